What follows belongs to an exercise in optimizing a design on an open flow for small area, a short achievable clock period and few clock cycles; a production flow would make more cautious choices. The RTL was checked by simulation tests, not by an equivalence proof against the original design. Order is by start time. A run may have started before the one above it ended, and the first run may already hold edits. The series may have gaps, and a smaller design here may also do less where the tests do not look. Power and IR drop assume default switching activity.

==> flow/design.v <==
package wbps_pkg;
  localparam int ADDR_W    = 32;
  localparam int LEN_W     = 5;
  localparam int CFG_IDX_W = 2;
  localparam int CFG_DATA_W = 64;
  localparam int PAT_BYTES = 16;
  localparam logic [CFG_IDX_W-1:0] CFG_PATTERN_LOW    = 2'd0;
  localparam logic [CFG_IDX_W-1:0] CFG_PATTERN_HIGH   = 2'd1;
  localparam logic [CFG_IDX_W-1:0] CFG_CARE_MASK      = 2'd2;
  localparam logic [CFG_IDX_W-1:0] CFG_PATTERN_LENGTH = 2'd3;
  typedef struct packed {
    logic [8*PAT_BYTES-1:0] pattern;         
    logic [PAT_BYTES-1:0]   care_mask;
    logic [LEN_W-1:0]       pattern_length;
  } cfg_t;
  typedef struct packed {
    logic [7:0]        data_byte;
    logic [ADDR_W-1:0] region_base;
    logic              first_of_region;
    logic              start_of_scan;
    logic              end_of_scan;
  } item_t;
  typedef struct packed {
    logic              found;
    logic [ADDR_W-1:0] match_address;
  } res_t;
endpackage
module wbps_cfg_regs
(
  input  logic                  clk,
  input  logic                  rst,
  input  logic                  cfg_valid,
  output logic                  cfg_ready,
  input  logic [wbps_pkg::CFG_IDX_W-1:0]  cfg_index,
  input  logic [wbps_pkg::CFG_DATA_W-1:0] cfg_data,
  output wbps_pkg::cfg_t                  cfg
);
  wbps_pkg::cfg_t cfg_regs;
  assign cfg_ready = 1'b1;
  assign cfg       = cfg_regs;
  always_ff @(posedge clk) begin
    if (rst) begin
      cfg_regs <= '0;
    end else if (cfg_valid) begin
      unique case (cfg_index)
        wbps_pkg::CFG_PATTERN_LOW:    cfg_regs.pattern[63:0]   <= cfg_data;
        wbps_pkg::CFG_PATTERN_HIGH:   cfg_regs.pattern[127:64] <= cfg_data;
        wbps_pkg::CFG_CARE_MASK:      cfg_regs.care_mask       <= cfg_data[wbps_pkg::PAT_BYTES-1:0];
        wbps_pkg::CFG_PATTERN_LENGTH: cfg_regs.pattern_length  <= cfg_data[wbps_pkg::LEN_W-1:0];
      endcase
    end
  end
endmodule
module wbps_core
#(
  parameter int MAX_PATTERN = 16
)
(
  input  logic  clk,
  input  logic  rst,
  input  logic  advance,
  input  wbps_pkg::item_t item,
  input  wbps_pkg::cfg_t  cfg,
  output logic  res_valid,
  output wbps_pkg::res_t  res
);
  localparam logic [wbps_pkg::LEN_W-1:0] MAX_LEN = wbps_pkg::LEN_W'(MAX_PATTERN);
  logic [7:0]        window     [MAX_PATTERN];
  logic [7:0]        window_next[MAX_PATTERN];
  logic [wbps_pkg::ADDR_W-1:0] region_offset;
  logic              reported;
  logic              restart;
  logic [wbps_pkg::ADDR_W-1:0] offset_eff;
  logic              reported_eff;
  logic [wbps_pkg::LEN_W-1:0]  len;
  logic [wbps_pkg::LEN_W-1:0]  len_m1;
  logic              filled_ok;
  logic              mismatch;
  logic [wbps_pkg::LEN_W-1:0]  sel;
  logic [7:0]        win_byte;
  logic              hit;
  logic [wbps_pkg::ADDR_W-1:0] start_off;
  logic [wbps_pkg::ADDR_W-1:0] addr;
  assign restart      = item.first_of_region | item.start_of_scan;
  assign offset_eff   = restart ? '0 : region_offset;
  assign reported_eff = item.start_of_scan ? 1'b0 : reported;
  assign len          = (cfg.pattern_length > MAX_LEN) ? MAX_LEN : cfg.pattern_length;
  assign len_m1       = len - wbps_pkg::LEN_W'(1);
  assign filled_ok    = offset_eff >= wbps_pkg::ADDR_W'(len_m1);
  always_comb begin
    window_next[0] = item.data_byte;
    for (int k = 1; k < MAX_PATTERN; k++) begin
      window_next[k] = window[k-1];
    end
  end
  always_comb begin
    mismatch = 1'b0;
    sel      = '0;
    win_byte = '0;
    for (int i = 0; i < MAX_PATTERN; i++) begin
      sel      = len_m1 - wbps_pkg::LEN_W'(i);
      win_byte = '0;
      for (int j = 0; j < MAX_PATTERN; j++) begin
        if (sel == wbps_pkg::LEN_W'(j)) begin
          win_byte = window_next[j];
        end
      end
      if ((wbps_pkg::LEN_W'(i) < len) && cfg.care_mask[i] &&
          (win_byte != cfg.pattern[8*i +: 8])) begin
        mismatch = 1'b1;
      end
    end
  end
  assign hit       = (len == '0) || (filled_ok && !mismatch);
  assign start_off = (len == '0) ? '0 : offset_eff - wbps_pkg::ADDR_W'(len_m1);
  assign addr      = item.region_base + start_off;
  assign res_valid         = !reported_eff && (hit || item.end_of_scan);
  assign res.found         = hit;
  assign res.match_address = hit ? addr : '0;
  always_ff @(posedge clk) begin
    if (advance) begin
      for (int k = 0; k < MAX_PATTERN; k++) begin
        window[k] <= window_next[k];
      end
    end
  end
  always_ff @(posedge clk) begin
    if (rst) begin
      region_offset <= '0;
      reported      <= 1'b0;
    end else if (advance) begin
      region_offset <= offset_eff + wbps_pkg::ADDR_W'(1);
      reported      <= reported_eff | hit | item.end_of_scan;
    end
  end
endmodule
module wildcard_byte_pattern_scanner
#(
  parameter int MAX_PATTERN = 16
)
(
  input  logic                  clk,
  input  logic                  rst,
  input  logic                  in_valid,
  output logic                  in_ready,
  input  logic [7:0]            data_byte,
  input  logic [wbps_pkg::ADDR_W-1:0]     region_base,
  input  logic                  first_of_region,
  input  logic                  start_of_scan,
  input  logic                  end_of_scan,
  output logic                  out_valid,
  input  logic                  out_ready,
  output logic                  found,
  output logic [wbps_pkg::ADDR_W-1:0]     match_address,
  input  logic                  cfg_valid,
  output logic                  cfg_ready,
  input  logic [wbps_pkg::CFG_IDX_W-1:0]  cfg_index,
  input  logic [wbps_pkg::CFG_DATA_W-1:0] cfg_data
);
  wbps_pkg::cfg_t  cfg;
  wbps_pkg::item_t s1_item;
  logic  s1_valid;
  logic  s1_adv;
  logic  in_fire;
  logic  core_res_valid;
  wbps_pkg::res_t  core_res;
  wbps_pkg::res_t  out_res;
  wbps_cfg_regs u_cfg (
    .clk       (clk),
    .rst       (rst),
    .cfg_valid (cfg_valid),
    .cfg_ready (cfg_ready),
    .cfg_index (cfg_index),
    .cfg_data  (cfg_data),
    .cfg       (cfg)
  );
  assign s1_adv   = s1_valid && (!out_valid || out_ready);
  assign in_ready = !s1_valid || s1_adv;
  assign in_fire  = in_valid && in_ready;
  always_ff @(posedge clk) begin
    if (in_fire) begin
      s1_item.data_byte       <= data_byte;
      s1_item.region_base     <= region_base;
      s1_item.first_of_region <= first_of_region;
      s1_item.start_of_scan   <= start_of_scan;
      s1_item.end_of_scan     <= end_of_scan;
    end
  end
  always_ff @(posedge clk) begin
    if (rst) begin
      s1_valid <= 1'b0;
    end else begin
      s1_valid <= in_fire || (s1_valid && !s1_adv);
    end
  end
  wbps_core #(
    .MAX_PATTERN (MAX_PATTERN)
  ) u_core (
    .clk       (clk),
    .rst       (rst),
    .advance   (s1_adv),
    .item      (s1_item),
    .cfg       (cfg),
    .res_valid (core_res_valid),
    .res       (core_res)
  );
  always_ff @(posedge clk) begin
    if (rst) begin
      out_valid <= 1'b0;
    end else begin
      priority if (s1_adv && core_res_valid) begin
        out_valid <= 1'b1;
      end else if (out_ready) begin
        out_valid <= 1'b0;
      end else begin
        out_valid <= out_valid;
      end
    end
  end
  always_ff @(posedge clk) begin
    if (s1_adv && core_res_valid) begin
      out_res <= core_res;
    end
  end
  assign found         = out_res.found;
  assign match_address = out_res.match_address;
endmodule
==> flow/run.sh <==
#!/bin/bash
# synth_recipe.tcl (not shown) runs the flow's synth.tcl, then flattens the netlist and writes it again
# the make line also repeats each setting of config.mk as NAME=value (left out here)
make -C /OpenROAD-flow-scripts/flow DESIGN_CONFIG=/design/flow/config.mk WORK_HOME=/design/flow/orfs CLKGATE_MAP_FILE= SYNTH_SCRIPT=/design/flow/synth_recipe.tcl finish
==> flow/config.mk <==
export PLATFORM = sky130hd
export DESIGN_NAME = wildcard_byte_pattern_scanner
export DESIGN_NICKNAME = wildcard_byte_pattern_scanner
export VERILOG_FILES = /design/flow/design.v
export SDC_FILE = /design/flow/constraint.sdc
export NUM_CORES = 8
export LEC_CHECK = 0
export CAP_MARGIN = 20
export CORE_MARGIN = 2
export CORE_UTILIZATION = 30
export SLEW_MARGIN = 20
==> flow/constraint.sdc <==
create_clock -name core_clock -period 8.0 [get_ports {clk}]
set_input_delay 1.6000 -clock core_clock [delete_from_list [all_inputs] [get_ports {clk}]]
set_output_delay 1.6000 -clock core_clock [all_outputs]
set_load 0.01 [all_outputs]
==> impl_results.md, run 1 <==
- First-pass GRT wire length: 452 mm
- Share of cells above drive strength 1: 0.103
- Chip height: 368 um
- Core outline area: 0.132 mm2
- Critical path data required time: 8.40 ns
- Wire per inst: 45.9 um
- Postcts setup bufs: 0
- Clock Sinks: 380
- Total GRT Usage: 0.484
- Post-CTS resize count: 0
- Clock Power Share: 0.312
- Crit. End Element: flip-flop
- Setup TNS: 0 ns
- Synthesized area per cell: 7.13 um2
- DP Cell Count: 7,280
- Post-Synthesis Cells: 5,584
- Worst VDD drop: 0.174 mV
- Initial core utilization: 0.302
- DRT iter0 DRCs: 9,961
- Worst clock skew: 0.0552 ns
- H-tree lvl count: 2
- Fraction of registers with async set/reset: 0
- Final wirelength: 342 mm
- Via density: 7.46
- Final GP Congestion: 1.11
- Worst hold start: u_core.window[3][3]$_DFFE_PP_
- Number of flops mapped to enable cells by yosys: 196
- Max Clock Freq: 130 MHz
- Reg2reg end: out_res[19]$_SDFFCE_PN0P_
- Fin. max-slew vios: 0
- Non-Filler Instances: 7,457
- Internal: 4230 uW
- Switching Share: 0.430
- Min-Delay Endpoint: u_core.window[4][3]$_DFFE_PP_
- Synthesized cell area: 0.0398 mm2
- Post-synthesis sequential area ratio: 0.240
- I/O pins: 150
- Clock-pin slew on the worst setup and hold paths: 0.07 ns
- Post-synth cell types: 114
- Via count: 55,665
- Final antenna-violating net count: 0
- Switch Pwr: 3200 uW
- Hold Crit Depth: 0
- TritonCTS Buffers: 49
- Worst-case reg-to-reg path depth: 26
- Clock buffer depth: 3
- Crit Path Class: flip-flop to flip-flop
- Largest net degree at the start of global routing: 106
- Crit path DAT: 8.10 ns
- Drt pass-1 iters: 9
- Critical path fanouts, max: 17
- Synth Net Count: 5,752
- CTS Hold Buffers Added: 0
- Final nets: 5,747
- Pleak: 0.0156 uW
- CTS tree: built
- Final hold vios: 0
- Cell taking the most area after synthesis: edfxtp_1
- Fin crit share: 0.963
- Max-cap violation count: 0
- Status: finished clean
- Hold_ws: 0.441 ns
- R2R setup slack: 0.30 ns
- Top_reg_cell synth: edfxtp_1
- Vias in the first global route: 50,069
- Die width: 368 um
- Overall die area: 0.136 mm2
- Flop pwr share: 0.308
- Worst hold path type: flip-flop to flip-flop
- Fillers: 14,088
- Relative slew margins: 0.0818
- Final setup viols: 0
- DPL Wire Length: 240 mm
- Num rows: 133
- Reg2reg start: u_cfg.cfg_regs[4]$_SDFFE_PP0P_
- Root Driver: clkbuf_16
- Initial antenna violation count: 71
- Worst-Skew Late Latency: 0.71 ns
- Main area contributors after synthesis: edfxtp_1 15%, dfxtp_1 9.3%, nand2_1 7.4%
- Synthesis-stage register bit count: 380
- Slew @ Worst Pin: 1.37 ns
- Yosys top cell area share: 0.148
- Gate power share: 0.380
- I/O Buffers: 148
- Clock period minus worst slack: 7.70 ns
- RSZ-0062 raised after global routing: no
- Congestion Overflow GR: 0
- Crit path launch type: flip-flop
- Area grow syn2layout: 15.6%
- Cell area power density: 161 mW/mm2
- Residual DRC count: 0
- Syn. warnings: 5
## worst max-delay path: stages (launching register included)
cell,delay (ns)
dfxtp_4,0.42
inv_1,0.07
nand2_1,0.19
buf_4,0.22
ha_4,0.21
nand2_1,0.19
a221o_4,0.46
clkinv_2,0.06
nor2_1,0.04
ha_2,0.48
buf_4,0.25
nor3b_4,0.40
nand2_1,0.32
o221ai_1,0.38
o21bai_1,0.15
a2111o_1,0.43
nor4b_1,0.30
a21oi_1,0.15
a2111oi_1,0.47
a41oi_2,0.45
buf_4,0.29
nor3_1,0.18
nor4bb_1,0.23
nand4b_1,0.42
buf_4,0.31
nand2_2,0.11
buf_12,0.17
## how the worst max path moves through the flow
stage,slack (ns),end,start,depth (start not counted)
after global placement,0.23,out_res[3]$_SDFFCE_PN0P_,u_cfg.cfg_regs[4]$_SDFFE_PP0P_,26
after global routing,0.02,out_res[17]$_SDFFCE_PN0P_,u_cfg.cfg_regs[4]$_SDFFE_PP0P_,26
after detailed placement,0.32,out_res[2]$_SDFFCE_PN0P_,u_cfg.cfg_regs[4]$_SDFFE_PP0P_,26
final,0.30,out_res[19]$_SDFFCE_PN0P_,u_cfg.cfg_regs[4]$_SDFFE_PP0P_,26
after CTS,0.27,out_res[6]$_SDFFCE_PN0P_,u_cfg.cfg_regs[4]$_SDFFE_PP0P_,26
after floorplan,0.14,out_res[0]$_SDFFCE_PN0P_,u_cfg.cfg_regs[4]$_SDFFE_PP0P_,32
## layout make-up
| class | count | area [um2] | share of cell area |
|---|---|---|---|
| Multi-Input combinational cell | 4544 | 27700 | 0.603 |
| Timing Repair Buffer | 504 | 4310 | 0.0937 |
| Sequential cell | 380 | 9580 | 0.208 |
| Inverter | 100 | 382 | 0.00829 |
| Clock buffer | 65 | 1360 | 0.0295 |
| Clock inverter | 25 | 253 | 0.00549 |
| Antenna cell | 84 | 210 | 0.00457 |
| Tap cell | 1755 | 2200 | 0.0477 |
## logic make-up after synthesis
family	count (synthesis)	share of synthesized area
xor gates and xnor gates	158	0.0348
muxes	78	0.0205
and+or+nand+nor	2111	0.256
DFF	380	0.240
other	1	0.0000942
buffers and inverters	660	0.0684
adders and majority gates	57	0.0181
AOI/OAI and AO/OA	2139	0.361
## sequential cells by signal, indices dropped and copies added (netlist names)
register	flops
u_cfg.cfg_regs	149
u_core.window	120
s1_item	43
out_res	33
u_core.region_offset	32
out_valid	1
s1_valid	1
u_core.reported	1
## power by group through the flow
stage / clock network, uW / registers [uW] / logic (uW)
after detailed placement: 0 / 2320 / 2590
after floorplan: 0 / 2260 / 1370
after CTS: 2340 / 2280 / 2600
final: 2320 / 2290 / 2830
after global placement: 0 / 2320 / 2610
after global routing: 2420 / 2280 / 2820
## per-layer routing
metal	wire length [um]	GRT usage	share of wire
met2	133000	0.661	0.39
met3	50000	0.239	0.15
met1	121000	0.551	0.35
met5	297	0.00214	0.00087
met4	38300	0.429	0.11
## cell usage after synthesis, types with 19 or more instances
master and number:
a2111oi_0 26, a211o_1 19, a211oi_1 96, a21boi_0 22, a21o_1 40, a21oi_1 577, a221o_1 36, a221oi_1 97
a22o_1 23, a22oi_1 75, a31oi_1 96, a32oi_1 31, and2_1 39, and3_1 38, buf_1 49, buf_2 106
clkbuf_1 381, dfxtp_1 184, edfxtp_1 196, ha_1 52, inv_1 93, mux2i_1 60, nand2_1 789, nand2b_1 60
nand3_1 177, nand3b_1 47, nand4_1 58, nor2_1 416, nor2b_1 56, nor3_1 166, nor3b_1 35, nor4_1 61
o2111ai_1 29, o211ai_1 87, o21a_1 22, o21ai_0 337, o221ai_1 59, o22ai_1 143, o311ai_0 28, o31ai_1 43
o32ai_1 28, or2_2 21, or3_1 38, xnor2_1 86, xor2_1 72
## through the flow
step	util	worst slack, ns	instance area [um2]	total power, uW
global placement	0.335	0.225	44100	4930
finish	0.350	0.299	46000	7430
global route	0.348	0.0152	45800	7520
CTS	0.347	0.270	45700	7220
floorplan	-	0.141	39800	3630
detailed placement	0.335	0.319	44100	4910
## cells in the final DEF (no fill, tap or decap), types with 31 or more instances in the layout
master | netlist | final
nand2_1 | 789 | 788
a21oi_1 | 577 | 577
nor2_1 | 416 | 410
buf_4 | 13 | 342
o21ai_0 | 337 | 335
edfxtp_1 | 196 | 196
dfxtp_1 | 184 | 181
nand3_1 | 177 | 177
nor3_1 | 166 | 162
clkdlybuf4s50_1 | 0 | 147
o22ai_1 | 143 | 143
a221oi_1 | 97 | 97
a31oi_1 | 96 | 96
a211oi_1 | 96 | 95
inv_1 | 93 | 89
o211ai_1 | 87 | 87
xnor2_1 | 86 | 86
diode_2 | 0 | 84
a22oi_1 | 75 | 75
xor2_1 | 72 | 72
nor4_1 | 61 | 61
nand2b_1 | 60 | 60
mux2i_1 | 60 | 60
o221ai_1 | 59 | 58
nand4_1 | 58 | 58
nor2b_1 | 56 | 54
clkbuf_16 | 0 | 51
nand3b_1 | 47 | 47
o31ai_1 | 43 | 43
ha_1 | 52 | 43
a21o_1 | 40 | 40
and2_1 | 39 | 38
or3_1 | 38 | 38
and3_1 | 38 | 38
a221o_1 | 36 | 35
nor3b_1 | 35 | 32
a32oi_1 | 31 | 31
Testbench counts, summed over its fixed seeds: cycles 91,008.
==> run 2: changes to the inputs <==
==> flow/design.v (replaced) <==
package wbps_pkg;
  localparam int ADDR_W     = 32;
  localparam int LEN_W      = 5;
  localparam int CFG_IDX_W  = 2;
  localparam int CFG_DATA_W = 64;
  localparam int PAT_BYTES  = 16;
  localparam int OFF_W      = 16;
  localparam logic [CFG_IDX_W-1:0] CFG_PATTERN_LOW    = 2'd0;
  localparam logic [CFG_IDX_W-1:0] CFG_PATTERN_HIGH   = 2'd1;
  localparam logic [CFG_IDX_W-1:0] CFG_CARE_MASK      = 2'd2;
  localparam logic [CFG_IDX_W-1:0] CFG_PATTERN_LENGTH = 2'd3;
endpackage
module wbps_cfg_regs
(
  input  logic                                clk,
  input  logic                                rst,
  input  logic                                cfg_valid,
  output logic                                cfg_ready,
  input  logic [wbps_pkg::CFG_IDX_W-1:0]      cfg_index,
  input  logic [wbps_pkg::CFG_DATA_W-1:0]     cfg_data,
  output logic [8*wbps_pkg::PAT_BYTES-1:0]    pattern,
  output logic [wbps_pkg::PAT_BYTES-1:0]      care_mask,
  output logic                                len_zero,
  output logic [3:0]                          len_m1
);
  logic [4:0] wlen;
  assign cfg_ready = 1'b1;
  assign wlen      = cfg_data[wbps_pkg::LEN_W-1:0];
  always_ff @(posedge clk) begin
    if (rst) begin
      pattern   <= '0;
      care_mask <= '0;
      len_zero  <= 1'b1;
      len_m1    <= '0;
    end else if (cfg_valid) begin
      unique case (cfg_index)
        wbps_pkg::CFG_PATTERN_LOW:    pattern[63:0]   <= cfg_data;
        wbps_pkg::CFG_PATTERN_HIGH:   pattern[127:64] <= cfg_data;
        wbps_pkg::CFG_CARE_MASK:      care_mask       <= cfg_data[wbps_pkg::PAT_BYTES-1:0];
        wbps_pkg::CFG_PATTERN_LENGTH: begin
          len_zero <= (wlen == 5'd0);
          len_m1   <= wlen[4] ? 4'hF : (wlen[3:0] - 4'd1);
        end
      endcase
    end
  end
endmodule
module wbps_core
(
  input  logic                              clk,
  input  logic                              rst,
  input  logic                              advance,
  input  logic [7:0]                        data_byte,
  input  logic [wbps_pkg::ADDR_W-1:0]       region_base,
  input  logic                              first_of_region,
  input  logic                              start_of_scan,
  input  logic                              end_of_scan,
  input  logic [8*wbps_pkg::PAT_BYTES-1:0]  pattern,
  input  logic [wbps_pkg::PAT_BYTES-1:0]    care_mask,
  input  logic                              len_zero,
  input  logic [3:0]                        len_m1,
  output logic                              res_valid,
  output logic                              hit,
  output logic [wbps_pkg::ADDR_W-1:0]       addr,
  output logic                              reported_after
);
  localparam int P = wbps_pkg::PAT_BYTES;
  logic [P-2:0]               pre;         
  logic [wbps_pkg::OFF_W-1:0] start_cnt;   
  logic                       reported;
  logic                       reported_next;
  logic                       restart;
  logic                       reported_eff;
  logic [P-1:0]               byte_ok;
  logic [P-1:0]               pre_next;
  logic [wbps_pkg::OFF_W-1:0] start_init;
  logic [wbps_pkg::OFF_W-1:0] start_cur;
  logic [wbps_pkg::OFF_W-1:0] start_off;
  assign restart      = first_of_region | start_of_scan;
  assign reported_eff = reported & ~start_of_scan;
  always_comb begin
    for (int k = 0; k < P; k++) begin
      byte_ok[k] = ~care_mask[k] | (data_byte == pattern[8*k +: 8]);
    end
  end
  always_comb begin
    pre_next[0] = byte_ok[0];
    for (int k = 1; k < P; k++) begin
      pre_next[k] = pre[k-1] & ~restart & byte_ok[k];
    end
  end
  assign hit = len_zero | pre_next[len_m1];
  assign start_init = -{12'd0, len_m1};
  assign start_cur  = restart ? start_init : start_cnt;
  assign start_off  = len_zero ? '0 : start_cur;
  assign addr       = region_base + {{(wbps_pkg::ADDR_W-wbps_pkg::OFF_W){1'b0}}, start_off};
  assign res_valid     = ~reported_eff & (hit | end_of_scan);
  assign reported_next = reported_eff | hit | end_of_scan;
  assign reported_after = advance ? reported_next : reported;
  always_ff @(posedge clk) begin
    if (advance) begin
      pre       <= pre_next[P-2:0];
      start_cnt <= start_cur + wbps_pkg::OFF_W'(1);
    end
  end
  always_ff @(posedge clk) begin
    if (rst) begin
      reported <= 1'b0;
    end else if (advance) begin
      reported <= reported_next;
    end
  end
endmodule
module wildcard_byte_pattern_scanner
#(
  parameter int MAX_PATTERN = 16
)
(
  input  logic                  clk,
  input  logic                  rst,
  input  logic                  in_valid,
  output logic                  in_ready,
  input  logic [7:0]            data_byte,
  input  logic [wbps_pkg::ADDR_W-1:0]     region_base,
  input  logic                  first_of_region,
  input  logic                  start_of_scan,
  input  logic                  end_of_scan,
  output logic                  out_valid,
  input  logic                  out_ready,
  output logic                  found,
  output logic [wbps_pkg::ADDR_W-1:0]     match_address,
  input  logic                  cfg_valid,
  output logic                  cfg_ready,
  input  logic [wbps_pkg::CFG_IDX_W-1:0]  cfg_index,
  input  logic [wbps_pkg::CFG_DATA_W-1:0] cfg_data
);
  logic [8*wbps_pkg::PAT_BYTES-1:0] pattern;
  logic [wbps_pkg::PAT_BYTES-1:0]   care_mask;
  logic                             len_zero;
  logic [3:0]                       len_m1;
  logic                        s1_valid;
  logic                        s1_may_res;
  logic [7:0]                  s1_byte;
  logic [wbps_pkg::ADDR_W-1:0] s1_base;
  logic                        s1_first;
  logic                        s1_start;
  logic                        s1_end;
  logic                        res_found;
  logic [wbps_pkg::ADDR_W-1:0] res_addr;
  logic                        in_ready_q;
  logic                        in_fire;
  logic                        out_free;
  logic                        s1_adv;
  logic                        core_res_valid;
  logic                        core_hit;
  logic [wbps_pkg::ADDR_W-1:0] core_addr;
  logic                        reported_after;
  logic                        may_res;
  logic                        s1_valid_next;
  logic                        s1_may_res_next;
  logic                        out_valid_next;
  wbps_cfg_regs u_cfg (
    .clk       (clk),
    .rst       (rst),
    .cfg_valid (cfg_valid),
    .cfg_ready (cfg_ready),
    .cfg_index (cfg_index),
    .cfg_data  (cfg_data),
    .pattern   (pattern),
    .care_mask (care_mask),
    .len_zero  (len_zero),
    .len_m1    (len_m1)
  );
  assign in_ready = in_ready_q;
  assign in_fire  = in_valid & in_ready_q;
  assign out_free = ~out_valid | out_ready;
  assign s1_adv   = s1_valid & (out_free | ~s1_may_res);
  wbps_core u_core (
    .clk             (clk),
    .rst             (rst),
    .advance         (s1_adv),
    .data_byte       (s1_byte),
    .region_base     (s1_base),
    .first_of_region (s1_first),
    .start_of_scan   (s1_start),
    .end_of_scan     (s1_end),
    .pattern         (pattern),
    .care_mask       (care_mask),
    .len_zero        (len_zero),
    .len_m1          (len_m1),
    .res_valid       (core_res_valid),
    .hit             (core_hit),
    .addr            (core_addr),
    .reported_after  (reported_after)
  );
  assign may_res = start_of_scan ? (end_of_scan | len_zero | (len_m1 == 4'd0))
                                 : ~reported_after;
  assign s1_valid_next   = in_fire | (s1_valid & ~s1_adv);
  assign s1_may_res_next = in_fire ? may_res : s1_may_res;
  assign out_valid_next  = (s1_valid & out_free & core_res_valid) | (out_valid & ~out_ready);
  always_ff @(posedge clk) begin
    if (in_ready_q) begin
      s1_byte  <= data_byte;
      s1_base  <= region_base;
      s1_first <= first_of_region;
      s1_start <= start_of_scan;
      s1_end   <= end_of_scan;
    end
  end
  always_ff @(posedge clk) begin
    if (in_ready_q) begin
      s1_may_res <= may_res;
    end
  end
  always_ff @(posedge clk) begin
    if (rst) begin
      s1_valid   <= 1'b0;
      out_valid  <= 1'b0;
      in_ready_q <= 1'b1;
    end else begin
      s1_valid   <= s1_valid_next;
      out_valid  <= out_valid_next;
      in_ready_q <= ~s1_valid_next | ~out_valid_next | ~s1_may_res_next;
    end
  end
  always_ff @(posedge clk) begin
    if (out_free) begin
      res_found <= core_hit;
      res_addr  <= core_hit ? core_addr : '0;
    end
  end
  assign found         = res_found;
  assign match_address = res_addr;
endmodule
==> run 2 against run 1 <==
  * Die area is 68% lower
  * Global-route usage is 33 points lower
  * Combinational power is 84% lower
  * Count of clock-buffer cells in the layout is 28 lower
  * Clock skew is 0.026 ns lower
  * Register-to-register slack better by 3.4 ns
  * Power is 57% lower
  * Maximum frequency is 78% higher
  * Sequential power is 34% lower
  * Cell count is 73% lower
  * Synthesized area is 69% lower
  * Utilization is 2.4 points higher
  * Largest cell class is now sequential cells
  * Highest routed layer is now met4
==> impl_results.md, run 2 <==
- Clock buffer depth: 3 (unchanged)
- Fin. max-slew vios: 0 (unchanged)
- Drt pass-1 iters: 5 (was 9)
- DRT iter0 DRCs: 545 (was 9,961)
- Synth Net Count: 1,510 (was 5,752)
- Final setup viols: 0 (unchanged)
- RSZ-0062 raised after global routing: no (unchanged)
- Post-Synthesis Cells: 1,374 (was 5,584)
- Number of diodes: 0 (was 84)
- Number of flops mapped to enable cells by yosys: 108 (was 196)
- TritonCTS Buffers: 28 (was 49)
- Critical path data required time: 8.29 ns (was 8.40 ns)
- Relative slew margins: 0.390 (was 0.0818)
- Initial antenna violation count: 0 (was 71)
- Worst clock skew: 0.0288 ns (was 0.0552 ns)
- I/O Buffers: 148 (unchanged)
- Clock-pin slew on the worst setup and hold paths: 0.06 ns (was 0.07 ns)
- Worst VDD drop: 0.133 mV (was 0.174 mV)
- Status: finished clean (unchanged)
- Share of cells above drive strength 1: 0.0503 (was 0.103)
- Post-synth top cells: 331 x nand2_1, 173 x a21oi_1, 153 x dfxtp_1 (was 789 x nand2_1, 577 x a21oi_1, 416 x nor2_1)
- Final antenna-violating net count: 0 (unchanged)
- Num rows: 74 (was 133)
- Pleak: 0.00520 uW (was 0.0156 uW)
- Crit. End Element: flip-flop (unchanged)
- Total GRT Usage: 0.151 (was 0.484)
- DP Area: 0.0144 mm2 (was 0.0441 mm2)
- Crit path DAT: 4.61 ns (was 8.10 ns)
- Count leader, synth: nand2_1 (unchanged)
- Initial core utilization: 0.305 (was 0.302)
- Root Driver: clkbuf_16 (unchanged)
- DPL Wire Length: 22.7 mm (was 240 mm)
- Synthesis-stage register bit count: 261 (was 380)
- Fraction of registers with async set/reset: 0 (unchanged)
- Via density: 4.88 (was 7.46)
- Die width: 208 um (was 368 um)
- Cell area power density: 209 mW/mm2 (was 161 mW/mm2)
- Overall die area: 0.0433 mm2 (was 0.136 mm2)
- Final wirelength: 33.6 mm (was 342 mm)
- Post-synth cell types: 67 (was 114)
- Cell area after layout: 0.0153 mm2 (was 0.0460 mm2)
- Post-synthesis sequential area ratio: 0.505 (was 0.240)
- Final nets: 1,626 (was 5,747)
- Clock Sinks: 261 (was 380)
- Post-CTS resize count: 0 (unchanged)
- Final hold vios: 0 (unchanged)
- Synthesized cell area: 0.0125 mm2 (was 0.0398 mm2)
- Worst hold path type: flip-flop to flip-flop (unchanged)
- Cell taking the most area after synthesis: edfxtp_1 (unchanged)
- Yosys top cell area share: 0.260 (was 0.148)
- Final core utilization: 0.373 (was 0.350)
- Via count: 9,975 (was 55,665)
- First-pass GRT wire length: 52.9 mm (was 452 mm)
- Final setup margin: 3.68 ns (was 0.299 ns)
- Final GP Congestion: 0.832 (was 1.11)
- Largest Register: u_cfg.pattern (was u_cfg.cfg_regs)
- Crit Path Class: flip-flop to flip-flop (unchanged)
- Syn. warnings: 3 (was 5)
- Vias in the first global route: 9,555 (was 50,069)
- Top_reg_cell synth: dfxtp_1 (was edfxtp_1)
- Main area contributors after synthesis: edfxtp_1 26%, dfxtp_1 25%, nand2_1 9.9% (was edfxtp_1 15%, dfxtp_1 9.3%, nand2_1 7.4%)
- Core outline area: 0.0410 mm2 (was 0.132 mm2)
- Max-cap violation count: 0 (unchanged)
- CTS Hold Buffers Added: 0 (unchanged)
- H-tree lvl count: 1 (was 2)
- Fin crit share: 0.540 (was 0.963)
- Area grow syn2layout: 22.6% (was 15.6%)
- Max reg flops: 128 (was 149)
- Hold_ws: 0.458 ns (was 0.441 ns)
- Postcts setup bufs: 0 (unchanged)
- Wire per inst: 16.5 um (was 45.9 um)
- I/O pins: 150 (unchanged)
- Setup TNS: 0 ns (unchanged)
- Biggest regs: u_cfg.pattern x128, res_addr x32, s1_base x32 (was u_cfg.cfg_regs x149, u_core.window x120, s1_item x43)
- Largest net degree at the start of global routing: 86 (was 106)
- Slew @ Worst Pin: 0.915 ns (was 1.37 ns)
- Worst-Skew Late Latency: 0.57 ns (was 0.71 ns)
- Most frequent cells in the layout: 331 x nand2_1, 173 x a21oi_1, 152 x dfxtp_1 (was 788 x nand2_1, 577 x a21oi_1, 410 x nor2_1)
- Post-placement setup slack: 3.75 ns (was 0.319 ns)
- Residual DRC count: 0 (unchanged)
- Max Clock Freq: 231 MHz (was 130 MHz)
- CTS tree: built (unchanged)
- Synthesized area per cell: 9.10 um2 (was 7.13 um2)
- Crit path launch type: flip-flop (unchanged)
- Critical path fanouts, max: 11 (was 17)
- Clock period minus worst slack: 4.32 ns (was 7.70 ns)
- Chip height: 208 um (was 368 um)
- Commonest non-fill, non-tap cell in the layout: nand2_1 (unchanged)
- Congestion Overflow GR: 0 (unchanged)
## run 2: changes by cell type in the layout (fill, tap and decap cells not counted), moves of 138 or more
cell	before	now
a21oi_1	577	173
nor3_1	162	24
o22ai_1	143	5
buf_4	342	20
o21ai_0	335	19
nor2_1	410	67
nand3_1	177	21
nand2_1	788	331
## run 2: power by group
part           total (uW)  leakage (uW)  internal (uW)  switching [uW]
clock                1240      0.000429            698             542
sequential           1520       0.00233           1470            44.1
combinational         448       0.00243            208             240
## run 2: through the flow
stage               instances  total power [uW]
floorplan                1374              1800
global placement         1992              1990
detailed placement       1992              1990
CTS                      2044              3240
global route             2044              3340
finish                   2044              3210
## run 2: path summary, 6_finish.rpt
path                                                 startpoint                         endpoint  slack [ns]  cells after the start
worst max-delay path               u_cfg.len_m1[0]$_SDFFE_PP0P_       res_addr[21]$_SDFFCE_PN0P_        3.68                     15
worst min-delay path            u_cfg.care_mask[9]$_SDFFE_PP0P_  u_cfg.care_mask[9]$_SDFFE_PP0P_        0.46                      2
worst max register to register     u_cfg.len_m1[0]$_SDFFE_PP0P_       res_addr[21]$_SDFFCE_PN0P_        3.68                     15
worst min register to register  u_cfg.care_mask[9]$_SDFFE_PP0P_  u_cfg.care_mask[9]$_SDFFE_PP0P_        0.46                      2
## run 2: critical path, stage by stage (launching register included)
cell	delay [ns]
dfxtp_1	0.41
inv_1	0.17
ha_1	0.20
or3b_1	0.44
nand2b_1	0.27
o21ai_0	0.23
nor2_1	0.08
ha_1	0.33
o21ai_0	0.12
a21o_1	0.21
nor3_1	0.36
nor3_1	0.16
o31ai_2	0.64
nand4_1	0.20
xor2_1	0.16
nor2_1	0.05
## run 2: routing by layer
layer / track usage / share of wire / wire, um
met1: 0.200 / 0.46 / 15400
met2: 0.260 / 0.48 / 16100
met3: 0.0261 / 0.046 / 1550
met4: 0.0308 / 0.020 / 659
met5: 0 / 0 / 0
## run 2: cell type report
cell class	instances	area (um2)
Clock buffer	37	754
Clock inverter	15	125
Fill cell	4192	25700
Inverter	24	90.1
Multi-Input combinational cell	1008	5760
Sequential cell	261	6310
Tap cell	532	666
Timing Repair Buffer	167	1620
## run 2: kinds of logic after synthesis
kind of cell	after synthesis	share of synthesized area
flip-flops	261	0.505
buffers and inverters	105	0.0358
AND/OR/NAND/NOR	545	0.193
other	1	0.000300
adder cells (fa/ha/maj)	22	0.0226
AO/OA/AOI/OAI	272	0.124
multiplexers	6	0.00531
XOR/XNOR	162	0.114
Testbench counts for the RTL of run 2, summed over its fixed seeds: cycles 91,086.
==> run 3: changes to the inputs <==
==> flow/design.v (replaced) <==
package wbps_pkg;
  localparam int ADDR_W     = 32;
  localparam int LEN_W      = 5;
  localparam int CFG_IDX_W  = 2;
  localparam int CFG_DATA_W = 64;
  localparam int PAT_BYTES  = 16;
  localparam int OFF_W      = 16;
  localparam logic [CFG_IDX_W-1:0] CFG_PATTERN_LOW    = 2'd0;
  localparam logic [CFG_IDX_W-1:0] CFG_PATTERN_HIGH   = 2'd1;
  localparam logic [CFG_IDX_W-1:0] CFG_CARE_MASK      = 2'd2;
  localparam logic [CFG_IDX_W-1:0] CFG_PATTERN_LENGTH = 2'd3;
endpackage
module wbps_cfg_regs
(
  input  logic                                clk,
  input  logic                                rst,
  input  logic                                cfg_valid,
  output logic                                cfg_ready,
  input  logic [wbps_pkg::CFG_IDX_W-1:0]      cfg_index,
  input  logic [wbps_pkg::CFG_DATA_W-1:0]     cfg_data,
  output logic [8*wbps_pkg::PAT_BYTES-1:0]    pattern,
  output logic [wbps_pkg::PAT_BYTES-1:0]      care_mask,
  output logic                                len_zero,
  output logic [3:0]                          len_neg
);
  logic [4:0] wlen;
  assign cfg_ready = 1'b1;
  assign wlen      = cfg_data[wbps_pkg::LEN_W-1:0];
  always_ff @(posedge clk) begin
    if (rst) begin
      pattern   <= '0;
      care_mask <= '0;
      len_zero  <= 1'b1;
      len_neg   <= '0;
    end else if (cfg_valid) begin
      unique case (cfg_index)
        wbps_pkg::CFG_PATTERN_LOW:    pattern[63:0]   <= cfg_data;
        wbps_pkg::CFG_PATTERN_HIGH:   pattern[127:64] <= cfg_data;
        wbps_pkg::CFG_CARE_MASK:      care_mask       <= cfg_data[wbps_pkg::PAT_BYTES-1:0];
        wbps_pkg::CFG_PATTERN_LENGTH: begin
          len_zero <= (wlen == 5'd0);
          len_neg  <= wlen[4] ? 4'h1 : (4'd1 - wlen[3:0]);
        end
      endcase
    end
  end
endmodule
module wbps_core
(
  input  logic                              clk,
  input  logic                              rst,
  input  logic                              advance,
  input  logic [7:0]                        data_byte,
  input  logic                              first_of_region,
  input  logic                              start_of_scan,
  input  logic                              end_of_scan,
  input  logic [8*wbps_pkg::PAT_BYTES-1:0]  pattern,
  input  logic [wbps_pkg::PAT_BYTES-1:0]    care_mask,
  input  logic                              len_zero,
  input  logic [3:0]                        len_neg,
  output logic                              res_valid,
  output logic                              hit,
  output logic [wbps_pkg::OFF_W-1:0]        off,
  output logic                              may_hit_next
);
  localparam int P  = wbps_pkg::PAT_BYTES;
  localparam int OW = wbps_pkg::OFF_W;
  logic [P-2:0]  pre;         
  logic          reported;
  logic          restart;
  logic          reported_eff;
  logic          reported_next;
  logic          reported_after;
  logic [P-1:0]  byte_ok;
  logic [P-1:0]  pre_next;
  logic [P-1:0]  last_sel;    
  logic [P-1:0]  last_arm;    
  logic          armed_next;
  logic [OW-1:0] off_init;
  logic [OW-1:0] off_inc;
  logic [OW-1:0] off_next;
  assign restart      = first_of_region | start_of_scan;
  assign reported_eff = reported & ~start_of_scan;
  always_comb begin
    for (int k = 0; k < P; k++) begin
      byte_ok[k] = ~care_mask[k] | (data_byte == pattern[8*k +: 8]);
    end
  end
  always_comb begin
    pre_next[0] = byte_ok[0];
    for (int k = 1; k < P; k++) begin
      pre_next[k] = pre[k-1] & ~restart & byte_ok[k];
    end
  end
  always_comb begin
    for (int k = 0; k < P; k++) begin
      last_sel[k] = (len_neg == 4'(-k));
    end
    last_arm[0] = last_sel[0];
    for (int k = 1; k < P; k++) begin
      last_arm[k] = last_sel[k] & pre[k-1] & ~restart;
    end
  end
  assign hit = len_zero | |(last_arm & byte_ok);
  assign off_init = len_zero ? '0 : {{(OW-4){|len_neg}}, len_neg};
  always_comb begin
    logic [OW-1:0] ones;
    ones = off;
    for (int d = 1; d < OW; d = 2 * d) begin
      for (int i = OW - 1; i >= d; i--) begin
        ones[i] = ones[i] & ones[i-d];
      end
    end
    off_inc = off ^ {ones[OW-2:0], 1'b1};
  end
  assign off_next = (restart | len_zero) ? off_init : off_inc;
  assign res_valid      = ~reported_eff & (hit | end_of_scan);
  assign reported_next  = reported_eff | hit | end_of_scan;
  assign reported_after = advance ? reported_next : reported;
  always_comb begin
    armed_next = 1'b0;
    for (int k = 2; k < P; k++) begin
      armed_next = armed_next | (last_sel[k] & (advance ? (pre[k-2] & ~restart) : pre[k-1]));
    end
    armed_next = armed_next | last_sel[1];
  end
  assign may_hit_next = len_zero | last_sel[0] | (~reported_after & armed_next);
  always_ff @(posedge clk) begin
    if (advance) begin
      pre <= pre_next[P-2:0];
      off <= off_next;
    end
  end
  always_ff @(posedge clk) begin
    if (rst) begin
      reported <= 1'b0;
    end else if (advance) begin
      reported <= reported_next;
    end
  end
endmodule
module wildcard_byte_pattern_scanner
#(
  parameter int MAX_PATTERN = 16
)
(
  input  logic                  clk,
  input  logic                  rst,
  input  logic                  in_valid,
  output logic                  in_ready,
  input  logic [7:0]            data_byte,
  input  logic [wbps_pkg::ADDR_W-1:0]     region_base,
  input  logic                  first_of_region,
  input  logic                  start_of_scan,
  input  logic                  end_of_scan,
  output logic                  out_valid,
  input  logic                  out_ready,
  output logic                  found,
  output logic [wbps_pkg::ADDR_W-1:0]     match_address,
  input  logic                  cfg_valid,
  output logic                  cfg_ready,
  input  logic [wbps_pkg::CFG_IDX_W-1:0]  cfg_index,
  input  logic [wbps_pkg::CFG_DATA_W-1:0] cfg_data
);
  localparam int OW = wbps_pkg::OFF_W;
  localparam int AW = wbps_pkg::ADDR_W;
  logic [8*wbps_pkg::PAT_BYTES-1:0] pattern;
  logic [wbps_pkg::PAT_BYTES-1:0]   care_mask;
  logic                             len_zero;
  logic [3:0]                       len_neg;
  logic              in_ready_q;
  logic              pend_nf;     
  logic              add1;        
  logic              add2;        
  logic              res_found;
  logic [AW-1:0]     res_addr;
  logic              carry_lo;    
  logic              carry_mid;   
  logic              in_fire;
  logic              out_free;
  logic              core_res_valid;
  logic              new_res;
  logic              core_hit;
  logic [OW-1:0]     core_off;
  logic              may_hit_next;
  logic              add1_next;
  logic              out_valid_next;
  logic              pend_nf_next;
  logic [8:0]        sum_lo;
  logic [8:0]        sum_mid;
  wbps_cfg_regs u_cfg (
    .clk       (clk),
    .rst       (rst),
    .cfg_valid (cfg_valid),
    .cfg_ready (cfg_ready),
    .cfg_index (cfg_index),
    .cfg_data  (cfg_data),
    .pattern   (pattern),
    .care_mask (care_mask),
    .len_zero  (len_zero),
    .len_neg   (len_neg)
  );
  assign in_ready = in_ready_q;
  assign in_fire  = in_valid & in_ready_q;
  assign out_free = ~add1 & ~add2 & (~out_valid | out_ready);
  wbps_core u_core (
    .clk             (clk),
    .rst             (rst),
    .advance         (in_fire),
    .data_byte       (data_byte),
    .first_of_region (first_of_region),
    .start_of_scan   (start_of_scan),
    .end_of_scan     (end_of_scan),
    .pattern         (pattern),
    .care_mask       (care_mask),
    .len_zero        (len_zero),
    .len_neg         (len_neg),
    .res_valid       (core_res_valid),
    .hit             (core_hit),
    .off             (core_off),
    .may_hit_next    (may_hit_next)
  );
  assign new_res        = in_fire & core_res_valid;
  assign add1_next      = out_free & (pend_nf | new_res);
  assign out_valid_next = add2 | (out_valid & ~out_ready);
  assign pend_nf_next   = ~out_free & (pend_nf | new_res);
  always_ff @(posedge clk) begin
    if (rst) begin
      add1       <= 1'b0;
      add2       <= 1'b0;
      out_valid  <= 1'b0;
      pend_nf    <= 1'b0;
      in_ready_q <= 1'b1;
    end else begin
      add1       <= add1_next;
      add2       <= add1;
      out_valid  <= out_valid_next;
      pend_nf    <= pend_nf_next;
      in_ready_q <= ~pend_nf_next &
                    (~(add1_next | add1 | out_valid_next) | ~may_hit_next);
    end
  end
  assign sum_lo  = {1'b0, res_addr[7:0]}  + {1'b0, core_off[7:0]};
  assign sum_mid = {1'b0, res_addr[15:8]} + {1'b0, core_off[15:8]};
  always_ff @(posedge clk) begin
    if (add1) begin
      res_addr[7:0]   <= res_found ? sum_lo[7:0]     : '0;
      res_addr[15:8]  <= res_found ? sum_mid[7:0]    : '0;
      res_addr[31:16] <= res_found ? res_addr[31:16] : '0;
      carry_lo        <= res_found & sum_lo[8];
      carry_mid       <= res_found & sum_mid[8];
    end else if (add2) begin
      res_addr[15:8]  <= res_addr[15:8] + {7'd0, carry_lo};
      res_addr[31:16] <= res_addr[31:16] +
                         {15'd0, carry_mid | (carry_lo & (&res_addr[15:8]))};
    end else if (out_free) begin
      res_addr  <= region_base;
      res_found <= core_hit & ~pend_nf;
    end
  end
  assign found         = res_found;
  assign match_address = res_addr;
endmodule
==> flow/flow/run.sh (new file) <==
#!/bin/bash
set -euo pipefail
export BUFFER_PORTS_ARGS="-buffer_cell sky130_fd_sc_hd__buf_2"
bash standard.sh > standard.log 2>&1
==> flow/standard.sh (new file) <==
#!/bin/bash
# synth_recipe.tcl (not shown) runs the flow's synth.tcl, then flattens the netlist and writes it again
# the make line also repeats each setting of config.mk as NAME=value (left out here)
make -C /OpenROAD-flow-scripts/flow DESIGN_CONFIG=/design/flow/config.mk WORK_HOME=/design/flow/orfs CLKGATE_MAP_FILE= SYNTH_SCRIPT=/design/flow/synth_recipe.tcl "${@:-finish}"
--- a/flow/config.mk
+++ b/flow/config.mk
@@ -7,5 +7,7 @@
 export LEC_CHECK = 0
 export CAP_MARGIN = 20
 export CORE_MARGIN = 2
-export CORE_UTILIZATION = 30
+export CORE_UTILIZATION = 40
+export CTS_BUF_LIST = sky130_fd_sc_hd__clkbuf_4 sky130_fd_sc_hd__clkbuf_8
+export SETUP_SLACK_MARGIN = 5
 export SLEW_MARGIN = 20
removed: flow/run.sh
==> run 3 against run 2 <==
  * Still clean on timing, DRC and antenna
  * Worst setup slack better by 1.3 ns
  * Global-route usage increased by 5.6 points
  * Non-clock buffer count down 5
  * Combinational power increased by 3%
  * Critical path depth is 5 lower
  * Utilization rose by 10 points
  * Cell count decreased by 9.5%
  * Synthesized area down 9.1%
  * Synthesized cell count is 3.0% lower
  * Largest cell class is now multi-input gates
==> impl_results.md, run 3 <==
- Crit Path Class: input pin to flip-flop (was flip-flop to flip-flop)
- Fin. max-slew vios: 0 (unchanged)
- Synthesized area per cell: 8.52 um2 (was 9.10 um2)
- Crit. End Element: flip-flop (unchanged)
- Worst VDD drop: 0.119 mV (was 0.133 mV)
- Drt pass-1 iters: 5 (unchanged)
- Cell taking the most area after synthesis: dfxtp_1 (was edfxtp_1)
- Initial core utilization: 0.408 (was 0.305)
- Root Driver: clkbuf_8 (was clkbuf_16)
- TritonCTS Buffers: 39 (was 28)
- Setup TNS: 0 ns (unchanged)
- H-tree lvl count: 2 (was 1)
- Post-placement setup slack: 3.69 ns (was 3.75 ns)
- Worst hold path type: flip-flop to flip-flop (unchanged)
- Cell area power density: 217 mW/mm2 (was 209 mW/mm2)
- Status: finished clean (unchanged)
- Congestion Overflow GR: 0 (unchanged)
- Final nets: 1,581 (was 1,626)
- Stages on worst setup path: 10 (was 15)
- Area of the multi-input gates: 0.00585 mm2 (was 0.00576 mm2)
- Post-synthesis sequential area ratio: 0.448 (was 0.505)
- Reg2reg end: in_ready_q$_SDFF_PP1_ (was res_addr[21]$_SDFFCE_PN0P_)
- Buf/Inv on CP: 1 (unchanged)
- Share of cells above drive strength 1: 0.174 (was 0.0503)
- Largest net degree at the start of global routing: 65 (was 86)
- Final setup viols: 0 (unchanged)
- Overall die area: 0.0298 mm2 (was 0.0433 mm2)
- Chip height: 173 um (was 208 um)
- Max reg flops: 128 (unchanged)
- Largest Register: u_cfg.pattern (unchanged)
- I/O Buffers: 148 (unchanged)
- RSZ-0062 raised after global routing: yes (was no)
- Via density: 5.22 (was 4.88)
- Worst hold start: u_cfg.care_mask[14]$_SDFFE_PP0P_ (was u_cfg.care_mask[9]$_SDFFE_PP0P_)
- Total GRT Usage: 0.207 (was 0.151)
- I/O pins: 150 (unchanged)
- Critical path fanouts, max: 16 (was 11)
- Cell family with most CP delay: compound AO/OA/AOI/OAI gates (was simple AND/OR/NAND/NOR gates)
- Crit path DAT: 3.48 ns (was 4.61 ns)
- Final antenna-violating net count: 0 (unchanged)
- Clock buffer depth: 3 (unchanged)
- Synthesized cell area: 0.0114 mm2 (was 0.0125 mm2)
- R2R setup slack: 5.45 ns (was 3.68 ns)
- Fillers: 2,764 (was 4,192)
- Min-Delay Endpoint: u_cfg.care_mask[14]$_SDFFE_PP0P_ (was u_cfg.care_mask[9]$_SDFFE_PP0P_)
- Relative slew margins: 0.460 (was 0.390)
- CTS tree: built (unchanged)
- Post-synth top cells: 324 x nand2_1, 171 x a21oi_1, 155 x dfxtp_1 (was 331 x nand2_1, 173 x a21oi_1, 153 x dfxtp_1)
- Most frequent cells in the layout: 323 x nand2_1, 169 x a21oi_1, 155 x dfxtp_1 (was 331 x nand2_1, 173 x a21oi_1, 152 x dfxtp_1)
- Max-cap violation count: 0 (unchanged)
- CP max-delay cell: a2111oi_4 (was o31ai_2)
- Final wirelength: 31.2 mm (was 33.6 mm)
- Hold Crit Depth: 2 (unchanged)
- Residual DRC count: 0 (unchanged)
- FF+latch area: 0.00508 mm2 (was 0.00631 mm2)
- Worst-Skew Late Latency: 0.55 ns (was 0.57 ns)
- Final hold vios: 0 (unchanged)
- Final GP Congestion: 0.825 (was 0.832)
- Fin crit share: 0.381 (was 0.540)
- Worst-case reg-to-reg path depth: 7 (was 15)
- First-pass GRT wire length: 50.7 mm (was 52.9 mm)
- Clock Sinks: 221 (was 261)
- CP peak stage delay: 0.43 ns (was 0.64 ns)
- Number of flops mapped to enable cells by yosys: 66 (was 108)
- Final setup margin: 4.95 ns (was 3.68 ns)
- Worst clock skew: 0.0332 ns (was 0.0288 ns)
- Area grow syn2layout: 17.3% (was 22.6%)
- Post-synth cell types: 61 (was 67)
- Num rows: 61 (was 74)
- CP cell instances: buf_12 > xnor2_1 > nand4_1 > o21ai_1 > and3_1 > a22o_1 > a2111oi_4 > a21oi_2 > a221oi_2 > o21bai_1 (was inv_1 > ha_1 > or3b_1 > nand2b_1 > o21ai_0 > nor2_1 > ha_1 > o21ai_0 > a21o_1 > nor3_1 > nor3_1 > o31ai_2 > nand4_1 > xor2_1 > nor2_1)
- Pleak: 0.00476 uW (was 0.00520 uW)
- Core outline area: 0.0279 mm2 (was 0.0410 mm2)
- Slew @ Worst Pin: 0.808 ns (was 0.915 ns)
- Post-Synthesis Cells: 1,333 (was 1,374)
- Count leader, synth: nand2_1 (unchanged)
- Crit path launch type: input pin (was flip-flop)
- Max Clock Freq: 328 MHz (was 231 MHz)
- Reg2reg start: u_cfg.len_neg[3]$_SDFFE_PP0P_ (was u_cfg.len_m1[0]$_SDFFE_PP0P_)
- Biggest regs: u_cfg.pattern x128, res_addr x32 (was u_cfg.pattern x128, res_addr x32, s1_base x32)
- Critical path data required time: 8.43 ns (was 8.29 ns)
- Top_reg_cell synth: dfxtp_1 (unchanged)
- Commonest non-fill, non-tap cell in the layout: nand2_1 (unchanged)
- Main area contributors after synthesis: dfxtp_1 27%, edfxtp_1 17%, nand2_1 11% (was edfxtp_1 26%, dfxtp_1 25%, nand2_1 9.9%)
- DRT iter0 DRCs: 648 (was 545)
- Wire per inst: 16.9 um (was 16.5 um)
- Vias in the first global route: 9,652 (was 9,555)
- Clock period minus worst slack: 3.05 ns (was 4.32 ns)
- Synthesis-stage register bit count: 221 (was 261)
- Syn. warnings: 3 (unchanged)
- Die width: 173 um (was 208 um)
- DPL Wire Length: 21.1 mm (was 22.7 mm)
- Via count: 9,652 (was 9,975)
- Clock-pin slew on the worst setup and hold paths: 0.06 ns (about the same)
- Yosys top cell area share: 0.273 (was 0.260)
- Fraction of registers with async set/reset: 0 (unchanged)
- Initial antenna violation count: 3 (was 0)
- Synth Net Count: 1,471 (was 1,510)
==> run 3: changes by cell type after synthesis, sizes merged, moves of 8 or more <==
cell / change
a211oi: +9
clkbuf: +8
edfxtp: -42
nand3: +12
nor2: -20
nor3: -17
o21ai: +14
xor2: +12
==> run 3: logic make-up (layout without fill, tap and decap cells) <==
| logic type | count (synthesis) | count (layout) | synth area share |
|---|---|---|---|
| AOI/OAI and AO/OA | 281 | 281 | 0.141 |
| other | 1 | 3 | 0.000330 |
| and+or+nand+nor | 514 | 514 | 0.199 |
| adders and majority gates | 24 | 24 | 0.0278 |
| DFF | 221 | 221 | 0.448 |
| muxes | 6 | 6 | 0.00639 |
| buffers and inverters | 115 | 251 | 0.0453 |
| xor gates and xnor gates | 171 | 171 | 0.132 |
==> run 3: timing repair <==
item	4_1_cts	5_1_grt
setup buffers	1	2
setup endpoints to repair	5	4
gates cloned	0	0
hold buffers	0	0
gates resized for setup	27	24
pin swaps	2	6
==> run 3: worst reg2reg max path: cells and delay by family (launching register included) <==
family / cells / cell delay (ns)
AND/OR/NAND/NOR: 2 / 0.54
flip-flops: 1 / 0.72
AO/OA/AOI/OAI: 5 / 1.19
==> run 3: through the flow <==
stage / instances / power (uW) / utilization / cell area [um2] / hold WS [ns]
2_1_floorplan: 1333 / 1640 / - / 11400 / 0.433
3_3_place_gp: 1776 / 1780 / 0.439 / 12200 / 0.442
3_5_place_dp: 1777 / 1790 / 0.440 / 12300 / 0.446
4_1_cts: 1845 / 2920 / 0.473 / 13200 / 0.454
5_1_grt: 1849 / 3030 / 0.478 / 13300 / 0.479
6_report: 1849 / 2900 / 0.478 / 13300 / 0.456
==> run 3: layout make-up <==
cell class,count,area share
multi-input combinational,997,0.439
sequential,221,0.382
timing repair buffer,162,0.0751
clock buffer,62,0.0551
tap,378,0.0355
inverter,22,0.00648
clock inverter,5,0.00620
antenna,2,0.000376
==> run 3: worst max-delay path by stage <==
stage | start | to
2_1_floorplan | data_byte[1] | in_ready_q$_SDFF_PP1_
4_1_cts | data_byte[6] | in_ready_q$_SDFF_PP1_
3_5_place_dp | in_valid | in_ready_q$_SDFF_PP1_
3_3_place_gp | in_valid | in_ready_q$_SDFF_PP1_
5_1_grt | data_byte[1] | in_ready_q$_SDFF_PP1_
6_report | data_byte[0] | in_ready_q$_SDFF_PP1_
==> run 3: layer usage <==
layer | track usage | share of wire | up-vias
met5 | 0 | 0.00035 | -
li1 | - | - | 4771
met3 | 0.0327 | 0.051 | 44
met1 | 0.270 | 0.44 | 4595
met2 | 0.351 | 0.48 | 240
met4 | 0.0648 | 0.021 | 2
==> run 3: power by group <==
group / internal [uW] / leakage (uW) / switching (uW)
combinational: 203 / 0.00240 / 258
clock: 645 / 0.000433 / 466
sequential: 1240 / 0.00193 / 79.6
total: 2090 / 0.00476 / 803
Testbench counts for the RTL of run 3, summed over its fixed seeds: cycles 91,925.
==> run 4: changes to the inputs <==
--- a/flow/config.mk
+++ b/flow/config.mk
@@ -5,9 +5,12 @@
 export SDC_FILE = /design/flow/constraint.sdc
 export NUM_CORES = 8
 export LEC_CHECK = 0
+export ABC_AREA = 1
 export CAP_MARGIN = 20
 export CORE_MARGIN = 2
 export CORE_UTILIZATION = 40
-export CTS_BUF_LIST = sky130_fd_sc_hd__clkbuf_4 sky130_fd_sc_hd__clkbuf_8
+export CTS_BUF_LIST = sky130_fd_sc_hd__clkbuf_8 sky130_fd_sc_hd__clkbuf_16
+export CTS_CLUSTER_DIAMETER = 100
+export CTS_CLUSTER_SIZE = 30
 export SETUP_SLACK_MARGIN = 5
 export SLEW_MARGIN = 20
==> run 4 against run 3 <==
  * Highest routed layer unchanged
  * First-iteration DRC count is 6.3% higher
  * Register-to-register slack worse by 0.28 ns
  * Die area up 2.5%
  * Still clean
==> impl_results.md, run 4 <==
- Status: finished clean (unchanged)
- Slew @ Worst Pin: 0.727 ns (was 0.808 ns)
- Cell family with most CP delay: buffers and inverters (was compound AO/OA/AOI/OAI gates)
- Fin. max-slew vios: 0 (unchanged)
- Post-Synthesis Cells: 1,526 (was 1,333)
- Critical path fanouts, max: 66 (was 16)
- Via count: 10,082 (was 9,652)
- Die width: 175 um (was 173 um)
- Critical path data required time: 8.43 ns (about the same)
- Yosys top cell area share: 0.266 (was 0.273)
- Max reg flops: 128 (unchanged)
- Final setup margin: 5.14 ns (was 4.95 ns)
- Total GRT Usage: 0.199 (was 0.207)
- Crit path DAT: 3.29 ns (was 3.48 ns)
- Crit path to: u_cfg.pattern[108]$_SDFFE_PP0P_ (was in_ready_q$_SDFF_PP1_)
- Synthesis-stage register bit count: 221 (unchanged)
- Clock buffer depth: 3 (unchanged)
- Most frequent cells in the layout: 357 x nor2_1, 254 x nand2_1, 186 x o21ai_0 (was 323 x nand2_1, 169 x a21oi_1, 155 x dfxtp_1)
- Synth Net Count: 1,664 (was 1,471)
- Crit Path Class: input pin to flip-flop (unchanged)
- CP cell instances: buf_2 > nand2_1 > nor2_4 > clkbuf_8 > inv_4 > buf_4 > o21ai_0 > a21oi_1 (was buf_12 > xnor2_1 > nand4_1 > o21ai_1 > and3_1 > a22o_1 > a2111oi_4 > a21oi_2 > a221oi_2 > o21bai_1)
- Final setup viols: 0 (unchanged)
- Final nets: 1,771 (was 1,581)
- Area of the multi-input gates: 0.00582 mm2 (was 0.00585 mm2)
- Number of flops mapped to enable cells by yosys: 66 (unchanged)
- Crit. End Element: flip-flop (unchanged)
- Clock-pin slew on the worst setup and hold paths: 0.12 ns (was 0.06 ns)
- Num rows: 62 (was 61)
- DPL Wire Length: 21.3 mm (was 21.1 mm)
- First-pass GRT wire length: 49.4 mm (was 50.7 mm)
- Syn. warnings: 3 (unchanged)
- Worst hold path type: flip-flop to flip-flop (unchanged)
- Cell area power density: 194 mW/mm2 (was 217 mW/mm2)
- Post-placement setup slack: 4.00 ns (was 3.69 ns)
- Final antenna-violating net count: 0 (unchanged)
- Clock period minus worst slack: 2.86 ns (was 3.05 ns)
- Worst-case reg-to-reg path depth: 20 (was 7)
- I/O pins: 150 (unchanged)
- Cell taking the most area after synthesis: dfxtp_1 (unchanged)
- Crit path launch type: input pin (unchanged)
- Final GP Congestion: 0.885 (was 0.825)
- FF+latch area: 0.00508 mm2 (unchanged)
- Synthesized area per cell: 7.64 um2 (was 8.52 um2)
- Core outline area: 0.0287 mm2 (was 0.0279 mm2)
- Commonest non-fill, non-tap cell in the layout: nor2_1 (was nand2_1)
- Worst VDD drop: 0.167 mV (was 0.119 mV)
- Worst clock skew: 0.0210 ns (was 0.0332 ns)
- Main area contributors after synthesis: dfxtp_1 27%, edfxtp_1 17%, nor2_1 12% (was dfxtp_1 27%, edfxtp_1 17%, nand2_1 11%)
- Count leader, synth: nor2_1 (was nand2_1)
- Worst-Skew Late Latency: 0.49 ns (was 0.55 ns)
- Max Clock Freq: 350 MHz (was 328 MHz)
- Post-synth top cells: 361 x nor2_1, 258 x nand2_1, 186 x o21ai_0 (was 324 x nand2_1, 171 x a21oi_1, 155 x dfxtp_1)
- Via density: 4.98 (was 5.22)
- Final hold vios: 0 (unchanged)
- R2R setup slack: 5.17 ns (was 5.45 ns)
- Initial antenna violation count: 4 (was 3)
- I/O Buffers: 148 (unchanged)
- Final wirelength: 30.8 mm (was 31.2 mm)
- Chip height: 175 um (was 173 um)
- Max-cap violation count: 0 (unchanged)
- Vias in the first global route: 9,462 (was 9,652)
- Pleak: 0.00545 uW (was 0.00476 uW)
- Area grow syn2layout: 12.7% (was 17.3%)
- CTS Hold Buffers Added: 0 (unchanged)
- Root Driver: clkbuf_16 (was clkbuf_8)
- TritonCTS Buffers: 12 (was 39)
- DRT iter0 DRCs: 689 (was 648)
- Residual DRC count: 0 (unchanged)
- CP peak stage delay: 0.45 ns (was 0.43 ns)
- Largest Register: u_cfg.pattern (unchanged)
- Post-synthesis sequential area ratio: 0.436 (was 0.448)
- Top_reg_cell synth: dfxtp_1 (unchanged)
- Reg2reg end: res_addr[30]$_SDFFCE_PP0P_ (was in_ready_q$_SDFF_PP1_)
- Buf/Inv on CP: 4 (was 1)
- Biggest regs: u_cfg.pattern x128, res_addr x32 (unchanged)
- Fraction of registers with async set/reset: 0 (unchanged)
- Setup TNS: 0 ns (unchanged)
- Synthesized cell area: 0.0117 mm2 (was 0.0114 mm2)
- Overall die area: 0.0305 mm2 (was 0.0298 mm2)
- CTS tree: built (unchanged)
- Post-synth cell types: 49 (was 61)
- Wire per inst: 15.2 um (was 16.9 um)
- Fillers: 2,964 (was 2,764)
- Largest net degree at the start of global routing: 95 (was 65)
- Initial core utilization: 0.406 (was 0.408)
- Reg2reg start: res_addr[14]$_DFFE_PP_ (was u_cfg.len_neg[3]$_SDFFE_PP0P_)
- Origin of the worst setup path: cfg_valid (was data_byte[0])
- Relative slew margins: 0.515 (was 0.460)
- Fin crit share: 0.358 (was 0.381)
- CP max-delay cell: buf_4 (was a2111oi_4)
- H-tree lvl count: 1 (was 2)
- RSZ-0062 raised after global routing: yes (unchanged)
- Share of cells above drive strength 1: 0.132 (was 0.174)
- Congestion Overflow GR: 0 (unchanged)
- Stages on worst setup path: 8 (was 10)
- Clock Sinks: 221 (unchanged)
- Drt pass-1 iters: 7 (was 5)
## run 4: changes by cell type in the layout (fill, tap and decap cells not counted), sizes merged, moves of 15 or more
cell	previous run	this run
o21ai	46	187
a21oi	172	56
clkbuf	62	15
xnor2	138	123
xor2	33	6
inv	22	95
nand4	42	5
nand2	324	261
nor2	48	364
## run 4: timing repair
action,4_1_cts,5_1_grt
resized for setup,15,21
endpoints found under the setup margin,63,19
gates cloned,1,0
pin swaps,0,5
setup buffers,3,8
## run 4: power by group
group / internal, uW / total, uW / switching [uW] / leakage [uW]
registers: 1250 / 1330 / 74.2 / 0.00194
clock network: 332 / 739 / 407 / 0.000203
logic: 198 / 485 / 287 / 0.00330
## run 4: per-layer routing
layer	routed length (um)	GRT usage	share of wire
met5	25	0	0.00081
met4	504	0.0365	0.016
met3	1550	0.0305	0.050
met2	14000	0.336	0.46
met1	14700	0.272	0.48
## run 4: worst min path at each step
stage / startpoint / endpoint / slack, ns / depth (start not counted)
global route: u_cfg.pattern[41]$_SDFFE_PP0P_ / u_cfg.pattern[41]$_SDFFE_PP0P_ / 0.49 / 2
global placement: u_cfg.pattern[16]$_SDFFE_PP0P_ / u_cfg.pattern[16]$_SDFFE_PP0P_ / 0.45 / 2
floorplan: u_cfg.pattern[126]$_SDFFE_PP0P_ / u_cfg.pattern[126]$_SDFFE_PP0P_ / 0.44 / 2
CTS: u_cfg.pattern[41]$_SDFFE_PP0P_ / u_cfg.pattern[41]$_SDFFE_PP0P_ / 0.48 / 2
finish: u_cfg.pattern[41]$_SDFFE_PP0P_ / u_cfg.pattern[41]$_SDFFE_PP0P_ / 0.48 / 2
detailed placement: u_cfg.pattern[41]$_SDFFE_PP0P_ / u_cfg.pattern[41]$_SDFFE_PP0P_ / 0.46 / 2
## run 4: cell type report
| type | count | share of cell area |
|---|---|---|
| multi-input combinational | 1135 | 0.443 |
| sequential | 221 | 0.387 |
| timing repair buffer | 167 | 0.0725 |
| tap | 384 | 0.0366 |
| inverter | 95 | 0.0282 |
| clock buffer | 14 | 0.0267 |
| clock inverter | 6 | 0.00448 |
| timing repair inverter | 1 | 0.000572 |
| antenna | 2 | 0.000381 |
## run 4: kinds of logic (layout without fill, tap and decap cells)
logic type,Yosys count,after routing,share of synthesized area
flops,221,221,0.436
simple gates,689,689,0.234
other cells,1,3,0.000322
buf+inv,170,283,0.0682
xor+xnor,129,129,0.0970
fa+ha+maj,24,24,0.0271
mux,1,1,0.000859
compound gates,291,291,0.137
## run 4: worst reg2reg max path, delay by kind of cell, from the launching register on
family          cells  cell delay (ns)
compound gates      2             0.29
fa+ha+maj           2             0.39
buf+inv             2             0.14
flops               1             0.44
simple gates       14             1.31
## run 4: metrics by stage
stage               total power [uW]  area [um2]  hold slack, ns  std cells   util
floorplan                       1680       11700           0.442       1526      -
global placement                1820       12500           0.454       1991  0.436
detailed placement              1830       12500           0.463       1991  0.436
CTS                             2570       13000           0.480       2015  0.453
global route                    2690       13100           0.495       2023  0.457
finish                          2550       13100           0.480       2025  0.458
==> run 5: changes to the inputs <==
--- a/flow/design.v
+++ b/flow/design.v
@@ -9,6 +9,28 @@
   localparam logic [CFG_IDX_W-1:0] CFG_PATTERN_HIGH   = 2'd1;
   localparam logic [CFG_IDX_W-1:0] CFG_CARE_MASK      = 2'd2;
   localparam logic [CFG_IDX_W-1:0] CFG_PATTERN_LENGTH = 2'd3;
+  function automatic logic [8:0] add8(input logic [7:0] a, input logic [7:0] b);
+    logic [7:0] g, p;
+    g = a & b;
+    p = a ^ b;
+    for (int d = 1; d < 8; d = 2 * d) begin
+      for (int i = 7; i >= d; i--) begin
+        g[i] = g[i] | (p[i] & g[i-d]);
+        p[i] = p[i] & p[i-d];
+      end
+    end
+    add8 = {g[7], a ^ b ^ {g[6:0], 1'b0}};
+  endfunction
+  function automatic logic [15:0] inc16(input logic [15:0] a, input logic c);
+    logic [15:0] ones;
+    ones = a;
+    for (int d = 1; d < 16; d = 2 * d) begin
+      for (int i = 15; i >= d; i--) begin
+        ones[i] = ones[i] & ones[i-d];
+      end
+    end
+    inc16 = a ^ ({ones[14:0], 1'b1} & {16{c}});
+  endfunction
 endpackage
 module wbps_cfg_regs
 (
@@ -184,6 +206,8 @@
   logic [OW-1:0]     core_off;
   logic              may_hit_next;
   logic              add1_next;
+  logic              add2_next;
+  logic              direct;
   logic              out_valid_next;
   logic              pend_nf_next;
   logic [8:0]        sum_lo;
@@ -221,8 +245,11 @@
     .may_hit_next    (may_hit_next)
   );
   assign new_res        = in_fire & core_res_valid;
-  assign add1_next      = out_free & (pend_nf | new_res);
-  assign out_valid_next = add2 | (out_valid & ~out_ready);
+  assign direct         = new_res & core_hit &
+                          (len_zero | ((first_of_region | start_of_scan) & (len_neg == 4'd0)));
+  assign add1_next      = out_free & (pend_nf | (new_res & ~direct));
+  assign add2_next      = add1 & res_found;
+  assign out_valid_next = add2 | (add1 & ~res_found) | (out_free & direct) | (out_valid & ~out_ready);
   assign pend_nf_next   = ~out_free & (pend_nf | new_res);
   always_ff @(posedge clk) begin
     if (rst) begin
@@ -233,15 +260,15 @@
       in_ready_q <= 1'b1;
     end else begin
       add1       <= add1_next;
-      add2       <= add1;
+      add2       <= add2_next;
       out_valid  <= out_valid_next;
       pend_nf    <= pend_nf_next;
       in_ready_q <= ~pend_nf_next &
-                    (~(add1_next | add1 | out_valid_next) | ~may_hit_next);
-    end
-  end
-  assign sum_lo  = {1'b0, res_addr[7:0]}  + {1'b0, core_off[7:0]};
-  assign sum_mid = {1'b0, res_addr[15:8]} + {1'b0, core_off[15:8]};
+                    (~(add1_next | add2_next | out_valid_next) | ~may_hit_next);
+    end
+  end
+  assign sum_lo  = wbps_pkg::add8(res_addr[7:0],  core_off[7:0]);
+  assign sum_mid = wbps_pkg::add8(res_addr[15:8], core_off[15:8]);
   always_ff @(posedge clk) begin
     if (add1) begin
       res_addr[7:0]   <= res_found ? sum_lo[7:0]     : '0;
@@ -250,9 +277,9 @@
       carry_lo        <= res_found & sum_lo[8];
       carry_mid       <= res_found & sum_mid[8];
     end else if (add2) begin
-      res_addr[15:8]  <= res_addr[15:8] + {7'd0, carry_lo};
-      res_addr[31:16] <= res_addr[31:16] +
-                         {15'd0, carry_mid | (carry_lo & (&res_addr[15:8]))};
+      res_addr[15:8]  <= 8'(wbps_pkg::inc16({8'd0, res_addr[15:8]}, carry_lo));
+      res_addr[31:16] <= wbps_pkg::inc16(res_addr[31:16],
+                                         carry_mid | (carry_lo & (&res_addr[15:8])));
     end else if (out_free) begin
       res_addr  <= region_base;
       res_found <= core_hit & ~pend_nf;
==> run 5 against run 4 <==
  * First-iteration DRC count down 7.3%
  * Clock power up 0.7%
  * Worst setup slack better by 0.0042 ns
  * Critical path depth up 9
  * Hold slack worse by 0.013 ns
  * Sequential share of layout area down 0.50 points
  * Critical path type unchanged
==> impl_results.md, run 5 <==
- Cell area power density: 184 mW/mm2 (was 194 mW/mm2)
- Crit path DAT: 3.26 ns (was 3.29 ns)
- Pleak: 0.00547 uW (was 0.00545 uW)
- Overall die area: 0.0307 mm2 (was 0.0305 mm2)
- Max-cap violation count: 0 (unchanged)
- Via density: 5.03 (was 4.98)
- Clock buffer depth: 3 (unchanged)
- Reg2reg start: u_core.off[1]$_DFFE_PN_ (was res_addr[14]$_DFFE_PP_)
- Fin. max-slew vios: 0 (unchanged)
- Congestion Overflow GR: 0 (unchanged)
- Final core utilization: 0.462 (was 0.458)
- CTS tree: built (unchanged)
- Largest family of logic cells by synthesized area: simple AND/OR/NAND/NOR gates (unchanged)
- Initial antenna violation count: 3 (was 4)
- Gate power share: 0.166 (was 0.190)
- TritonCTS Buffers: 12 (unchanged)
- Worst hold path type: flip-flop to flip-flop (unchanged)
- Worst hold start: u_cfg.pattern[98]$_SDFFE_PP0P_ (was u_cfg.pattern[41]$_SDFFE_PP0P_)
- CP max-delay cell: or2_0 (was buf_4)
- I/O Buffers: 148 (unchanged)
- Hold_ws: 0.467 ns (was 0.480 ns)
- Max reg flops: 128 (unchanged)
- Clock period minus worst slack: 2.86 ns (about the same)
- Crit path launch type: input pin (unchanged)
- Area grow syn2layout: 13.3% (was 12.7%)
- Final setup viols: 0 (unchanged)
- Mux cell area share after synthesis: 0 (was 0.000859)
- Top_reg_cell synth: dfxtp_1 (unchanged)
- R2R setup slack: 5.51 ns (was 5.17 ns)
- Post-Synthesis Cells: 1,589 (was 1,526)
- Largest net degree at the start of global routing: 128 (was 95)
- Main area contributors after synthesis: dfxtp_1 26%, edfxtp_1 17%, nand2_1 10% (was dfxtp_1 27%, edfxtp_1 17%, nor2_1 12%)
- Most frequent cells in the layout: 324 x nand2_1, 225 x nor2_1, 187 x o21ai_0 (was 357 x nor2_1, 254 x nand2_1, 186 x o21ai_0)
- Flop pwr share: 0.529 (was 0.520)
- Worst-case reg-to-reg path depth: 14 (was 20)
- Post-synth top cells: 327 x nand2_1, 229 x nor2_1, 187 x o21ai_0 (was 361 x nor2_1, 258 x nand2_1, 186 x o21ai_0)
- Post-synth cell types: 52 (was 49)
- Internal: 1730 uW (was 1790 uW)
- Clock Sinks: 221 (unchanged)
- H-tree lvl count: 1 (unchanged)
- Drt pass-1 iters: 5 (was 7)
- Critical path fanouts, max: 16 (was 66)
- Slew @ Worst Pin: 0.850 ns (was 0.727 ns)
- Final hold vios: 0 (unchanged)
- Residual DRC count: 0 (unchanged)
- Synth Net Count: 1,725 (was 1,664)
- DPL Wire Length: 22.9 mm (was 21.3 mm)
- Fin crit share: 0.357 (was 0.358)
- Setup TNS: 0 ns (unchanged)
- Post-synthesis sequential area ratio: 0.433 (was 0.436)
- Adder-cell share of the synthesized area: 0.0247 (was 0.0271)
- Root Driver: clkbuf_16 (unchanged)
- Yosys top cell area share: 0.264 (was 0.266)
- Largest Register: u_cfg.pattern (unchanged)
- Worst VDD drop: 0.114 mV (was 0.167 mV)
- Initial core utilization: 0.408 (was 0.406)
- Final wirelength: 32.3 mm (was 30.8 mm)
- Critical path data required time: 8.40 ns (was 8.43 ns)
- I/O pins: 150 (unchanged)
- Compound-Gate Fraction of Synth Area: 0.165 (was 0.137)
- Clock-pin slew on the worst setup and hold paths: 0.12 ns (about the same)
- Final GP Congestion: 0.861 (was 0.885)
- Final antenna-violating net count: 0 (unchanged)
- Syn. warnings: 3 (unchanged)
- CP cell instances: buf_8 > inv_2 > or2_0 > nand3_1 > nor2_1 > nand2_1 > nand2_1 > nand2_1 > nand2_1 > nor2_1 > nand2_1 > nor2_2 > nand3_1 > nand2_1 > nand2_1 > nand3_1 > nand2_1 (was buf_2 > nand2_1 > nor2_4 > clkbuf_8 > inv_4 > buf_4 > o21ai_0 > a21oi_1)
- Switching Share: 0.290 (was 0.301)
- Reg2reg end: u_core.off[14]$_DFFE_PN_ (was res_addr[30]$_SDFFCE_PP0P_)
- CTS Hold Buffers Added: 0 (unchanged)
- Max Clock Freq: 350 MHz (about the same)
- Switch Pwr: 709 uW (was 768 uW)
- DRT iter0 DRCs: 639 (was 689)
- Share of cells above drive strength 1: 0.130 (was 0.132)
- Total GRT Usage: 0.209 (was 0.199)
- Post-synthesis xor/xnor area fraction: 0.0649 (was 0.0970)
- Number of flops mapped to enable cells by yosys: 66 (unchanged)
- First-pass GRT wire length: 52.1 mm (was 49.4 mm)
- Synthesized area per cell: 7.39 um2 (was 7.64 um2)
- Clock Power Share: 0.305 (was 0.290)
- RSZ-0062 raised after global routing: yes (unchanged)
- Commonest non-fill, non-tap cell in the layout: nand2_1 (was nor2_1)
- CP peak stage delay: 0.22 ns (was 0.45 ns)
- Core outline area: 0.0288 mm2 (was 0.0287 mm2)
- Most used cell, CP: nand2_1
- Synthesized cell area: 0.0117 mm2 (about the same)
- Worst-Skew Late Latency: 0.50 ns (was 0.49 ns)
- Fraction of registers with async set/reset: 0 (unchanged)
- Final nets: 1,827 (was 1,771)
- Count leader, synth: nand2_1 (was nor2_1)
- Worst clock skew: 0.0234 ns (was 0.0210 ns)
- Min-Delay Endpoint: u_cfg.pattern[98]$_SDFFE_PP0P_ (was u_cfg.pattern[41]$_SDFFE_PP0P_)
- Status: finished clean (unchanged)
- Synthesis-stage register bit count: 221 (unchanged)
- Relative slew margins: 0.433 (was 0.515)
- Wire per inst: 15.5 um (was 15.2 um)
- Simple-Gate Fraction of Synth Area: 0.227 (was 0.234)
- Crit Path Class: input pin to flip-flop (unchanged)
- Die width: 175 um (about the same)
- Crit. End Element: flip-flop (unchanged)
- Via count: 10,471 (was 10,082)
- Hold Crit Depth: 2 (unchanged)
- Cell taking the most area after synthesis: dfxtp_1 (unchanged)
- Vias in the first global route: 9,825 (was 9,462)
- Num rows: 62 (unchanged)
- Biggest regs: u_cfg.pattern x128, res_addr x32 (unchanged)
- Chip height: 175 um (about the same)
-- run 5: kinds of logic (layout without fill, tap and decap cells) --
kind of cell,after synthesis,in the layout
other,1,3
buffers and inverters,248,356
XOR/XNOR,87,87
adder cells (fa/ha/maj),22,22
AO/OA/AOI/OAI,362,362
flip-flops,221,221
AND/OR/NAND/NOR,648,648
-- run 5: worst max path at each step --
stage / from / endpoint
after floorplan: data_byte[1] / in_ready_q$_SDFF_PP1_
after global placement: start_of_scan / u_core.off[9]$_DFFE_PN_
after detailed placement: start_of_scan / u_core.off[9]$_DFFE_PN_
after CTS: first_of_region / in_ready_q$_SDFF_PP1_
after global routing: data_byte[5] / in_ready_q$_SDFF_PP1_
final: data_byte[5] / in_ready_q$_SDFF_PP1_
-- run 5: stage by stage --
| stage | setup slack (ns) | instances | area (um2) | total power, uW |
|---|---|---|---|---|
| 6_report | 5.14 | 2083 | 13300 | 2440 |
| 5_1_grt | 4.96 | 2083 | 13300 | 2560 |
| 4_1_cts | 5.01 | 2077 | 13200 | 2460 |
| 3_5_place_dp | 4.00 | 2056 | 12700 | 1710 |
| 3_3_place_gp | 3.98 | 2056 | 12700 | 1710 |
| 2_1_floorplan | 5.00 | 1589 | 11800 | 1580 |
-- run 5: timing repair --
item | 4_1_cts | 5_1_grt
gates resized for setup | 17 | 22
endpoints found under the setup margin | 109 | 17
pin swaps | 0 | 1
setup buffers | 1 | 4
-- run 5: worst max-delay path, delay by kind of cell --
| kind | cells | cell delay (ns) |
|---|---|---|
| buffers and inverters | 2 | 0.30 |
| AND/OR/NAND/NOR | 15 | 1.34 |
-- run 5: power groups by stage --
stage / logic (uW) / clock network (uW) / registers (uW)
after floorplan: 275 / 0 / 1310
after global placement: 392 / 0 / 1320
after detailed placement: 397 / 0 / 1320
after CTS: 403 / 768 / 1290
after global routing: 463 / 795 / 1300
final: 406 / 744 / 1290
-- run 5: area by class of cell --
class | count | area [um2]
Fill cell | 2947 | 15500
Clock buffer | 13 | 325
Clock inverter | 7 | 85.1
Inverter | 174 | 672
Timing Repair Buffer | 162 | 933
Tap cell | 384 | 480
Sequential cell | 221 | 5080
Antenna cell | 2 | 5.00
Multi-Input combinational cell | 1120 | 5720
-- run 5: layer usage --
layer  part of all wire  wire, um  GRT usage  vias up
met3              0.045      1460     0.0255       49
li1                   -         -          -     5366
met5                  0         0          0        -
met1               0.48     15500      0.294     4801
met2               0.45     14500      0.336      255
met4              0.027       867     0.0597        0
Testbench counts for the RTL of run 5, summed over its fixed seeds: cycles 91,431.
==> run 6: changes to the inputs <==
--- a/flow/design.v
+++ b/flow/design.v
@@ -20,6 +20,18 @@
       end
     end
     add8 = {g[7], a ^ b ^ {g[6:0], 1'b0}};
+  endfunction
+  function automatic logic [16:0] add16(input logic [15:0] a, input logic [15:0] b);
+    logic [15:0] g, p;
+    g = a & b;
+    p = a ^ b;
+    for (int d = 1; d < 16; d = 2 * d) begin
+      for (int i = 15; i >= d; i--) begin
+        g[i] = g[i] | (p[i] & g[i-d]);
+        p[i] = p[i] & p[i-d];
+      end
+    end
+    add16 = {g[15], a ^ b ^ {g[14:0], 1'b0}};
   endfunction
   function automatic logic [15:0] inc16(input logic [15:0] a, input logic c);
     logic [15:0] ones;
@@ -193,11 +205,8 @@
   logic              in_ready_q;
   logic              pend_nf;     
   logic              add1;        
-  logic              add2;        
   logic              res_found;
   logic [AW-1:0]     res_addr;
-  logic              carry_lo;    
-  logic              carry_mid;   
   logic              in_fire;
   logic              out_free;
   logic              core_res_valid;
@@ -206,12 +215,10 @@
   logic [OW-1:0]     core_off;
   logic              may_hit_next;
   logic              add1_next;
-  logic              add2_next;
   logic              direct;
   logic              out_valid_next;
   logic              pend_nf_next;
-  logic [8:0]        sum_lo;
-  logic [8:0]        sum_mid;
+  logic [16:0]       sum_lo;
   wbps_cfg_regs u_cfg (
     .clk       (clk),
     .rst       (rst),
@@ -226,7 +233,7 @@
   );
   assign in_ready = in_ready_q;
   assign in_fire  = in_valid & in_ready_q;
-  assign out_free = ~add1 & ~add2 & (~out_valid | out_ready);
+  assign out_free = ~add1 & (~out_valid | out_ready);
   wbps_core u_core (
     .clk             (clk),
     .rst             (rst),
@@ -248,38 +255,26 @@
   assign direct         = new_res & core_hit &
                           (len_zero | ((first_of_region | start_of_scan) & (len_neg == 4'd0)));
   assign add1_next      = out_free & (pend_nf | (new_res & ~direct));
-  assign add2_next      = add1 & res_found;
-  assign out_valid_next = add2 | (add1 & ~res_found) | (out_free & direct) | (out_valid & ~out_ready);
+  assign out_valid_next = add1 | (out_free & direct) | (out_valid & ~out_ready);
   assign pend_nf_next   = ~out_free & (pend_nf | new_res);
   always_ff @(posedge clk) begin
     if (rst) begin
       add1       <= 1'b0;
-      add2       <= 1'b0;
       out_valid  <= 1'b0;
       pend_nf    <= 1'b0;
       in_ready_q <= 1'b1;
     end else begin
       add1       <= add1_next;
-      add2       <= add2_next;
       out_valid  <= out_valid_next;
       pend_nf    <= pend_nf_next;
       in_ready_q <= ~pend_nf_next &
-                    (~(add1_next | add2_next | out_valid_next) | ~may_hit_next);
-    end
-  end
-  assign sum_lo  = wbps_pkg::add8(res_addr[7:0],  core_off[7:0]);
-  assign sum_mid = wbps_pkg::add8(res_addr[15:8], core_off[15:8]);
+                    (~(add1_next | out_valid_next) | ~may_hit_next);
+    end
+  end
+  assign sum_lo = wbps_pkg::add16(res_addr[15:0], core_off);
   always_ff @(posedge clk) begin
     if (add1) begin
-      res_addr[7:0]   <= res_found ? sum_lo[7:0]     : '0;
-      res_addr[15:8]  <= res_found ? sum_mid[7:0]    : '0;
-      res_addr[31:16] <= res_found ? res_addr[31:16] : '0;
-      carry_lo        <= res_found & sum_lo[8];
-      carry_mid       <= res_found & sum_mid[8];
-    end else if (add2) begin
-      res_addr[15:8]  <= 8'(wbps_pkg::inc16({8'd0, res_addr[15:8]}, carry_lo));
-      res_addr[31:16] <= wbps_pkg::inc16(res_addr[31:16],
-                                         carry_mid | (carry_lo & (&res_addr[15:8])));
+      res_addr <= res_found ? {wbps_pkg::inc16(res_addr[31:16], sum_lo[16]), sum_lo[15:0]} : '0;
     end else if (out_free) begin
       res_addr  <= region_base;
       res_found <= core_hit & ~pend_nf;
==> run 6 against run 5 <==
  * Count of clock-buffer cells in the layout unchanged
  * Utilization down 0.11 points
  * Combinational power up 6.7%
  * Cell count up 1.3%
  * Clock skew up 0.0074 ns
  * Sequential cell count down 3
  * Critical path depth down 5
  * Via count up 2.4%
  * Synthesized area down 0.36%
  * Largest power group unchanged
==> impl_results.md, run 6 <==
- Cell family with most CP delay: adder cells (was simple AND/OR/NAND/NOR gates)
- Worst hold path type: flip-flop to flip-flop (unchanged)
- Number of diodes: 0 (was 2)
- Cell taking the most area after synthesis: dfxtp_1 (unchanged)
- Die width: 175 um (about the same)
- CTS tree: built (unchanged)
- Fraction of registers with async set/reset: 0 (unchanged)
- Crit Path Class: flip-flop to flip-flop (was input pin to flip-flop)
- Drt pass-1 iters: 5 (unchanged)
- Root Driver: clkbuf_16 (unchanged)
- Syn. warnings: 3 (unchanged)
- Share of cells above drive strength 1: 0.133 (was 0.130)
- Post-Synthesis Cells: 1,611 (was 1,589)
- Initial core utilization: 0.407 (was 0.408)
- RSZ-0062 raised after global routing: yes (unchanged)
- Vias in the first global route: 9,859 (was 9,825)
- Final wirelength: 34.7 mm (was 32.3 mm)
- Crit. End Element: flip-flop (unchanged)
- Slew @ Worst Pin: 0.736 ns (was 0.850 ns)
- DRT iter0 DRCs: 804 (was 639)
- Core outline area: 0.0288 mm2 (unchanged)
- Biggest regs: u_cfg.pattern x128, res_addr x32 (unchanged)
- Via count: 10,719 (was 10,471)
- Max-cap violation count: 0 (unchanged)
- Max Clock Freq: 350 MHz (about the same)
- Num rows: 62 (unchanged)
- Total GRT Usage: 0.221 (was 0.209)
- TritonCTS Buffers: 12 (unchanged)
- CP cell instances: ha_2 > fa_1 > nand3_1 > nand3_1 > nand2_1 > a31oi_2 > a21boi_2 > buf_4 > o21ai_4 > ha_1 > or2_2 > a32o_1 (was buf_8 > inv_2 > or2_0 > nand3_1 > nor2_1 > nand2_1 > nand2_1 > nand2_1 > nand2_1 > nor2_1 > nand2_1 > nor2_2 > nand3_1 > nand2_1 > nand2_1 > nand3_1 > nand2_1)
- Status: finished clean (unchanged)
- Wire per inst: 16.4 um (was 15.5 um)
- Fin. max-slew vios: 0 (unchanged)
- Clock period minus worst slack: 2.86 ns (about the same)
- First-pass GRT wire length: 53.8 mm (was 52.1 mm)
- I/O Buffers: 148 (unchanged)
- Number of flops mapped to enable cells by yosys: 64 (was 66)
- Critical path data required time: 8.27 ns (was 8.40 ns)
- Post-synth cell types: 49 (was 52)
- Final GP Congestion: 0.872 (was 0.861)
- CP peak stage delay: 0.43 ns (was 0.22 ns)
- Largest Register: u_cfg.pattern (unchanged)
- Worst-Skew Late Latency: 0.50 ns (about the same)
- Overall die area: 0.0306 mm2 (was 0.0307 mm2)
- Setup TNS: 0 ns (unchanged)
- Relative slew margins: 0.509 (was 0.433)
- DPL Wire Length: 25.2 mm (was 22.9 mm)
- Synthesis-stage register bit count: 218 (was 221)
- Largest net degree at the start of global routing: 112 (was 128)
- Final hold vios: 0 (unchanged)
- Clock-pin slew on the worst setup and hold paths: 0.12 ns (about the same)
- Post-synth top cells: 356 x nand2_1, 243 x nor2_1, 185 x o21ai_0 (was 327 x nand2_1, 229 x nor2_1, 187 x o21ai_0)
- Clock Sinks: 218 (was 221)
- Post-synthesis sequential area ratio: 0.428 (was 0.433)
- Chip height: 175 um (about the same)
- Final setup viols: 0 (unchanged)
- Critical path fanouts, max: 10 (was 16)
- Synthesized area per cell: 7.26 um2 (was 7.39 um2)
- Crit path DAT: 3.13 ns (was 3.26 ns)
- Most frequent cells in the layout: 347 x nand2_1, 240 x nor2_1, 184 x o21ai_0 (was 324 x nand2_1, 225 x nor2_1, 187 x o21ai_0)
- Final setup margin: 5.14 ns (about the same)
- Worst VDD drop: 0.136 mV (was 0.114 mV)
- I/O pins: 150 (unchanged)
- Via density: 5.08 (was 5.03)
- Area grow syn2layout: 13.4% (was 13.3%)
- Cell area power density: 183 mW/mm2 (was 184 mW/mm2)
- Residual DRC count: 0 (unchanged)
- Synth Net Count: 1,745 (was 1,725)
- Yosys top cell area share: 0.263 (was 0.264)
- Crit path launch type: flip-flop (was input pin)
- Max reg flops: 128 (unchanged)
- Congestion Overflow GR: 0 (unchanged)
- Worst clock skew: 0.0309 ns (was 0.0234 ns)
- Pleak: 0.00542 uW (was 0.00547 uW)
- Final antenna-violating net count: 0 (unchanged)
- Final nets: 1,855 (was 1,827)
- Synthesized cell area: 0.0117 mm2 (about the same)
- CP max-delay cell: edfxtp_1 (was or2_0)
- Commonest non-fill, non-tap cell in the layout: nand2_1 (unchanged)
- Clock buffer depth: 3 (unchanged)
- Fin crit share: 0.357 (about the same)
- Count leader, synth: nand2_1 (unchanged)
- Buf/Inv on CP: 1 (was 2)
- Main area contributors after synthesis: dfxtp_1 26%, edfxtp_1 16%, nand2_1 11% (was dfxtp_1 26%, edfxtp_1 17%, nand2_1 10%)
- Initial antenna violation count: 0 (was 3)
- H-tree lvl count: 1 (unchanged)
- Final core utilization: 0.461 (was 0.462)
- Top_reg_cell synth: dfxtp_1 (unchanged)
- Post-placement setup slack: 4.12 ns (was 4.00 ns)
- Most used cell, CP: nand3_1 (was nand2_1)
-- run 6: changes by cell type in the layout (fill, tap and decap cells not counted), sizes merged, moves of 3 or more --
cell	previous run	this run
nand4	21	26
nor2	234	249
o21ai	192	195
nor3	24	15
buf	162	170
xnor2	84	72
nand3	29	45
inv	173	160
or2	5	10
nand2	331	356
o31ai	9	5
-- run 6: what timing repair did --
action,in CTS,in global routing
gates resized for setup,17,40
pin swaps,1,5
hold buffers,0,0
setup buffers,1,13
setup endpoints to repair,23,22
cloned,0,0
-- run 6: logic make-up after synthesis --
| group | share of synthesized area |
|---|---|
| buffers and inverters | 0.0874 |
| AO/OA/AOI/OAI | 0.164 |
| other | 0.000320 |
| adder cells (fa/ha/maj) | 0.0220 |
| AND/OR/NAND/NOR | 0.243 |
| flip-flops | 0.428 |
| XOR/XNOR | 0.0554 |
-- run 6: through the flow --
step / instances / cell area, um2 / hold WS, ns / power, uW
CTS: 2097 / 13000 / 0.468 / 2430
floorplan: 1611 / 11700 / 0.436 / 1560
global route: 2110 / 13300 / 0.495 / 2550
global placement: 2077 / 12600 / 0.446 / 1700
detailed placement: 2077 / 12600 / 0.452 / 1700
finish: 2110 / 13300 / 0.467 / 2420
-- run 6: worst paths after layout --
kind | from | end | slack, ns | cells after the start
worst max-delay path | u_core.off[0]$_DFFE_PN_ | res_addr[17]$_DFFE_PP_ | 5.14 | 12
worst min-delay path | u_cfg.pattern[109]$_SDFFE_PP0P_ | u_cfg.pattern[109]$_SDFFE_PP0P_ | 0.47 | 2
worst max register to register | u_core.off[0]$_DFFE_PN_ | res_addr[17]$_DFFE_PP_ | 5.14 | 12
worst min register to register | u_cfg.pattern[109]$_SDFFE_PP0P_ | u_cfg.pattern[109]$_SDFFE_PP0P_ | 0.47 | 2
-- run 6: report_power, final --
part	total (uW)	switching (uW)	internal [uW]
Combinational	433	267	166
Sequential	1260	53.7	1210
Clock	726	413	313
-- run 6: metal layers --
layer | up-vias | wire (um) | GRT usage
met2 | 249 | 16100 | 0.368
met5 | - | 0 | 0
li1 | 5454 | - | -
met3 | 34 | 1570 | 0.0268
met1 | 4982 | 16400 | 0.309
met4 | 0 | 597 | 0.0458
-- run 6: worst register-to-register path, stage by stage, from the launching register on --
cell      delay [ns]
edfxtp_1        0.43
ha_2            0.21
fa_1            0.41
nand3_1         0.09
nand3_1         0.11
nand2_1         0.11
a31oi_2         0.12
a21boi_2        0.15
buf_4           0.16
o21ai_4         0.12
ha_1            0.24
or2_2           0.27
a32o_1          0.21
-- run 6: layout make-up --
cell class | count | area, um2
fillers | 2976 | 15500
multi-input cells | 1161 | 5750
flip-flops and latches | 218 | 5000
repair buffers | 170 | 1040
inverters | 158 | 616
well taps | 384 | 480
clock buffers | 13 | 325
clock inverters | 6 | 62.6
Testbench counts for the RTL of run 6, summed over its fixed seeds: cycles 91,362.

-- separate check: timing with driven ports --
Ports are ideal in the flow. The routed layouts listed here were re-timed in OpenROAD.
Step 1 (the two cells are an assumption about what drives the block):
set clk [get_ports {clk}]
set_driving_cell -lib_cell sky130_fd_sc_hd__clkbuf_16 $clk
set_driving_cell -lib_cell sky130_fd_sc_hd__buf_2 [delete_from_list [all_inputs] $clk]
Step 2 also shifts input and output timing later by t, the mid clock arrival at the registers, as if the neighbouring blocks saw the same clock.
a / b / c = no drivers / after step 1 / after step 2; a / b = the first two.
run | t, ns | setup slack, ns | worst setup path at the end | clock arrival spread, ns | worst slew at a driven data input, ns
run 1 | 0.764 | 0.299 / 0.299 / 0.299 | register to register | 0.070 / 0.070 | 0.12
run 2 | 0.605 | 3.677 / 3.677 / 3.677 | register to register | 0.029 / 0.029 | 0.10
run 3 | 0.573 | 4.948 / 4.924 / 4.351 | input to register | 0.034 / 0.034 | 0.08
run 4 | 0.530 | 5.139 / 5.141 / 4.630 | input to register | 0.024 / 0.024 | 0.07
run 5 | 0.531 | 5.143 / 5.127 / 4.596 | input to register | 0.027 / 0.026 | 0.07
run 6 | 0.538 | 5.144 / 5.141 / 4.604 | input to register | 0.033 / 0.033 | 0.08
After both steps every run listed still meets setup and hold. For run 3, which loses most, drivers alone change the setup slack by -0.024 ns; drivers and shift together by -0.597 ns.
